Source: an optimization exercise on an open RTL-to-GDS flow (aim: small area). Production flows keep margins and buffers that such runs may drop.
RTL that was checked went through simulation tests only; none was proved equivalent to the original.
Runs are listed by start time; runs that overlapped did not see each other's results, and the first one shown may already differ from the original design.
Some runs may be left out. An edit can pass the tests and still lose a function that they never use.
For runs 2 and 3, only the layout was checked, not whether the RTL still works.
Power is estimated from default activity; no workload was simulated.

$ cat flow/design.v
package conv_cotm_pkg;
    localparam logic [1:0] ST_IDLE  = 2'd0;
    localparam logic [1:0] ST_EVAL  = 2'd1;
    localparam logic [1:0] ST_DRAIN = 2'd2;
    localparam logic [1:0] ST_DONE  = 2'd3;
    function automatic int y_off();
        y_off = 0;
    endfunction
    function automatic int x_off(input int py_w);
        x_off = py_w;
    endfunction
    function automatic int p_off(input int py_w, input int px_w);
        p_off = py_w + px_w;
    endfunction
    function automatic logic cfg_bad(input logic [2:0] p, input int patch_max);
        cfg_bad = !p[0] || (p < 3'd3) || ({29'd0, p} > 32'(patch_max));
    endfunction
endpackage
module conv_clause_match #(
    parameter int HALF_W = 107
) (
    input  logic              clk,
    input  logic              rst_n,
    input  logic              en,
    input  logic [HALF_W-1:0] inc,
    input  logic [HALF_W-1:0] neg,
    input  logic [HALF_W-1:0] lit,
    output logic              match
);
    always_ff @(posedge clk or negedge rst_n) begin
        if (!rst_n) begin
            match <= 1'b0;
        end else begin
            match <= en & (&(lit | ~inc)) & (&(~lit | ~neg));
        end
    end
endmodule
module conv_clause_engine #(
    parameter int NUM_PE    = 8,
    parameter int IMG_W     = 32,
    parameter int IMG_H     = 32,
    parameter int PATCH_MAX = 7,
    parameter int CNT_W     = 10,
    localparam int PX_W     = IMG_W - 3,
    localparam int PY_W     = IMG_H - 3,
    localparam int PP_W     = PATCH_MAX * PATCH_MAX,
    localparam int HALF_W   = PY_W + PX_W + PP_W,
    localparam int CLAUSE_W = 2 * HALF_W
) (
    input  logic                     clk,
    input  logic                     rst_n,
    input  logic [2:0]               patch_size,
    output logic                     cfg_err,
    input  logic                     clause_valid,
    output logic                     clause_ready,
    input  logic [CLAUSE_W-1:0]      clause_data,
    input  logic                     win_valid,
    input  logic                     win_last,
    input  logic [NUM_PE-1:0]        pe_en,
    input  logic [PX_W-1:0]          win_x,
    input  logic [NUM_PE*PY_W-1:0]   win_y,
    input  logic [NUM_PE*PP_W-1:0]   win_patch,
    input  logic                     img_abort,
    input  logic                     prev_op,
    output logic                     fwd_valid,
    output logic                     fwd_last,
    output logic [NUM_PE-1:0]        fwd_pe_en,
    output logic [PX_W-1:0]          fwd_x,
    output logic [NUM_PE*PY_W-1:0]   fwd_y,
    output logic [NUM_PE*PP_W-1:0]   fwd_patch,
    output logic                     out_valid,
    input  logic                     out_ready,
    output logic                     clause_op,
    output logic [CNT_W-1:0]         match_cnt
);
    localparam int X_OFF = conv_cotm_pkg::x_off(PY_W);
    localparam int P_OFF = conv_cotm_pkg::p_off(PY_W, PX_W);
    logic [1:0]              state;
    logic                    drain_cnt;
    logic [HALF_W-1:0]       inc_q, neg_q, use_mask;
    logic [31:0]             p32;
    logic                    s1_valid, s1_eval, s1_last;
    logic [NUM_PE-1:0]       s1_pe_en;
    logic [PX_W-1:0]         s1_x;
    logic [NUM_PE*PY_W-1:0]  s1_y;
    logic [NUM_PE*PP_W-1:0]  s1_patch;
    logic [NUM_PE-1:0]       match;
    logic [CNT_W:0]          pop, sum;
    logic [CNT_W-1:0]        cnt_nxt;
    logic                    op_nxt;
    assign cfg_err      = conv_cotm_pkg::cfg_bad(patch_size, PATCH_MAX);
    assign clause_ready = (state == conv_cotm_pkg::ST_IDLE) & ~cfg_err;
    assign out_valid    = (state == conv_cotm_pkg::ST_DONE);
    assign p32          = {29'd0, patch_size};
    for (genvar b = 0; b < HALF_W; b++) begin : g_mask
        if (b < X_OFF) begin : g_y
            assign use_mask[b] = p32 < 32'(IMG_H - b);
        end else if (b < P_OFF) begin : g_x
            assign use_mask[b] = p32 < 32'(IMG_W - (b - X_OFF));
        end else begin : g_p
            localparam int R  = (b - P_OFF) / PATCH_MAX;
            localparam int C  = (b - P_OFF) % PATCH_MAX;
            localparam int RC = (R > C) ? R : C;
            assign use_mask[b] = p32 > 32'(RC);
        end
    end
    always_ff @(posedge clk or negedge rst_n) begin
        if (!rst_n) begin
            s1_valid  <= 1'b0;
            s1_eval   <= 1'b0;
            s1_last   <= 1'b0;
            s1_pe_en  <= '0;
            s1_x      <= '0;
            s1_y      <= '0;
            s1_patch  <= '0;
            fwd_valid <= 1'b0;
            fwd_last  <= 1'b0;
            fwd_pe_en <= '0;
            fwd_x     <= '0;
            fwd_y     <= '0;
            fwd_patch <= '0;
        end else begin
            s1_valid  <= win_valid & ~img_abort;
            s1_eval   <= win_valid & ~img_abort & (state == conv_cotm_pkg::ST_EVAL);
            s1_last   <= win_last;
            s1_pe_en  <= pe_en;
            s1_x      <= win_x;
            s1_y      <= win_y;
            s1_patch  <= win_patch;
            fwd_valid <= s1_valid & ~img_abort;
            fwd_last  <= s1_last;
            fwd_pe_en <= s1_pe_en;
            fwd_x     <= s1_x;
            fwd_y     <= s1_y;
            fwd_patch <= s1_patch;
        end
    end
    for (genvar i = 0; i < NUM_PE; i++) begin : g_pe
        logic [HALF_W-1:0] lit;
        assign lit = {s1_patch[i*PP_W +: PP_W], s1_x, s1_y[i*PY_W +: PY_W]};
        conv_clause_match #(.HALF_W(HALF_W)) u_match (
            .clk   (clk),
            .rst_n (rst_n),
            .en    (s1_eval & s1_pe_en[i]),
            .inc   (inc_q),
            .neg   (neg_q),
            .lit   (lit),
            .match (match[i])
        );
    end
    always_comb begin
        pop = '0;
        for (int i = 0; i < NUM_PE; i++) begin
            pop = pop + {{CNT_W{1'b0}}, match[i]};
        end
        sum     = {1'b0, match_cnt} + pop;
        cnt_nxt = sum[CNT_W] ? {CNT_W{1'b1}} : sum[CNT_W-1:0];
        op_nxt  = clause_op | prev_op | (|match);
    end
    always_ff @(posedge clk or negedge rst_n) begin
        if (!rst_n) begin
            state     <= conv_cotm_pkg::ST_IDLE;
            drain_cnt <= 1'b0;
            inc_q     <= '0;
            neg_q     <= '0;
            clause_op <= 1'b0;
            match_cnt <= '0;
        end else if (img_abort && state != conv_cotm_pkg::ST_IDLE) begin
            state <= conv_cotm_pkg::ST_IDLE;
        end else begin
            case (state)
                conv_cotm_pkg::ST_IDLE: begin
                    if (clause_valid && clause_ready) begin
                        inc_q     <= clause_data[HALF_W-1:0] & use_mask;
                        neg_q     <= clause_data[CLAUSE_W-1:HALF_W] & use_mask;
                        clause_op <= 1'b0;
                        match_cnt <= '0;
                        state     <= conv_cotm_pkg::ST_EVAL;
                    end
                end
                conv_cotm_pkg::ST_EVAL: begin
                    clause_op <= op_nxt;
                    match_cnt <= cnt_nxt;
                    if (win_valid && win_last) begin
                        drain_cnt <= 1'b1;
                        state     <= conv_cotm_pkg::ST_DRAIN;
                    end
                end
                conv_cotm_pkg::ST_DRAIN: begin
                    clause_op <= op_nxt;
                    match_cnt <= cnt_nxt;
                    if (drain_cnt == 1'b0) begin
                        state <= conv_cotm_pkg::ST_DONE;
                    end else begin
                        drain_cnt <= drain_cnt - 1'b1;
                    end
                end
                default: begin
                    if (out_ready) begin
                        state <= conv_cotm_pkg::ST_IDLE;
                    end
                end
            endcase
        end
    end
endmodule
$ cat flow/run.sh
#!/bin/bash
# synth_recipe.tcl (not shown) runs the flow's synth.tcl, then flattens the netlist and writes it again
# the make line also repeats each setting of config.mk as NAME=value (left out here)
make -C /OpenROAD-flow-scripts/flow DESIGN_CONFIG=/design/flow/config.mk WORK_HOME=/design/flow/orfs CLKGATE_MAP_FILE= SYNTH_SCRIPT=/design/flow/synth_recipe.tcl finish
$ cat flow/config.mk
export PLATFORM = sky130hd
export DESIGN_NAME = conv_clause_engine
export DESIGN_NICKNAME = conv_clause_engine
export VERILOG_FILES = /design/flow/design.v
export SDC_FILE = /design/flow/constraint.sdc
export NUM_CORES = 4
export LEC_CHECK = 0
export CAP_MARGIN = 20
export CORE_AREA = 10 10 550 550
export DIE_AREA = 0 0 560 560
export SLEW_MARGIN = 20
$ cat flow/constraint.sdc
create_clock -name core_clock -period 5.0 [get_ports {clk}]
set_input_delay 1.0000 -clock core_clock [delete_from_list [all_inputs] [get_ports {clk}]]
set_output_delay 1.0000 -clock core_clock [all_outputs]
set_load 0.01 [all_outputs]
==> reports/qor.csv, run 1 <==
stage,metric,value,unit
layout,nets,6237,
critical_path,arrival,4.77,ns
global_route,grt_pass1_wl,592,mm
yosys,synth_area,51200,µm²
timing,fmax,0.250,GHz
detailed_routing,routedWlPerCell,51.7,µm
placed_design,hpwl,407,mm
detailed_routing,postRouteAntennaNets,0,
global_route,grt.total_usage,30.1,%
timing,setup_violations,0,
timing,slew_headroom,12.1,%
clock_tree,cts_tree,built,
timing,setup_slack,0.999,ns
yosys,netlist_instances,3509,
detailed_routing,vias,44500,
yosys,yosysUniqueCellTypes,62,
timing,skew,0.0789,ns
yosys,yosysSeqAreaShare,76.4,%
detailed_routing,drt-vias-per-instance,4.67,
detailed_routing,drtPass1Iterations,8,
timing,rsz0062_at_grt,no,
yosys,ys_ff_latch,1563,
critical_path,path_cells,fa_1 -> inv_1 -> fa_1 -> fa_1 -> fa_1 -> fa_1 -> nor2b_1 -> o21ai_0 -> a21oi_1 -> nor2_1 -> a311oi_1,
critical_path,cpMostUsedCell,fa_1,
timing,tightest_slew,1.32,ns
yosys,synth-async-reset-ratio,100,%
run_status,status,no timing/DRC/antenna violations,
layout,layout-drive-gt1-share,11.9,%
pwr,powerDensity,552,nW/µm²
pwr,vdd_drop_max,370,µV
die,start_util,17.6,%
critical_path,critPathRequiredTime,5.76,ns
global_route,grt_pass1_vias,44100,
layout,final_util,27.5,%
layout,postLayoutCellArea,79900,µm²
critical_path,cp_max_fo,4,
yosys,syn_nets,4411,
critical_path,critical_path_class,reg2reg,
critical_path,cpPeakStageDelay,0.57,ns
clock_tree,clk_latency,0.91,ns
placed_design,gp_congestion,1.01,
pwr,p_leak,0.0329,µW
detailed_routing,dr.first_iter.drc_count,5973,
critical_path,cp_slowest_cell,fa_1,
die,die-area,314000,µm²
timing,post-route-min-period,4.00,ns
global_route,overflow,0,
critical_path,crit_path_end_kind,flop,
critical_path,startpoint_type,flop,
timing,maxSlewViolCount,0,
die,die_w,560,µm
clock_tree,cts_root_buf,clkbuf_16,
detailed_routing,drt-total-wl,493,mm
clock_tree,cts.htree.levels,4,
global_route,grt_max_degree,140,
timing,hold_viol,0,
placed_design,placed_area,73000,µm²
layout,syn_to_final_growth,55.9,%
layout,layout_common_cells,"dfrtp_1 (1561), clkdlybuf4s50_1 (1561), nand2_1 (507)",
layout,fillers,29800,
global_route,antenna_found_initial,437,
die,core_area,291000,µm²
yosys,yosysWarnings,2,
flow_run,maxCapViolCount,0,
die,die_y,560,µm
clock_tree,cts_buffers,185,
timing,tns,0,ns
detailed_routing,drc_errors,0,
layout,stdcell_count,9530,
clock_tree,cts_buffer_depth,4,
placed_design,pre_cts_slack,0.990,ns
die,ioPinCount,1563,
clock_tree,cts_resized,0,
timing,period_share,80.0,%
yosys,synth.avg_cell_area,14.6,µm²
yosys,synth_edf_count,0,
placed_design,portBuffers,1562,
yosys,ys.flop_type,dfrtp_1,
worst_hold_path,min_path_type,reg2reg,
die,fp-row-count,198,
placed_design,placed_cells,9047,
clock_tree,cts_sinks,1563,
clock_tree,clkTransAtPathRegs,0.06,ns
area by class of cell:
cell class                      instances  area [µm²]  area share (%)
Sequential cell                      1563       39100            49.0
Timing Repair Buffer                 1768       17400            21.8
Multi-Input combinational cell       1708       11200            14.0
Clock buffer                          228        5040            6.31
Tap cell                             3900        4880            6.11
Clock inverter                        108        1460            1.83
Inverter                              109         409           0.512
Antenna cell                          146         365           0.457
cell usage after synthesis, types with 3 or more instances:
cell type,number,area [µm²]
mux2i_1,87,871
buf_1,3,11.3
inv_1,109,409
nand3_1,16,80.1
buf_6,4,45.0
a21oi_1,8,40.0
nor2_1,19,71.3
a221oi_1,15,131
nor3_1,13,65.1
a22oi_1,106,796
ha_1,11,138
nor4_1,44,275
nand2_1,508,1910
a41oi_1,3,26.3
nor2b_1,7,43.8
mux2_2,103,1160
o2111ai_1,97,850
fa_1,5,100
and3_1,4,25.0
o22ai_1,18,113
a2bb2oi_1,18,158
nand2b_1,221,1380
a222oi_1,4,40.0
or3_1,3,18.8
o221ai_1,24,210
and2_1,3,18.8
o2111a_1,37,417
o21a_1,3,22.5
buf_2,16,80.1
and4_1,4,35.0
a31oi_1,3,18.8
o221a_2,6,67.6
a2111oi_0,8,70.1
dfrtp_1,1563,39100
clkbuf_1,106,398
a22o_1,13,114
o211ai_1,43,323
o21ai_0,143,716
or4_1,14,105
nand4_1,52,325
o211a_1,18,180
worst paths after layout:
| kind | from | to | slack (ns) | cells past startpoint |
|---|---|---|---|---|
| max in group asynchronous | rst_n | s1_patch[186]$_DFF_PN0_ | 2.59 | 3 |
| min in group asynchronous | rst_n | s1_y[48]$_DFF_PN0_ | 0.69 | 2 |
| hold reg to reg | s1_last$_DFF_PN0_ | fwd_last$_DFF_PN0_ | 0.36 | 0 |
| setup reg to reg | match_cnt[0]$_DFFE_PN0P_ | match_cnt[7]$_DFFE_PN0P_ | 1.0 | 11 |
| hold / removal | s1_last$_DFF_PN0_ | fwd_last$_DFF_PN0_ | 0.36 | 0 |
| setup / recovery | match_cnt[0]$_DFFE_PN0P_ | match_cnt[7]$_DFFE_PN0P_ | 1.0 | 11 |
through the flow:
stage / hold WS (ns) / power [µW]
finish: 0.364 / 44100
global route: 0.377 / 44400
CTS: 0.0299 / 43400
detailed placement: 0.347 / 28800
global placement: 0.344 / 28800
floorplan: 0.331 / 18900
worst max-delay path: cells and delay by family, from the launching register on:
family                   cells  cell delay (ns)
AND/OR/NAND/NOR              2             0.25
AO/OA/AOI/OAI                3             0.77
flip-flops                   1             0.42
buffers and inverters        1             0.07
adder cells (fa/ha/maj)      5             2.40
routing by layer:
metal,vias to the layer above,wire length [µm],share of wire [%],GRT usage [%]
li1,16100,-,-,-
met1,22800,181000,37,34.2
met2,4061,213000,43,45.2
met3,1405,60200,12,14.4
met4,126,37700,7.6,19.4
met5,-,926,0.19,0.259
power breakdown:
part,switching (µW),internal (µW),total [µW]
registers,2740,13900,16700
logic,8950,3860,12800
clock network,6150,8430,14600
total,17800,26200,44100
flip-flops by register name, indices dropped and copies added (netlist names), 29 cells and up:
signal	cells
s1_patch	392
neg_q	107
fwd_patch	392
fwd_x	29
s1_y	232
s1_x	29
fwd_y	232
inc_q	107
kinds of logic (layout without fill, tap and decap cells):
kind of cell,Yosys count,in the layout,share of synthesized area [%]
mux,190,190,3.96
xor+xnor,1,1,0.0171
fa+ha+maj,16,16,0.464
other cells,0,146,0
buf+inv,238,2213,1.84
flops,1563,1563,76.4
simple gates,915,915,8.61
compound gates,586,586,8.74
timing repair:
action | CTS | global route
hold endpoints to repair | 0 | 1
hold buffers | 0 | 1
setup buffers | 0 | 0
==> run 2, diff against run 1 <==
--- a/flow/design.v
+++ b/flow/design.v
@@ -21,5 +21,2 @@
 ) (
-    input  logic              clk,
-    input  logic              rst_n,
-    input  logic              en,
     input  logic [HALF_W-1:0] inc,
@@ -29,9 +26,3 @@
 );
-    always_ff @(posedge clk or negedge rst_n) begin
-        if (!rst_n) begin
-            match <= 1'b0;
-        end else begin
-            match <= en & (&(lit | ~inc)) & (&(~lit | ~neg));
-        end
-    end
+    assign match = ~|((lit & neg) | (~lit & inc));
 endmodule
@@ -77,4 +68,3 @@
     localparam int P_OFF = conv_cotm_pkg::p_off(PY_W, PX_W);
-    logic [1:0]              state;
-    logic                    drain_cnt;
+    logic                    ev, d1, d2, dn, idle, load;
     logic [HALF_W-1:0]       inc_q, neg_q, use_mask;
@@ -87,8 +77,10 @@
     logic [NUM_PE-1:0]       match;
-    logic [CNT_W:0]          pop, sum;
+    logic [3:0]              pop;
+    logic [CNT_W:0]          sum;
     logic [CNT_W-1:0]        cnt_nxt;
-    logic                    op_nxt;
     assign cfg_err      = conv_cotm_pkg::cfg_bad(patch_size, PATCH_MAX);
-    assign clause_ready = (state == conv_cotm_pkg::ST_IDLE) & ~cfg_err;
-    assign out_valid    = (state == conv_cotm_pkg::ST_DONE);
+    assign idle         = ~(ev | d1 | d2 | dn);
+    assign clause_ready = idle & ~cfg_err;
+    assign load         = clause_valid & clause_ready;
+    assign out_valid    = dn;
     assign p32          = {29'd0, patch_size};
@@ -110,27 +102,25 @@
             s1_eval   <= 1'b0;
-            s1_last   <= 1'b0;
-            s1_pe_en  <= '0;
-            s1_x      <= '0;
-            s1_y      <= '0;
-            s1_patch  <= '0;
             fwd_valid <= 1'b0;
-            fwd_last  <= 1'b0;
-            fwd_pe_en <= '0;
-            fwd_x     <= '0;
-            fwd_y     <= '0;
-            fwd_patch <= '0;
         end else begin
             s1_valid  <= win_valid & ~img_abort;
-            s1_eval   <= win_valid & ~img_abort & (state == conv_cotm_pkg::ST_EVAL);
-            s1_last   <= win_last;
-            s1_pe_en  <= pe_en;
-            s1_x      <= win_x;
-            s1_y      <= win_y;
-            s1_patch  <= win_patch;
+            s1_eval   <= win_valid & ~img_abort & ev;
             fwd_valid <= s1_valid & ~img_abort;
-            fwd_last  <= s1_last;
-            fwd_pe_en <= s1_pe_en;
-            fwd_x     <= s1_x;
-            fwd_y     <= s1_y;
-            fwd_patch <= s1_patch;
+        end
+    end
+    always_ff @(posedge clk) begin
+        s1_last   <= win_last;
+        s1_pe_en  <= pe_en;
+        s1_x      <= win_x;
+        s1_y      <= win_y;
+        s1_patch  <= win_patch;
+        fwd_last  <= s1_last;
+        fwd_pe_en <= s1_pe_en;
+        fwd_x     <= s1_x;
+        fwd_y     <= s1_y;
+        fwd_patch <= s1_patch;
+    end
+    always_ff @(posedge clk) begin
+        if (load) begin
+            inc_q <= clause_data[HALF_W-1:0] & use_mask;
+            neg_q <= clause_data[CLAUSE_W-1:HALF_W] & use_mask;
         end
@@ -141,5 +131,2 @@
         conv_clause_match #(.HALF_W(HALF_W)) u_match (
-            .clk   (clk),
-            .rst_n (rst_n),
-            .en    (s1_eval & s1_pe_en[i]),
             .inc   (inc_q),
@@ -153,7 +140,20 @@
         for (int i = 0; i < NUM_PE; i++) begin
-            pop = pop + {{CNT_W{1'b0}}, match[i]};
+            pop = pop + {3'b0, match[i] & s1_pe_en[i]};
         end
-        sum     = {1'b0, match_cnt} + pop;
+        sum     = {1'b0, match_cnt} + {{(CNT_W-3){1'b0}}, pop};
         cnt_nxt = sum[CNT_W] ? {CNT_W{1'b1}} : sum[CNT_W-1:0];
-        op_nxt  = clause_op | prev_op | (|match);
+    end
+    always_ff @(posedge clk) begin
+        if (load) begin
+            clause_op <= 1'b0;
+            match_cnt <= '0;
+        end else begin
+            if ((ev | d1 | d2) & prev_op)
+                clause_op <= 1'b1;
+            if (s1_eval) begin
+                if (|(match & s1_pe_en))
+                    clause_op <= 1'b1;
+                match_cnt <= cnt_nxt;
+            end
+        end
     end
@@ -161,44 +161,11 @@
         if (!rst_n) begin
-            state     <= conv_cotm_pkg::ST_IDLE;
-            drain_cnt <= 1'b0;
-            inc_q     <= '0;
-            neg_q     <= '0;
-            clause_op <= 1'b0;
-            match_cnt <= '0;
-        end else if (img_abort && state != conv_cotm_pkg::ST_IDLE) begin
-            state <= conv_cotm_pkg::ST_IDLE;
+            ev <= 1'b0;
+            d1 <= 1'b0;
+            d2 <= 1'b0;
+            dn <= 1'b0;
         end else begin
-            case (state)
-                conv_cotm_pkg::ST_IDLE: begin
-                    if (clause_valid && clause_ready) begin
-                        inc_q     <= clause_data[HALF_W-1:0] & use_mask;
-                        neg_q     <= clause_data[CLAUSE_W-1:HALF_W] & use_mask;
-                        clause_op <= 1'b0;
-                        match_cnt <= '0;
-                        state     <= conv_cotm_pkg::ST_EVAL;
-                    end
-                end
-                conv_cotm_pkg::ST_EVAL: begin
-                    clause_op <= op_nxt;
-                    match_cnt <= cnt_nxt;
-                    if (win_valid && win_last) begin
-                        drain_cnt <= 1'b1;
-                        state     <= conv_cotm_pkg::ST_DRAIN;
-                    end
-                end
-                conv_cotm_pkg::ST_DRAIN: begin
-                    clause_op <= op_nxt;
-                    match_cnt <= cnt_nxt;
-                    if (drain_cnt == 1'b0) begin
-                        state <= conv_cotm_pkg::ST_DONE;
-                    end else begin
-                        drain_cnt <= drain_cnt - 1'b1;
-                    end
-                end
-                default: begin
-                    if (out_ready) begin
-                        state <= conv_cotm_pkg::ST_IDLE;
-                    end
-                end
-            endcase
+            ev <= load | (~img_abort & ev & ~(win_valid & win_last));
+            d1 <= ~img_abort & ev & win_valid & win_last;
+            d2 <= ~img_abort & d1;
+            dn <= ~img_abort & (d2 | (dn & ~out_ready));
         end
==> flow/flow/run.sh (new file) <==
#!/bin/bash
# Standard ORFS layout with three changes to how it is made:
#  - port buffers are the smallest buffer (buf_1) instead of the default pick,
#  - I/O pins may sit on adjacent routing tracks so the die can be smaller,
#  - CTS inserts no dummy loads.
set -euo pipefail
export BUFFER_PORTS_ARGS="-buffer_cell sky130_fd_sc_hd__buf_1"
export PLACE_PINS_ARGS="-min_distance 1 -min_distance_in_tracks"
export CTS_ARGS="-sink_clustering_enable -repair_clock_nets -dont_use_dummy_load"
bash standard.sh > standard_flow.log 2>&1
==> flow/standard.sh (new file) <==
#!/bin/bash
# synth_recipe.tcl (not shown) runs the flow's synth.tcl, then flattens the netlist and writes it again
# the make line also repeats each setting of config.mk as NAME=value (left out here)
make -C /OpenROAD-flow-scripts/flow DESIGN_CONFIG=/design/flow/config.mk WORK_HOME=/design/flow/orfs CLKGATE_MAP_FILE= SYNTH_SCRIPT=/design/flow/synth_recipe.tcl "${@:-finish}"
--- a/flow/config.mk
+++ b/flow/config.mk
@@ -8,4 +8,4 @@
 export CAP_MARGIN = 20
-export CORE_AREA = 10 10 550 550
-export DIE_AREA = 0 0 560 560
+export CORE_AREA = 2 2 298 298
+export DIE_AREA = 0 0 300 300
 export SLEW_MARGIN = 20
removed: flow/run.sh
==> reports/qor.csv, run 2 <==
stage,metric,value,unit
run_status,status,did not finish,
run_status,lastStage,5_1_grt,
run_status,stop_error,[ERROR GRT-0116] Global routing finished with congestion. Check the congestion regions in the DRC Viewer.,
yosys,synth_area,43200,µm²
yosys,yosysSeqAreaShare,77.1,%
yosys,netlist_instances,3113,
placed_design,placed_cells,6146,
die,start_util,49.9,%
yosys,synth-async-reset-ratio,0.450,%
yosys,synth_most_common_cell,dfxtp_1,
yosys,ys.flop_type,dfxtp_1,
clock_tree,cts_buffer_depth,3,
yosys,synth_common_cells,"dfxtp_1 (1335), nand2_1 (276), edfxtp_1 (214), nand2b_1 (205), o2111ai_1 (107)",
die,ioPinCount,1563,
die,die_y,300,µm
placed_design,hpwl,194,mm
global_route,grt_max_degree,106,
placed_design,portBuffers,1562,
yosys,syn_nets,4010,
yosys,yosysTopAreaCellShare,61.8,%
global_route,grt.total_usage,52.1,%
placed_design,gp_congestion,1.11,
yosys,ys_top_cells_by_area,"dfxtp_1 (62%), edfxtp_1 (15%), nand2b_1 (3.0%), nand2_1 (2.4%), mux2i_1 (2.4%)",
yosys,yosysWarnings,1,
yosys,synth.avg_cell_area,13.9,µm²
clock_tree,cts_sinks,1556,
clock_tree,cts_root_buf,clkbuf_16,
global_route,grt_pass1_vias,38300,
yosys,ys_ff_latch,1556,
clock_tree,cts_buffers,145,
yosys,synth_top_cell_by_area,dfxtp_1,
global_route,overflow,4,
global_route,grt_pass1_wl,311,mm
clock_tree,cts.htree.levels,4,
yosys,synth_edf_count,214,
die,die_w,300,µm
die,fp-row-count,108,
yosys,yosysUniqueCellTypes,63,
==> run 2: cell types whose count changed after synthesis, sizes merged, moves of 102 or more <==
cell,before,now
mux2,103,1
dfrtp,1563,7
o21ai,143,36
nand2,508,276
dfxtp,0,1335
edfxtp,0,214
==> run 2: cells by family after synthesis <==
group	after synthesis	synth area share, %
fa+ha+maj	11	0.405
flops	1556	77.1
mux	104	2.41
buf+inv	209	1.93
compound gates	441	8.30
simple gates	787	9.79
xor+xnor	5	0.101
==> run 2: how the worst max path moves through the flow <==
stage,from,end,slack (ns),cells past startpoint
CTS,neg_q[98]$_DFFE_PP_,match_cnt[7]$_SDFFE_PP0P_,-0.46,22
global placement,neg_q[98]$_DFFE_PP_,match_cnt[6]$_SDFFE_PP0P_,-1.24,23
detailed placement,neg_q[98]$_DFFE_PP_,match_cnt[5]$_SDFFE_PP0P_,-0.98,23
floorplan,neg_q[64]$_DFFE_PP_,match_cnt[9]$_SDFFE_PP0P_,0.09,21
==> run 2: power by group through the flow <==
| stage | clock [µW] | sequential [µW] | combinational, µW |
|---|---|---|---|
| floorplan | 0 | 14000 | 494 |
| global placement | 0 | 14100 | 1820 |
| detailed placement | 0 | 14200 | 1820 |
| CTS | 9390 | 13900 | 1850 |
==> run 2: layer usage <==
| metal | track usage [%] | overflow |
|---|---|---|
| met3 | 24.1 | 0 |
| met4 | 38.9 | 0 |
| met5 | 1.11 | 0 |
| met1 | 63.0 | 0 |
| met2 | 72.4 | 4 |
==> run 2: per-stage QoR <==
| stage | total power (µW) | hold slack [ns] | instance area, µm² | setup slack (ns) | utilization (%) |
|---|---|---|---|---|---|
| after CTS | 25100 | 0.211 | 57300 | -0.457 | 66.0 |
| after detailed placement | 16000 | 0.321 | 53500 | -0.975 | 61.7 |
| after global placement | 16000 | 0.311 | 53500 | -1.24 | 61.7 |
| after floorplan | 14500 | 0.310 | 43200 | 0.0881 | - |
==> run 2: repair_timing <==
item	4_1_cts
setup buffers	9
hold buffers	0
resized for setup	24
setup endpoints to repair	10
pin swaps	24
==> run 3, diff against run 2 <==
--- a/flow/design.v
+++ b/flow/design.v
@@ -19,10 +19,10 @@
 module conv_clause_match #(
-    parameter int HALF_W = 107
+    parameter int W = 107
 ) (
-    input  logic [HALF_W-1:0] inc,
-    input  logic [HALF_W-1:0] neg,
-    input  logic [HALF_W-1:0] lit,
-    output logic              match
+    input  logic [W-1:0] inc_n,
+    input  logic [W-1:0] neg,
+    input  logic [W-1:0] lit,
+    output logic         match
 );
-    assign match = ~|((lit & neg) | (~lit & inc));
+    assign match = (&(lit | inc_n)) & ~(|(lit & neg));
 endmodule
@@ -69,3 +69,4 @@
     logic                    ev, d1, d2, dn, idle, load;
-    logic [HALF_W-1:0]       inc_q, neg_q, use_mask;
+    logic [HALF_W-1:0]       inc_n_q, neg_q, use_mask;
+    logic                    x_ok;
     logic [31:0]             p32;
@@ -123,15 +124,21 @@
         if (load) begin
-            inc_q <= clause_data[HALF_W-1:0] & use_mask;
-            neg_q <= clause_data[CLAUSE_W-1:HALF_W] & use_mask;
+            inc_n_q <= ~(clause_data[HALF_W-1:0] & use_mask);
+            neg_q   <= clause_data[CLAUSE_W-1:HALF_W] & use_mask;
         end
     end
+    conv_clause_match #(.W(PX_W)) u_match_x (
+        .inc_n (inc_n_q[X_OFF +: PX_W]),
+        .neg   (neg_q[X_OFF +: PX_W]),
+        .lit   (s1_x),
+        .match (x_ok)
+    );
     for (genvar i = 0; i < NUM_PE; i++) begin : g_pe
-        logic [HALF_W-1:0] lit;
-        assign lit = {s1_patch[i*PP_W +: PP_W], s1_x, s1_y[i*PY_W +: PY_W]};
-        conv_clause_match #(.HALF_W(HALF_W)) u_match (
-            .inc   (inc_q),
-            .neg   (neg_q),
-            .lit   (lit),
-            .match (match[i])
+        logic m_yp;
+        conv_clause_match #(.W(PY_W + PP_W)) u_match (
+            .inc_n ({inc_n_q[P_OFF +: PP_W], inc_n_q[0 +: PY_W]}),
+            .neg   ({neg_q[P_OFF +: PP_W], neg_q[0 +: PY_W]}),
+            .lit   ({s1_patch[i*PP_W +: PP_W], s1_y[i*PY_W +: PY_W]}),
+            .match (m_yp)
         );
+        assign match[i] = m_yp & x_ok;
     end
==> flow/flow/run.sh (replaced) <==
#!/bin/bash
# Standard ORFS layout with these changes to how it is made:
#  - port buffers are the smallest buffer (buf_1) instead of the default pick,
#  - I/O pins may sit on adjacent routing tracks so the die can be smaller,
#  - CTS uses small clock buffers, larger sink clusters and no dummy loads,
#  - global routing layer adjustment from flow/fastroute.tcl (if present).
set -euo pipefail
export BUFFER_PORTS_ARGS="-buffer_cell sky130_fd_sc_hd__buf_1"
export PLACE_PINS_ARGS="-min_distance 1 -min_distance_in_tracks"
export CTS_ARGS="-sink_clustering_enable -repair_clock_nets -dont_use_dummy_load -buf_list {sky130_fd_sc_hd__clkbuf_4 sky130_fd_sc_hd__clkbuf_8} -sink_clustering_size 30 -sink_clustering_max_diameter 80"
if [[ -f flow/fastroute.tcl ]]; then export FASTROUTE_TCL="$PWD/flow/fastroute.tcl"; fi
bash standard.sh > standard_flow.log 2>&1
--- a/flow/config.mk
+++ b/flow/config.mk
@@ -8,4 +8,5 @@
 export CAP_MARGIN = 20
-export CORE_AREA = 2 2 298 298
-export DIE_AREA = 0 0 300 300
+export CORE_AREA = 2 2 318 318
+export DIE_AREA = 0 0 320 320
+export GPL_TIMING_DRIVEN = 0
 export SLEW_MARGIN = 20
==> reports/qor.csv, run 3 <==
stage,metric,value,unit
run_status,status,did not finish,
run_status,lastStage,5_1_grt,
run_status,stop_error,[ERROR GRT-0116] Global routing finished with congestion. Check the congestion regions in the DRC Viewer.,
yosys,yosysUniqueCellTypes,68,
clock_tree,cts_sinks,1556,
yosys,yosysWarnings,1,
yosys,synth_most_common_cell,dfxtp_1,
yosys,synth_common_cells,"dfxtp_1 (1335), nor2_1 (237), edfxtp_1 (214), clkbuf_1 (127), o22ai_1 (125)",
die,die_y,320,µm
global_route,grt_pass1_wl,346,mm
placed_design,gp_congestion,1.08,
yosys,synth-async-reset-ratio,0.450,%
yosys,ys_top_cells_by_area,"dfxtp_1 (63%), edfxtp_1 (15%), nor2_1 (2.1%), a211oi_1 (2.1%), a221oi_1 (2.1%)",
clock_tree,cts_buffers,66,
yosys,yosysSeqAreaShare,79.0,%
yosys,syn_nets,3927,
die,die_w,320,µm
die,start_util,42.7,%
clock_tree,cts_buffer_depth,3,
placed_design,placed_cells,5883,
global_route,overflow,6,
yosys,yosysTopAreaCellShare,63.3,%
placed_design,hpwl,199,mm
die,ioPinCount,1563,
placed_design,portBuffers,1561,
yosys,ys.flop_type,dfxtp_1,
die,fp-row-count,115,
clock_tree,cts.htree.levels,3,
yosys,synth_top_cell_by_area,dfxtp_1,
global_route,grt_pass1_vias,36300,
yosys,synth.avg_cell_area,13.9,µm²
yosys,synth_edf_count,214,
global_route,grt_max_degree,150,
yosys,netlist_instances,3030,
clock_tree,cts_root_buf,clkbuf_8,
yosys,ys_ff_latch,1556,
yosys,synth_area,42200,µm²
global_route,grt.total_usage,52.6,%
clock_tree,cts-hold-fix-buffers,0,
-- run 3: stage by stage --
| step | cell area [µm²] | setup slack, ns | util [%] | hold WS, ns |
|---|---|---|---|---|
| after floorplan | 42200 | 0.361 | - | 0.310 |
| after global placement | 49700 | -2.26 | 50.3 | 0.312 |
| after detailed placement | 49800 | -1.39 | 50.5 | 0.318 |
| after CTS | 51800 | -0.295 | 52.5 | 0.0457 |
-- run 3: what timing repair did --
| item | 4_1_cts |
|---|---|
| setup buffers | 103 |
| gates resized for setup | 74 |
| pin swaps | 14 |
| setup endpoints to repair | 10 |
-- run 3: kinds of logic after synthesis --
logic type,synth area share (%)
DFF,79.0
muxes,0.0474
adders and majority gates,0.415
xor gates and xnor gates,0.104
and+or+nand+nor,6.72
buffers and inverters,2.09
AOI/OAI and AO/OA,11.6
-- run 3: worst max path at each step --
| stage | depth (start not counted) | endpoint | slack, ns | from |
|---|---|---|---|---|
| after floorplan | 19 | match_cnt[9]$_SDFFE_PP0P_ | 0.36 | neg_q[86]$_DFFE_PP_ |
| after global placement | 21 | match_cnt[7]$_SDFFE_PP0P_ | -2.26 | inc_n_q[106]$_DFFE_PP_ |
| after detailed placement | 22 | match_cnt[4]$_SDFFE_PP0P_ | -1.39 | inc_n_q[106]$_DFFE_PP_ |
| after CTS | 19 | match_cnt[9]$_SDFFE_PP0P_ | -0.29 | neg_q[83]$_DFFE_PP_ |
-- run 3: power groups by stage --
stage | logic [µW] | clock network, µW | registers (µW)
4_1_cts | 1670 | 4800 | 13900
3_5_place_dp | 1620 | 0 | 14200
3_3_place_gp | 1600 | 0 | 14200
2_1_floorplan | 463 | 0 | 14000
-- run 3: layer usage --
metal	global-route usage [%]	GRT overflow
met2	73.3	3
met3	34.7	0
met1	52.5	0
met4	47.9	3
met5	4.92	0
==> run 4, diff against run 3 <==
--- a/flow/design.v
+++ b/flow/design.v
@@ -26,3 +26,88 @@
 );
-    assign match = (&(lit | inc_n)) & ~(|(lit & neg));
+    localparam int NI  = W / 2;
+    localparam int NN  = W / 3;
+    localparam int RI  = W % 2;
+    localparam int RN  = W % 3;
+    localparam int NIF = NI + RI;
+    localparam int NNP = NN + (RN > 0 ? 1 : 0);
+    logic [NIF-1:0] inc_fail;   
+    logic [NNP-1:0] neg_pass;   
+    for (genvar k = 0; k < NI; k++) begin : g_inc
+        cm_oai22 u (
+            .a (lit[2*k]),   .b (inc_n[2*k]),
+            .c (lit[2*k+1]), .d (inc_n[2*k+1]),
+            .y (inc_fail[k])
+        );
+    end
+    if (RI != 0) begin : g_inc_r
+        cm_nor2 u (.a(lit[W-1]), .b(inc_n[W-1]), .y(inc_fail[NI]));
+    end
+    for (genvar k = 0; k < NN; k++) begin : g_neg
+        cm_aoi222 u (
+            .a (lit[3*k]),   .b (neg[3*k]),
+            .c (lit[3*k+1]), .d (neg[3*k+1]),
+            .e (lit[3*k+2]), .f (neg[3*k+2]),
+            .y (neg_pass[k])
+        );
+    end
+    if (RN == 1) begin : g_neg_r1
+        cm_nand2 u (.a(lit[W-1]), .b(neg[W-1]), .y(neg_pass[NN]));
+    end else if (RN == 2) begin : g_neg_r2
+        cm_aoi22 u (
+            .a (lit[W-2]), .b (neg[W-2]),
+            .c (lit[W-1]), .d (neg[W-1]),
+            .y (neg_pass[NN])
+        );
+    end
+    assign match = (&neg_pass) & ~(|inc_fail);
+endmodule
+module cm_oai22 (
+    input  logic a, b, c, d,
+    output logic y
+);
+    assign y = ~((a | b) & (c | d));
+endmodule
+module cm_aoi222 (
+    input  logic a, b, c, d, e, f,
+    output logic y
+);
+    assign y = ~((a & b) | (c & d) | (e & f));
+endmodule
+module cm_aoi22 (
+    input  logic a, b, c, d,
+    output logic y
+);
+    assign y = ~((a & b) | (c & d));
+endmodule
+module cm_nor2 (
+    input  logic a, b,
+    output logic y
+);
+    assign y = ~(a | b);
+endmodule
+module cm_nand2 (
+    input  logic a, b,
+    output logic y
+);
+    assign y = ~(a & b);
+endmodule
+module cm_hold (
+    input  logic d, lm, nl, q,
+    output logic y
+);
+    assign y = (lm & d) | (nl & q);
+endmodule
+module cm_hold_inv (
+    input  logic d, lm, ld, q,
+    output logic y
+);
+    logic x;
+    cm_nand2 u_n (.a(d), .b(lm), .y(x));
+    cm_oa21 u_o (.a(ld), .b(q), .c(x), .y(y));
+endmodule
+module cm_oa21 (
+    input  logic a, b, c,
+    output logic y
+);
+    assign y = (a | b) & c;
 endmodule
@@ -69,5 +154,4 @@
     logic                    ev, d1, d2, dn, idle, load;
-    logic [HALF_W-1:0]       inc_n_q, neg_q, use_mask;
+    logic [HALF_W-1:0]       inc_n_q, neg_q;
     logic                    x_ok;
-    logic [31:0]             p32;
     logic                    s1_valid, s1_eval, s1_last;
@@ -77,3 +161,3 @@
     logic [NUM_PE*PP_W-1:0]  s1_patch;
-    logic [NUM_PE-1:0]       match;
+    logic [NUM_PE-1:0]       match, match_q;
     logic [3:0]              pop;
@@ -86,15 +170,2 @@
     assign out_valid    = dn;
-    assign p32          = {29'd0, patch_size};
-    for (genvar b = 0; b < HALF_W; b++) begin : g_mask
-        if (b < X_OFF) begin : g_y
-            assign use_mask[b] = p32 < 32'(IMG_H - b);
-        end else if (b < P_OFF) begin : g_x
-            assign use_mask[b] = p32 < 32'(IMG_W - (b - X_OFF));
-        end else begin : g_p
-            localparam int R  = (b - P_OFF) / PATCH_MAX;
-            localparam int C  = (b - P_OFF) % PATCH_MAX;
-            localparam int RC = (R > C) ? R : C;
-            assign use_mask[b] = p32 > 32'(RC);
-        end
-    end
     always_ff @(posedge clk or negedge rst_n) begin
@@ -122,7 +193,34 @@
     end
-    always_ff @(posedge clk) begin
-        if (load) begin
-            inc_n_q <= ~(clause_data[HALF_W-1:0] & use_mask);
-            neg_q   <= clause_data[CLAUSE_W-1:HALF_W] & use_mask;
-        end
+    logic [4:0]        lm_grp;
+    logic [HALF_W-1:0] lm;
+    logic [HALF_W-1:0] inc_n_d, neg_d;
+    logic              nload;
+    assign nload  = ~load;
+    assign lm_grp = {load & patch_size[2] & patch_size[1],
+                     load & patch_size[2],
+                     load & ~patch_size[2],
+                     load & ~(patch_size[2] & patch_size[1]),
+                     load};
+    for (genvar b = 0; b < HALF_W; b++) begin : g_clause
+        if (b < P_OFF) begin : g_pos
+            localparam int K = (b < X_OFF) ? b : b - X_OFF;
+            localparam int G = (K < 25) ? 0 : (K < 27) ? 1 : 2;
+            assign lm[b] = lm_grp[G];
+        end else begin : g_pix
+            localparam int R  = (b - P_OFF) / PATCH_MAX;
+            localparam int C  = (b - P_OFF) % PATCH_MAX;
+            localparam int RC = (R > C) ? R : C;
+            localparam int G  = (RC < 3) ? 0 : (RC < 5) ? 3 : 4;
+            assign lm[b] = lm_grp[G];
+        end
+        cm_hold_inv u_inc (
+            .d (clause_data[b]), .lm (lm[b]), .ld (load), .q (inc_n_q[b]), .y (inc_n_d[b])
+        );
+        cm_hold u_neg (
+            .d (clause_data[HALF_W + b]), .lm (lm[b]), .nl (nload), .q (neg_q[b]), .y (neg_d[b])
+        );
+    end
+    always_ff @(posedge clk) begin
+        inc_n_q <= inc_n_d;
+        neg_q   <= neg_d;
     end
@@ -144,2 +242,5 @@
     end
+    always_ff @(posedge clk) begin
+        match_q <= match & s1_pe_en & {NUM_PE{s1_eval}};
+    end
     always_comb begin
@@ -147,3 +248,3 @@
         for (int i = 0; i < NUM_PE; i++) begin
-            pop = pop + {3'b0, match[i] & s1_pe_en[i]};
+            pop = pop + {3'b0, match_q[i]};
         end
@@ -156,10 +257,5 @@
             match_cnt <= '0;
-        end else begin
-            if ((ev | d1 | d2) & prev_op)
-                clause_op <= 1'b1;
-            if (s1_eval) begin
-                if (|(match & s1_pe_en))
-                    clause_op <= 1'b1;
-                match_cnt <= cnt_nxt;
-            end
+        end else if (ev | d1 | d2) begin
+            clause_op <= clause_op | prev_op | (|match_q);
+            match_cnt <= cnt_nxt;
         end
==> flow/flow/run.sh (replaced) <==
#!/bin/bash
# Standard ORFS layout with these changes to how it is made:
#  - port buffers are the smallest buffer (buf_1) instead of the default pick,
#  - I/O pins may sit on adjacent routing tracks so the die can be smaller,
#  - CTS uses its own buffer list and sink clusters and no dummy loads,
#  - global routing layer adjustment from flow/fastroute.tcl (if present).
set -euo pipefail
export BUFFER_PORTS_ARGS="-buffer_cell sky130_fd_sc_hd__buf_1"
export PLACE_PINS_ARGS="-min_distance 1 -min_distance_in_tracks"
export CTS_ARGS="-sink_clustering_enable -repair_clock_nets -dont_use_dummy_load -buf_list {sky130_fd_sc_hd__clkbuf_8} -sink_clustering_size 16 -sink_clustering_max_diameter 50"
if [[ -f flow/fastroute.tcl ]]; then export FASTROUTE_TCL="$PWD/flow/fastroute.tcl"; fi
bash standard.sh > standard_flow.log 2>&1
--- a/flow/config.mk
+++ b/flow/config.mk
@@ -8,5 +8,7 @@
 export CAP_MARGIN = 20
-export CORE_AREA = 2 2 318 318
-export DIE_AREA = 0 0 320 320
+export CORE_AREA = 2 2 378 378
+export DIE_AREA = 0 0 380 380
 export GPL_TIMING_DRIVEN = 0
 export SLEW_MARGIN = 20
+export SYNTH_HIERARCHICAL = 1
+export SYNTH_MINIMUM_KEEP_SIZE = 0
==> reports/qor.csv, run 4 <==
stage,metric,value,unit
die,die_w,380,µm
die,ioPinCount,1563,
yosys,ys_top_cells_by_area,"dfxtp_1 (78%), a222oi_1 (5.5%), o22ai_1 (5.1%), a22o_1 (2.4%), o21a_1 (2.1%)",
yosys,netlist_instances,2735,
placed_design,placed_cells,6185,
yosys,yosysUniqueCellTypes,49,
die,fp-row-count,137,
timing,setup_slack,1.00,ns
clock_tree,cts_sinks,1564,
global_route,grt_max_degree,113,
global_route,grt.total_usage,29.9,%
layout,layout-drive-gt1-share,4.28,%
clock_tree,cts_setup_buffers,0,
die,core_area,140000,µm²
global_route,grt_pass1_vias,33000,
critical_path,crit_path_end_kind,flop,
layout,postLayoutCellArea,50600,µm²
layout,final_util,36.2,%
worst_hold_path,min_path_cells,1,
yosys,synth.avg_cell_area,14.6,µm²
pwr,powerDensity,486,nW/µm²
layout,layout_commonest_cell,buf_1,
layout,nets,5363,
clock_tree,cts_buffer_depth,3,
critical_path,reg2reg_depth,11,
placed_design,pre_cts_slack,0.160,ns
flow_run,maxCapViolCount,0,
placed_design,portBuffers,1562,
timing,tightest_slew,1.16,ns
clock_tree,cts.htree.levels,4,
clock_tree,clk_latency,0.95,ns
detailed_routing,routedWlPerCell,35.2,µm
worst_hold_path,min_path_type,in2reg,
yosys,synth-async-reset-ratio,0.448,%
critical_path,startpoint_type,flop,
placed_design,hpwl,184,mm
yosys,synth_top_cell_by_area,dfxtp_1,
timing,skew,0.170,ns
timing,maxSlewViolCount,0,
placed_design,placed_area,48200,µm²
timing,slew_headroom,22.7,%
yosys,synth_most_common_cell,dfxtp_1,
timing,period_share,80.0,%
clock_tree,cts-hold-fix-buffers,1,
critical_path,cpMostUsedCell,buf_16,
detailed_routing,vias,34500,
run_status,status,no timing/DRC/antenna violations,
yosys,yosysTopAreaCellShare,78.3,%
pwr,p_leak,0.0186,µW
detailed_routing,drt-total-wl,227,mm
clock_tree,cts_buffers,154,
timing,setup_violations,0,
yosys,yosysSeqAreaShare,78.8,%
layout,fillers,14200,
critical_path,arrival,4.75,ns
detailed_routing,drt-vias-per-instance,5.34,
clock_tree,cts_root_buf,clkbuf_8,
yosys,yosysWarnings,7,
critical_path,cp_slowest_cell,and3_4,
layout,stdcell_count,6458,
yosys,synth_edf_count,0,
detailed_routing,postRouteAntennaNets,0,
layout,seqCellArea,31300,µm²
critical_path,cp_max_fo,112,
detailed_routing,drtPass1Iterations,14,
layout,multi_input_area,8390,µm²
detailed_routing,drc_errors,0,
timing,post-route-min-period,4.00,ns
yosys,synth_area,39800,µm²
yosys,syn_nets,3632,
die,start_util,28.5,%
global_route,overflow,0,
layout,layout_common_cells,"buf_1 (1562), dfxtp_1 (1557), o22ai_1 (326)",
critical_path,critPathRequiredTime,5.75,ns
clock_tree,clkTransAtPathRegs,0.10,ns
layout,reg_top3,"fwd_patch: 392 flops, s1_patch: 392 flops",
die,die_y,380,µm
critical_path,critical_path_class,reg2reg,
clock_tree,cts_resized,0,
clock_tree,cts_tree,built,
yosys,ys.flop_type,dfxtp_1,
die,die-area,144000,µm²
yosys,synth_common_cells,"dfxtp_1 (1557), o22ai_1 (326), a222oi_1 (217), nand2_1 (137), o21a_1 (109)",
critical_path,cpPeakStageDelay,0.47,ns
pwr,finalPower,24600,µW
placed_design,gp_congestion,1.02,
timing,fmax,0.250,GHz
yosys,ys_ff_latch,1564,
pwr,vdd_drop_max,341,µV
critical_path,path_cells,or3_4 -> nor3_4 -> nand2_8 -> buf_16 -> inv_4 -> buf_8 -> buf_16 -> and3_4 -> buf_12 -> nand2_1 -> o21a_1,
global_route,antenna_found_initial,146,
global_route,grt_pass1_wl,292,mm
layout,syn_to_final_growth,27.2,%
timing,hold_viol,0,
detailed_routing,dr.first_iter.drc_count,5533,
timing,rsz0062_at_grt,no,
[run 4: changes by cell type after synthesis, sizes merged, moves of 116 or more]
cell / before / now
edfxtp: 214 / 0
dfxtp: 1335 / 1557
clkbuf: 128 / 1
a222oi: 1 / 217
a211oi: 118 / 2
nor2: 237 / 9
o22ai: 125 / 326
[run 4: worst max-delay path, delay by kind of cell (launching register included)]
family	cells	cell delay (ns)
and+or+nand+nor	5	1.57
AOI/OAI and AO/OA	1	0.11
buffers and inverters	5	1.59
DFF	1	0.42
[run 4: final timing paths]
kind / end / slack, ns / start
worst min-delay path: s1_patch[86]$_DFF_P_ / 0.13 / win_patch[86]
worst max register to register: inc_n_q[98]$_DFF_P_ / 1.00 / ev$_DFF_PN0_
max in group asynchronous: s1_eval$_DFF_PN0_ / 4.07 / rst_n
worst max-delay path: inc_n_q[98]$_DFF_P_ / 1.00 / ev$_DFF_PN0_
min in group asynchronous: dn$_DFF_PN0_ / 0.61 / rst_n
worst min register to register: fwd_patch[60]$_DFF_P_ / 0.27 / s1_patch[60]$_DFF_P_
[run 4: power breakdown]
| group | internal (µW) | switching, µW | total, µW |
|---|---|---|---|
| combinational | 1190 | 1880 | 3070 |
| sequential | 13400 | 1290 | 14700 |
| clock | 2730 | 4090 | 6820 |
| total | 17300 | 7270 | 24600 |
[run 4: cell families after synthesis]
group	synth area share, %
flip-flops	78.8
AO/OA/AOI/OAI	15.4
AND/OR/NAND/NOR	5.10
buffers and inverters	0.189
adder cells (fa/ha/maj)	0.440
XOR/XNOR	0.0660
[run 4: per-layer routing]
metal / vias to the layer above / routed length [µm] / GRT usage (%)
li1: 14200 / - / -
met1: 16300 / 83100 / 34.7
met2: 3078 / 94500 / 43.5
met3: 855 / 29800 / 13.0
met4: 58 / 19400 / 22.3
met5: - / 483 / 0.132
[run 4: layout make-up]
cell class | instances | area share, %
multi-input cells | 1156 | 16.6
repair buffers | 1575 | 11.9
flip-flops and latches | 1564 | 61.9
clock buffers | 154 | 4.19
inverters | 12 | 0.0939
well taps | 1876 | 4.64
plain buffers | 3 | 0.0618
diodes | 118 | 0.583
[run 4: modules after synthesis (local to each module, per instance), a selection]
module	times used	flops+latches	cell area, µm²	cells inside
cm_hold	107	0	8.76	1
cm_aoi22	1	0	12.5	1
cm_nor2	1	0	3.75	1
cm_oa21	107	0	7.51	1
cm_oai22	326	0	6.26	1
conv_clause_engine	1	1564	32100	1668
cm_aoi222	217	0	10.0	1
[run 4: through the flow]
stage	setup TNS (ns)	hold WS, ns
after global routing	0	0.0498
after CTS	0	0.0162
after detailed placement	0	0.314
after global placement	-117.97	0.313
after floorplan	0	0.310
final	0	0.134
==> run 5, diff against run 4 <==
--- a/flow/flow/run.sh
+++ b/flow/flow/run.sh
@@ -9,3 +9,3 @@
 export PLACE_PINS_ARGS="-min_distance 1 -min_distance_in_tracks"
-export CTS_ARGS="-sink_clustering_enable -repair_clock_nets -dont_use_dummy_load -buf_list {sky130_fd_sc_hd__clkbuf_8} -sink_clustering_size 16 -sink_clustering_max_diameter 50"
+export CTS_ARGS="-sink_clustering_enable -repair_clock_nets -dont_use_dummy_load -buf_list {sky130_fd_sc_hd__clkbuf_16} -sink_clustering_size 30 -sink_clustering_max_diameter 60"
 if [[ -f flow/fastroute.tcl ]]; then export FASTROUTE_TCL="$PWD/flow/fastroute.tcl"; fi
==> reports/qor.csv, run 5 <==
stage,metric,value,unit
run_status,status,no timing/DRC/antenna violations,
worst_hold_path,min_path_type,in2async,
yosys,ys.flop_type,dfxtp_1,
timing,skew,0.102,ns
clock_tree,cts_buffers,111,
flow_run,maxCapViolCount,0,
pwr,powerDensity,503,nW/µm²
global_route,grt_pass1_wl,291,mm
die,start_util,28.5,%
layout,nets,5319,
layout,syn_to_final_growth,28.8,%
yosys,yosysUniqueCellTypes,49,
yosys,syn_nets,3632,
detailed_routing,vias,34200,
critical_path,r2r_end,inc_n_q[98]$_DFF_P_,
detailed_routing,drtPass1Iterations,14,
die,die_y,380,µm
yosys,synth.avg_cell_area,14.6,µm²
critical_path,critPathRequiredTime,5.57,ns
timing,tightest_slew,1.17,ns
timing,maxSlewViolCount,0,
clock_tree,cts_buffer_depth,3,
timing,period_share,82.9,%
clock_tree,clkTransAtPathRegs,0.08,ns
clock_tree,cts_root_buf,clkbuf_16,
global_route,grt.total_usage,29.7,%
timing,slew_headroom,22.2,%
clock_tree,cts_setup_buffers,0,
timing,post-route-min-period,4.15,ns
global_route,overflow,0,
clock_tree,cts_resized,0,
die,fp-row-count,137,
layout,layout_common_cells,"buf_1 (1562), dfxtp_1 (1557), o22ai_1 (326)",
yosys,synth_common_cells,"dfxtp_1 (1557), o22ai_1 (326), a222oi_1 (217), nand2_1 (137), o21a_1 (109)",
layout,reg_top3,"fwd_patch: 392 flops, s1_patch: 392 flops",
timing,setup_violations,0,
clock_tree,clk_latency,0.79,ns
yosys,yosysWarnings,7,
placed_design,hpwl,184,mm
yosys,yosysTopAreaCellShare,78.3,%
critical_path,r2r_slack,0.94,ns
detailed_routing,routedWlPerCell,35.1,µm
die,core_area,140000,µm²
yosys,synth_most_common_cell,dfxtp_1,
placed_design,gp_congestion,1.02,
yosys,netlist_instances,2735,
layout,stdcell_count,6419,
clock_tree,cts.htree.levels,3,
detailed_routing,postRouteAntennaNets,0,
timing,hold_viol,0,
global_route,antenna_found_initial,153,
critical_path,critical_path_class,in2reg,
timing,tns,0,ns
pwr,vdd_drop_max,365,µV
yosys,synth_edf_count,0,
placed_design,portBuffers,1562,
die,ioPinCount,1563,
layout,layout_commonest_cell,buf_1,
yosys,yosysSeqAreaShare,78.8,%
pwr,p_leak,0.0189,µW
global_route,grt_max_degree,113,
global_route,grt_pass1_vias,32500,
yosys,ys_top_cells_by_area,"dfxtp_1 (78%), a222oi_1 (5.5%), o22ai_1 (5.1%), a22o_1 (2.4%), o21a_1 (2.1%)",
detailed_routing,drc_errors,0,
clock_tree,cts_tree,built,
critical_path,r2r-start,ev$_DFF_PN0_,
yosys,synth_top_cell_by_area,dfxtp_1,
timing,fmax,0.241,GHz
critical_path,crit_path_end_kind,flop,
clock_tree,cts_sinks,1564,
critical_path,arrival,4.72,ns
die,die_w,380,µm
critical_path,startpoint_type,input port,
placed_design,placed_cells,6185,
die,die-area,144000,µm²
timing,rsz0062_at_grt,no,
detailed_routing,drt-vias-per-instance,5.33,
clock_tree,cts-hold-fix-buffers,0,
layout,layout-drive-gt1-share,3.35,%
yosys,synth_area,39800,µm²
yosys,ys_ff_latch,1564,
critical_path,reg2reg_depth,11,
yosys,synth-async-reset-ratio,0.448,%
detailed_routing,drt-total-wl,226,mm
critical_path,cp_max_fo,112,
detailed_routing,dr.first_iter.drc_count,5276,
run 5: cell counts after synthesis:
No cell type changed its count.
run 5: cell type report:
cell class                      instances  area, µm²
Tap cell                             1876       2350
Clock buffer                          111       2780
Antenna cell                          123        308
Multi-Input combinational cell       1156       8390
Fill cell                           14100      88600
Buffer                                  3       31.3
Timing Repair Buffer                 1574       6020
Inverter                               12       47.5
Sequential cell                      1564      31300
run 5: per-module statistics from Yosys (local to each module, per instance), excerpt:
| module | area, µm² | copies in the design |
|---|---|---|
| cm_aoi22 | 12.5 | 1 |
| cm_aoi222 | 10.0 | 217 |
| cm_hold | 8.76 | 107 |
| cm_nand2 | 3.75 | 107 |
| cm_nor2 | 3.75 | 1 |
| cm_oa21 | 7.51 | 107 |
| cm_oai22 | 6.26 | 326 |
| conv_clause_engine | 32100 | 1 |
run 5: worst max path at each step:
stage,start,to,slack (ns),cells after the start
2_1_floorplan,patch_size[2],inc_n_q[100]$_DFF_P_,0.55,8
3_3_place_gp,patch_size[2],inc_n_q[96]$_DFF_P_,-2.52,9
3_5_place_dp,patch_size[2],inc_n_q[98]$_DFF_P_,0.16,12
4_1_cts,ev$_DFF_PN0_,inc_n_q[98]$_DFF_P_,0.87,11
5_1_grt,patch_size[2],inc_n_q[98]$_DFF_P_,0.64,12
6_report,patch_size[2],inc_n_q[98]$_DFF_P_,0.85,12
run 5: power by group:
| group | total [µW] | internal [µW] | switching, µW |
|---|---|---|---|
| registers | 14700 | 13400 | 1290 |
| logic | 3070 | 1190 | 1890 |
| clock network | 8020 | 3880 | 4140 |
run 5: worst max-delay path, cell delays in order:
cell	delay, ns
buf_1	0.26
o21ai_0	0.31
nor3_4	0.37
nand2_8	0.31
buf_16	0.34
inv_4	0.09
buf_8	0.44
buf_16	0.43
and3_4	0.47
buf_12	0.27
nand2_1	0.10
o21a_1	0.11
run 5: kinds of logic after synthesis:
family                   share of synthesized area (%)
AND/OR/NAND/NOR                                   5.10
adder cells (fa/ha/maj)                          0.440
XOR/XNOR                                        0.0660
flip-flops                                        78.8
buffers and inverters                            0.189
AO/OA/AOI/OAI                                     15.4
run 5: layer usage:
layer / routed length [µm] / share of wire [%] / GRT usage [%]
met1: 81700 / 36 / 34.1
met3: 29500 / 13 / 13.4
met5: 379 / 0.17 / 0.132
met4: 19900 / 8.8 / 22.3
met2: 94000 / 42 / 43.3
run 5: per-stage QoR:
stage | hold WS [ns] | setup WS (ns) | area (µm²) | util, % | power, µW
6_report | 0.123 | 0.854 | 51300 | 36.7 | 25800
5_1_grt | 0.112 | 0.636 | 51200 | 36.6 | 26500
4_1_cts | 0.0740 | 0.874 | 51000 | 36.4 | 25700
3_5_place_dp | 0.314 | 0.160 | 48200 | 34.4 | 17900
3_3_place_gp | 0.313 | -2.52 | 48000 | 34.3 | 17800
2_1_floorplan | 0.310 | 0.554 | 39800 | - | 15700
==> run 6, diff against run 5 <==
--- a/flow/flow/run.sh
+++ b/flow/flow/run.sh
@@ -9,3 +9,3 @@
 export PLACE_PINS_ARGS="-min_distance 1 -min_distance_in_tracks"
-export CTS_ARGS="-sink_clustering_enable -repair_clock_nets -dont_use_dummy_load -buf_list {sky130_fd_sc_hd__clkbuf_16} -sink_clustering_size 30 -sink_clustering_max_diameter 60"
+export CTS_ARGS="-sink_clustering_enable -repair_clock_nets -dont_use_dummy_load -buf_list {sky130_fd_sc_hd__clkbuf_16} -sink_clustering_size 30 -sink_clustering_max_diameter 90"
 if [[ -f flow/fastroute.tcl ]]; then export FASTROUTE_TCL="$PWD/flow/fastroute.tcl"; fi
--- a/flow/config.mk
+++ b/flow/config.mk
@@ -8,4 +8,4 @@
 export CAP_MARGIN = 20
-export CORE_AREA = 2 2 378 378
-export DIE_AREA = 0 0 380 380
+export CORE_AREA = 2 2 338 338
+export DIE_AREA = 0 0 340 340
 export GPL_TIMING_DRIVEN = 0
==> reports/qor.csv, run 6 <==
stage,metric,value,unit
yosys,synth_top_cell_by_area,dfxtp_1,
clock_tree,cts_setup_buffers,0,
die,ioPinCount,1563,
placed_design,hpwl,172,mm
die,die_y,340,µm
global_route,grt.total_usage,36.1,%
global_route,grt_max_degree,108,
global_route,overflow,3,
yosys,netlist_instances,2735,
die,start_util,35.5,%
yosys,synth_edf_count,0,
clock_tree,cts_buffer_depth,3,
run_status,stop_error,[ERROR GRT-0116] Global routing finished with congestion. Check the congestion regions in the DRC Viewer.,
yosys,synth_area,39800,µm²
placed_design,gp_congestion,1.05,
yosys,syn_nets,3632,
yosys,ys.flop_type,dfxtp_1,
yosys,yosysUniqueCellTypes,49,
yosys,ys_ff_latch,1564,
global_route,grt_pass1_vias,33600,
clock_tree,cts.htree.levels,3,
run_status,lastStage,5_1_grt,
yosys,yosysTopAreaCellShare,78.3,%
yosys,yosysWarnings,7,
clock_tree,cts_resized,0,
yosys,synth-async-reset-ratio,0.448,%
placed_design,placed_area,47700,µm²
clock_tree,cts_sinks,1564,
placed_design,portBuffers,1562,
clock_tree,cts-hold-fix-buffers,0,
die,die_w,340,µm
global_route,grt_pass1_wl,280,mm
clock_tree,cts_root_buf,clkbuf_16,
yosys,synth_common_cells,"dfxtp_1 (1557), o22ai_1 (326), a222oi_1 (217), nand2_1 (137), o21a_1 (109)",
clock_tree,cts_buffers,66,
run_status,status,did not finish,
yosys,synth_most_common_cell,dfxtp_1,
yosys,synth.avg_cell_area,14.6,µm²
die,fp-row-count,123,
yosys,ys_top_cells_by_area,"dfxtp_1 (78%), a222oi_1 (5.5%), o22ai_1 (5.1%), a22o_1 (2.4%), o21a_1 (2.1%)",
yosys,yosysSeqAreaShare,78.8,%
## run 6: logic make-up after synthesis
group           Yosys count  share of synthesized area [%]
flops                  1564                           78.8
compound gates          787                           15.4
simple gates            355                           5.10
buf+inv                  15                          0.189
fa+ha+maj                11                          0.440
xor+xnor                  3                         0.0660
## run 6: how the worst max path moves through the flow
stage                                      to  slack [ns]
floorplan                inc_n_q[100]$_DFF_P_        0.55
global placement         inc_n_q[102]$_DFF_P_       -2.28
detailed placement       inc_n_q[102]$_DFF_P_        0.50
CTS                 match_cnt[5]$_SDFFE_PP0P_        1.11
## run 6: per-layer routing
metal  overflow  track usage [%]
met1          0             39.1
met3          0             14.1
met5          0             1.63
met4          0             34.6
met2          3             53.7
## run 6: Yosys stat by module, one instance, submodules excluded, a selection
module,cells inside,cell area [µm²]
cm_oa21,1,7.51
cm_oai22,1,6.26
cm_hold,1,8.76
cm_aoi222,1,10.0
cm_nor2,1,3.75
conv_clause_engine,1668,32100
cm_aoi22,1,12.5
cm_nand2,1,3.75
## run 6: through the flow
stage	cells	setup TNS, ns	worst slack (ns)	utilization [%]	total power (µW)
4_1_cts	5868	0	1.11	44.0	23700
3_5_place_dp	5802	0	0.502	42.5	17700
3_3_place_gp	5797	-100.76	-2.28	42.4	17700
2_1_floorplan	2735	0	0.554	-	15700
## run 6: power groups by stage
stage	Sequential (µW)	Clock, µW	Combinational (µW)
floorplan	14500	0	1240
global placement	14800	0	2830
detailed placement	14900	0	2860
CTS	14600	6200	2870
==> run 7, diff against run 6 <==
--- a/flow/flow/run.sh
+++ b/flow/flow/run.sh
@@ -9,3 +9,3 @@
 export PLACE_PINS_ARGS="-min_distance 1 -min_distance_in_tracks"
-export CTS_ARGS="-sink_clustering_enable -repair_clock_nets -dont_use_dummy_load -buf_list {sky130_fd_sc_hd__clkbuf_16} -sink_clustering_size 30 -sink_clustering_max_diameter 90"
+export CTS_ARGS="-sink_clustering_enable -repair_clock_nets -dont_use_dummy_load -buf_list {sky130_fd_sc_hd__clkbuf_8} -sink_clustering_size 18 -sink_clustering_max_diameter 80"
 if [[ -f flow/fastroute.tcl ]]; then export FASTROUTE_TCL="$PWD/flow/fastroute.tcl"; fi
--- a/flow/config.mk
+++ b/flow/config.mk
@@ -8,4 +8,4 @@
 export CAP_MARGIN = 20
-export CORE_AREA = 2 2 338 338
-export DIE_AREA = 0 0 340 340
+export CORE_AREA = 2 2 378 378
+export DIE_AREA = 0 0 380 380
 export GPL_TIMING_DRIVEN = 0
==> reports/qor.csv, run 7 <==
stage,metric,value,unit
pwr,p_switching,7060,µW
die,die-area,144000,µm²
layout,final_util,35.8,%
global_route,overflow,0,
yosys,synthSimpleGateAreaFrac,5.10,%
timing,tightest_slew,1.15,ns
yosys,synth_most_common_cell,dfxtp_1,
critical_path,reg2reg_depth,6,
yosys,synth_common_cells,"dfxtp_1 (1557), o22ai_1 (326), a222oi_1 (217), nand2_1 (137), o21a_1 (109)",
pwr,powerDensity,472,nW/µm²
die,start_util,28.5,%
yosys,ys_ff_latch,1564,
timing,tns,0,ns
layout,layout-drive-gt1-share,3.30,%
yosys,yosysTopAreaCellShare,78.3,%
global_route,grt_pass1_wl,291,mm
yosys,synth_top_cell_by_area,dfxtp_1,
detailed_routing,drc_errors,0,
clock_tree,cts_root_buf,clkbuf_8,
placed_design,portBuffers,1562,
worst_hold_path,min_path_cells,1,
yosys,synth-async-reset-ratio,0.448,%
critical_path,critPathRequiredTime,5.76,ns
critical_path,r2r_end,match_q[2]$_DFF_P_,
global_route,grt_pass1_vias,32700,
timing,post-route-min-period,4.01,ns
yosys,yosysUniqueCellTypes,49,
timing,period_share,80.3,%
critical_path,r2r-start,inc_n_q[18]$_DFF_P_,
yosys,ys.flop_type,dfxtp_1,
layout,fillers,14200,
timing,slew_headroom,23.3,%
run_status,status,no timing/DRC/antenna violations,
layout,syn_to_final_growth,25.7,%
die,ioPinCount,1563,
critical_path,critical_path_class,reg2reg,
yosys,yosysSeqAreaShare,78.8,%
placed_design,gp_congestion,1.02,
pwr,finalPower,23600,µW
detailed_routing,routedWlPerCell,35.1,µm
clock_tree,clkTransAtPathRegs,0.11,ns
clock_tree,cts_buffers,109,
critical_path,crit_path_end_kind,flop,
detailed_routing,vias,34100,
flow_run,maxCapViolCount,0,
placed_design,hpwl,184,mm
global_route,grt_max_degree,113,
yosys,ys_top_cells_by_area,"dfxtp_1 (78%), a222oi_1 (5.5%), o22ai_1 (5.1%), a22o_1 (2.4%), o21a_1 (2.1%)",
timing,skew,0.142,ns
clock_tree,cts_buffer_depth,3,
detailed_routing,dr.first_iter.drc_count,5302,
worst_hold_path,min_path_type,in2reg,
worst_hold_path,min_from,win_patch[277],
yosys,yosysWarnings,7,
worst_hold_path,hold_end,s1_patch[277]$_DFF_P_,
clock_tree,cts_sinks,1564,
yosys,synth_area,39800,µm²
pwr,power_frac_comb,13.0,%
global_route,antenna_found_initial,148,
yosys,synth_compound_area_share,15.4,%
layout,layout_commonest_cell,buf_1,
die,die_y,380,µm
die,core_area,140000,µm²
yosys,netlist_instances,2735,
layout,reg_top3,"fwd_patch: 392 flops, s1_patch: 392 flops",
timing,hold_viol,0,
timing,holdWs,0.151,ns
timing,setup_violations,0,
critical_path,r2r_slack,0.99,ns
detailed_routing,drt-total-wl,226,mm
critical_path,arrival,4.77,ns
timing,fmax,0.249,GHz
layout,nets,5318,
die,die_w,380,µm
critical_path,cp_max_fo,9,
yosys,synth.avg_cell_area,14.6,µm²
yosys,synthMuxAreaShare,0,%
timing,rsz0062_at_grt,no,
timing,maxSlewViolCount,0,
yosys,syn_nets,3632,
pwr,p_sw_share,29.9,%
yosys,synthXorXnorAreaFrac,0.0660,%
layout,layout_common_cells,"buf_1 (1562), dfxtp_1 (1557), o22ai_1 (326)",
pwr,p_clk_share,24.7,%
yosys,synth_comb_area_leader,compound AO/OA/AOI/OAI gates,
pwr,vdd_drop_max,382,µV
pwr,p_leak,0.0183,µW
clock_tree,clk_latency,0.93,ns
yosys,synth_edf_count,0,
clock_tree,cts.htree.levels,3,
detailed_routing,drtPass1Iterations,14,
pwr,intPower,16500,µW
detailed_routing,postRouteAntennaNets,0,
global_route,grt.total_usage,29.7,%
die,fp-row-count,137,
clock_tree,cts_tree,built,
critical_path,startpoint_type,flop,
yosys,synth_fa_ha_area_share,0.440,%
pwr,p_seq_share,62.3,%
detailed_routing,drt-vias-per-instance,5.31,
[run 7: how the worst max path moves through the flow]
stage,cells after the start,from,slack (ns),to
3_3_place_gp,9,patch_size[2],-2.52,inc_n_q[96]$_DFF_P_
3_5_place_dp,12,patch_size[2],0.16,inc_n_q[98]$_DFF_P_
6_report,6,inc_n_q[18]$_DFF_P_,0.99,match_q[2]$_DFF_P_
4_1_cts,6,inc_n_q[18]$_DFF_P_,0.99,match_q[2]$_DFF_P_
5_1_grt,11,ev$_DFF_PN0_,0.80,inc_n_q[96]$_DFF_P_
2_1_floorplan,8,patch_size[2],0.55,inc_n_q[100]$_DFF_P_
[run 7: per-stage QoR]
stage               setup slack, ns  cells  instance area [µm²]
finish                        0.986   6424                50000
detailed placement            0.160   6185                48200
floorplan                     0.554   2735                39800
global route                  0.802   6380                49900
CTS                           0.987   6295                49700
global placement              -2.52   6173                48000
[run 7: worst max-delay path: stages, from the launching register on]
cell     delay [ns]
dfxtp_1        0.58
o22ai_1        0.37
or4_1          0.68
nor3b_1        0.83
nand4_1        0.64
nor4_2         0.55
and3_1         0.22
[run 7: per-module statistics from Yosys, one instance, submodules excluded, excerpt]
| module | area [µm²] | copies in the design | cells inside |
|---|---|---|---|
| cm_aoi22 | 12.5 | 1 | 1 |
| cm_oai22 | 6.26 | 326 | 1 |
| cm_aoi222 | 10.0 | 217 | 1 |
| cm_oa21 | 7.51 | 107 | 1 |
| conv_clause_engine | 32100 | 1 | 1668 |
| cm_nor2 | 3.75 | 1 | 1 |
| cm_nand2 | 3.75 | 107 | 1 |
[run 7: area by class of cell]
type                            instances  area (µm²)  share of cell area (%)
Buffer                                  3        31.3                  0.0625
Antenna cell                          129         323                   0.645
Sequential cell                      1564       31300                    62.7
Inverter                               12        47.5                  0.0951
Tap cell                             1876        2350                    4.69
Clock buffer                          109        1500                    3.00
Multi-Input combinational cell       1156        8390                    16.8
Timing Repair Buffer                 1575        6030                    12.1
[run 7: logic make-up after synthesis]
| group | Yosys count |
|---|---|
| DFF | 1564 |
| AOI/OAI and AO/OA | 787 |
| and+or+nand+nor | 355 |
| buffers and inverters | 15 |
| adders and majority gates | 11 |
| xor gates and xnor gates | 3 |
[run 7: timing repair]
| item | CTS | global route |
|---|---|---|
| gates resized for setup | 0 | 0 |
| setup buffers | 0 | 0 |
| endpoints found under the hold margin | 7 | 0 |
| hold buffers | 1 | 0 |
[run 7: metal layers]
| metal | vias to the layer above | wire [µm] | global-route usage [%] |
|---|---|---|---|
| met5 | - | 283 | 0.0331 |
| met4 | 42 | 18900 | 22.0 |
| met3 | 823 | 29200 | 12.9 |
| met2 | 2964 | 95200 | 43.6 |
| met1 | 16200 | 82100 | 34.2 |
| li1 | 14100 | - | - |
[run 7: power by group through the flow]
stage | clock [µW] | combinational, µW | sequential, µW
floorplan | 0 | 1240 | 14500
global placement | 0 | 2930 | 14900
detailed placement | 0 | 2970 | 14900
CTS | 5940 | 2990 | 14600
global route | 6370 | 3160 | 14800
finish | 5830 | 3070 | 14700
==> run 8, diff against run 7 <==
--- a/flow/flow/run.sh
+++ b/flow/flow/run.sh
@@ -9,3 +9,3 @@
 export PLACE_PINS_ARGS="-min_distance 1 -min_distance_in_tracks"
-export CTS_ARGS="-sink_clustering_enable -repair_clock_nets -dont_use_dummy_load -buf_list {sky130_fd_sc_hd__clkbuf_8} -sink_clustering_size 18 -sink_clustering_max_diameter 80"
+export CTS_ARGS="-sink_clustering_enable -repair_clock_nets -dont_use_dummy_load -buf_list {sky130_fd_sc_hd__clkbuf_8} -sink_clustering_size 17 -sink_clustering_max_diameter 70"
 if [[ -f flow/fastroute.tcl ]]; then export FASTROUTE_TCL="$PWD/flow/fastroute.tcl"; fi
==> reports/qor.csv, run 8 <==
stage,metric,value,unit
detailed_routing,postRouteAntennaNets,0,
clock_tree,cts_setup_buffers,0,
yosys,synth-async-reset-ratio,0.448,%
pwr,p_clk_share,25.4,%
yosys,synth_top_cell_by_area,dfxtp_1,
placed_design,hpwl,184,mm
yosys,yosysTopAreaCellShare,78.3,%
die,start_util,28.5,%
yosys,ys_ff_latch,1564,
detailed_routing,drt-vias-per-instance,5.32,
die,fp-row-count,137,
clock_tree,clk_latency,0.89,ns
yosys,syn_nets,3632,
pwr,intPower,16700,µW
pwr,power_frac_comb,12.9,%
layout,fillers,14200,
pwr,p_seq_share,61.7,%
run_status,status,no timing/DRC/antenna violations,
clock_tree,cts_sinks,1564,
detailed_routing,dr.first_iter.drc_count,5408,
yosys,synth_edf_count,0,
yosys,netlist_instances,2735,
critical_path,cp_max_fo,9,
global_route,grt_max_degree,113,
layout,stdcell_count,6420,
pwr,p_switching,7080,µW
yosys,synth_most_common_cell,dfxtp_1,
critical_path,timing.critical_path.buf_inv,0,
clock_tree,cts_buffer_depth,3,
placed_design,gp_congestion,1.02,
critical_path,startpoint_type,flop,
yosys,yosysWarnings,7,
detailed_routing,drt-total-wl,226,mm
yosys,synthXorXnorAreaFrac,0.0660,%
worst_hold_path,min_from,win_patch[277],
clock_tree,cts_tree,built,
global_route,grt.total_usage,29.7,%
timing,hold_viol,0,
pwr,p_leak,0.0184,µW
layout,layout-drive-gt1-share,3.54,%
pwr,powerDensity,475,nW/µm²
global_route,grt_pass1_vias,32700,
yosys,synthSimpleGateAreaFrac,5.10,%
global_route,overflow,0,
timing,fmax,0.247,GHz
clock_tree,clkTransAtPathRegs,0.11,ns
critical_path,crit_path_end_kind,flop,
critical_path,critPathRequiredTime,5.75,ns
detailed_routing,drtPass1Iterations,13,
pwr,vdd_drop_max,347,µV
critical_path,cp_slowest_cell,nor3b_1,
die,ioPinCount,1563,
yosys,ys.flop_type,dfxtp_1,
critical_path,cpPeakStageDelay,0.86,ns
clock_tree,cts-hold-fix-buffers,1,
detailed_routing,drc_errors,0,
die,die_y,380,µm
layout,layout_common_cells,"buf_1 (1562), dfxtp_1 (1557), o22ai_1 (326)",
clock_tree,cts_buffers,120,
clock_tree,cts.htree.levels,3,
detailed_routing,routedWlPerCell,35.2,µm
worst_hold_path,min_path_type,in2reg,
timing,rsz0062_at_grt,no,
timing,slew_headroom,25.2,%
timing,skew,0.151,ns
critical_path,critical_path_class,reg2reg,
layout,syn_to_final_growth,26.0,%
layout,nets,5329,
yosys,yosysSeqAreaShare,78.8,%
die,die_w,380,µm
timing,setup_violations,0,
yosys,synth_common_cells,"dfxtp_1 (1557), o22ai_1 (326), a222oi_1 (217), nand2_1 (137), o21a_1 (109)",
critical_path,critical-path-top-delay-family,simple AND/OR/NAND/NOR gates,
layout,layout_commonest_cell,buf_1,
yosys,synth_fa_ha_area_share,0.440,%
pwr,p_sw_share,29.8,%
timing,maxSlewViolCount,0,
yosys,ys_top_cells_by_area,"dfxtp_1 (78%), a222oi_1 (5.5%), o22ai_1 (5.1%), a22o_1 (2.4%), o21a_1 (2.1%)",
timing,tns,0,ns
yosys,synthMuxAreaShare,0,%
timing,period_share,81.0,%
critical_path,critPathLaunch,inc_n_q[18]$_DFF_P_,
global_route,antenna_found_initial,141,
detailed_routing,vias,34200,
die,die-area,144000,µm²
yosys,synth_compound_area_share,15.4,%
critical_path,arrival,4.80,ns
yosys,synth_area,39800,µm²
timing,post-route-min-period,4.05,ns
global_route,grt_pass1_wl,291,mm
timing,tightest_slew,1.12,ns
die,core_area,140000,µm²
layout,reg_top3,"fwd_patch: 392 flops, s1_patch: 392 flops",
yosys,synth.avg_cell_area,14.6,µm²
clock_tree,cts_resized,0,
placed_design,portBuffers,1562,
flow_run,maxCapViolCount,0,
critical_path,path_cells,o22ai_1 -> or4_1 -> nor3b_1 -> nand4_1 -> nor4_2 -> and3_1,
placed_design,placed_cells,6185,
clock_tree,cts_root_buf,clkbuf_8,
yosys,synth_comb_area_leader,compound AO/OA/AOI/OAI gates,
critical_path,r2r-start,inc_n_q[18]$_DFF_P_,
yosys,yosysUniqueCellTypes,49,
## run 8: cell counts after synthesis
Identical to the previous run, type by type.
## run 8: final cells by class
type                            count  area (µm²)  area share [%]
Clock buffer                      120        1650            3.29
Multi-Input combinational cell   1156        8390            16.7
Sequential cell                  1564       31300            62.5
Buffer                              3        31.3          0.0624
Tap cell                         1876        2350            4.68
Timing Repair Buffer             1575        6030            12.0
Inverter                           12        47.5          0.0948
Antenna cell                      114         285           0.569
## run 8: power groups by stage
stage / Sequential [µW] / Combinational (µW) / Clock (µW)
final: 14700 / 3080 / 6030
after CTS: 14600 / 2990 / 6140
after global routing: 14800 / 3170 / 6580
after global placement: 14900 / 2930 / 0
after floorplan: 14500 / 1240 / 0
after detailed placement: 14900 / 2970 / 0
## run 8: per-module statistics from Yosys (local to each module, per instance), excerpt
module | cells | flops+latches | cell area, µm²
conv_clause_engine | 1668 | 1564 | 32100
cm_aoi22 | 1 | 0 | 12.5
cm_aoi222 | 1 | 0 | 10.0
cm_hold | 1 | 0 | 8.76
cm_oa21 | 1 | 0 | 7.51
cm_oai22 | 1 | 0 | 6.26
cm_nand2 | 1 | 0 | 3.75
cm_nor2 | 1 | 0 | 3.75
## run 8: worst register-to-register path, cell delays in order, from the launching register on
cell	delay (ns)
dfxtp_1	0.59
o22ai_1	0.38
or4_1	0.68
nor3b_1	0.86
nand4_1	0.62
nor4_2	0.55
and3_1	0.21
## run 8: stage by stage
step	total power, µW	cell area (µm²)	setup WS [ns]	util, %	hold WS (ns)
2_1_floorplan	15700	39800	0.554	-	0.310
5_1_grt	24500	50000	0.807	35.8	0.0913
4_1_cts	23800	49800	0.920	35.6	0.0621
6_report	23800	50100	0.950	35.8	0.157
3_5_place_dp	17900	48200	0.160	34.4	0.314
3_3_place_gp	17800	48000	-2.52	34.3	0.313
## run 8: layer usage
layer  wire [µm]  global-route usage, %
met1       82000                   34.0
met2       94400                   43.6
met3       29900                   13.4
met4       19200                   21.6
met5         314                      0
## run 8: worst paths after layout
check | depth (start not counted) | slack, ns | to
worst max register to register | 6 | 0.95 | match_q[2]$_DFF_P_
worst min register to register | 0 | 0.26 | fwd_y[96]$_DFF_P_
min in group asynchronous | 2 | 0.63 | fwd_valid$_DFF_PN0_
max in group asynchronous | 2 | 4.04 | s1_eval$_DFF_PN0_
worst max-delay path | 6 | 0.95 | match_q[2]$_DFF_P_
worst min-delay path | 1 | 0.16 | s1_patch[277]$_DFF_P_
## run 8: logic make-up (layout without fill, tap and decap cells)
family,count (synthesis),after routing
simple gates,355,355
compound gates,787,787
buf+inv,15,1710
other cells,0,114
xor+xnor,3,3
fa+ha+maj,11,11
flops,1564,1564
==> run 9, diff against run 8 <==
--- a/flow/flow/run.sh
+++ b/flow/flow/run.sh
@@ -9,3 +9,3 @@
 export PLACE_PINS_ARGS="-min_distance 1 -min_distance_in_tracks"
-export CTS_ARGS="-sink_clustering_enable -repair_clock_nets -dont_use_dummy_load -buf_list {sky130_fd_sc_hd__clkbuf_8} -sink_clustering_size 17 -sink_clustering_max_diameter 70"
+export CTS_ARGS="-sink_clustering_enable -repair_clock_nets -dont_use_dummy_load -buf_list {sky130_fd_sc_hd__clkbuf_8} -sink_clustering_size 18 -sink_clustering_max_diameter 80"
 if [[ -f flow/fastroute.tcl ]]; then export FASTROUTE_TCL="$PWD/flow/fastroute.tcl"; fi
--- a/flow/config.mk
+++ b/flow/config.mk
@@ -11,2 +11,3 @@
 export GPL_TIMING_DRIVEN = 0
+export PLACE_DENSITY = 0.8
 export SLEW_MARGIN = 20
==> reports/qor.csv, run 9 <==
stage,metric,value,unit
placed_design,hpwl,194,mm
detailed_routing,drt-vias-per-instance,5.47,
timing,fmax,0.254,GHz
yosys,yosysSeqAreaShare,78.8,%
detailed_routing,drtPass1Iterations,14,
timing,slew_headroom,24.1,%
critical_path,critPathRequiredTime,5.75,ns
yosys,netlist_instances,2735,
placed_design,placed_area,48200,µm²
layout,reg_top3,"fwd_patch: 392 flops, s1_patch: 392 flops",
global_route,grt_pass1_vias,33000,
worst_hold_path,min_path_type,in2reg,
timing,skew,0.122,ns
timing,setup_violations,0,
yosys,yosysTopAreaCellShare,78.3,%
layout,syn_to_final_growth,25.6,%
die,start_util,28.5,%
global_route,grt.total_usage,31.2,%
clock_tree,cts.htree.levels,3,
die,die-area,144000,µm²
clock_tree,cts_buffers,108,
die,fp-row-count,137,
layout,stdcell_count,6407,
yosys,synth-async-reset-ratio,0.448,%
die,die_y,380,µm
timing,post-route-min-period,3.93,ns
layout,layout_common_cells,"buf_1 (1562), dfxtp_1 (1557), o22ai_1 (326)",
critical_path,critical_path_class,reg2reg,
clock_tree,cts_buffer_depth,3,
clock_tree,cts_tree,built,
yosys,synth_most_common_cell,dfxtp_1,
clock_tree,cts_sinks,1564,
critical_path,crit_path_end_kind,flop,
placed_design,portBuffers,1562,
placed_design,placed_cells,6181,
pwr,finalPower,23700,µW
yosys,yosysUniqueCellTypes,49,
detailed_routing,postRouteAntennaNets,0,
layout,postLayoutCellArea,50000,µm²
critical_path,startpoint_type,flop,
critical_path,arrival,4.69,ns
timing,rsz0062_at_grt,no,
yosys,syn_nets,3632,
die,core_area,140000,µm²
run_status,status,no timing/DRC/antenna violations,
yosys,ys_ff_latch,1564,
layout,layout-drive-gt1-share,3.22,%
pwr,p_leak,0.0183,µW
yosys,ys_top_cells_by_area,"dfxtp_1 (78%), a222oi_1 (5.5%), o22ai_1 (5.1%), a22o_1 (2.4%), o21a_1 (2.1%)",
timing,maxSlewViolCount,0,
global_route,grt_max_degree,105,
pwr,powerDensity,474,nW/µm²
placed_design,gp_congestion,1.02,
yosys,synth.avg_cell_area,14.6,µm²
detailed_routing,vias,35100,
yosys,ys.flop_type,dfxtp_1,
flow_run,maxCapViolCount,0,
detailed_routing,drc_errors,0,
global_route,antenna_found_initial,169,
yosys,synth_top_cell_by_area,dfxtp_1,
yosys,synth_edf_count,0,
die,die_w,380,µm
timing,tightest_slew,1.13,ns
yosys,synth_common_cells,"dfxtp_1 (1557), o22ai_1 (326), a222oi_1 (217), nand2_1 (137), o21a_1 (109)",
clock_tree,cts_resized,0,
clock_tree,cts_root_buf,clkbuf_8,
pwr,vdd_drop_max,312,µV
global_route,overflow,0,
clock_tree,clk_latency,0.86,ns
yosys,yosysWarnings,7,
global_route,grt_pass1_wl,303,mm
detailed_routing,routedWlPerCell,37.1,µm
clock_tree,cts_setup_buffers,0,
die,ioPinCount,1563,
timing,period_share,78.7,%
layout,layout_commonest_cell,buf_1,
clock_tree,clkTransAtPathRegs,0.12,ns
layout,nets,5313,
timing,hold_viol,0,
yosys,synth_area,39800,µm²
critical_path,cp_max_fo,7,
detailed_routing,dr.first_iter.drc_count,5700,
detailed_routing,drt-total-wl,238,mm
run 9: cell counts after synthesis:
Identical to the previous run, type by type.
run 9: logic make-up after synthesis:
family | share of synthesized area (%)
xor+xnor | 0.0660
flops | 78.8
compound gates | 15.4
simple gates | 5.10
buf+inv | 0.189
fa+ha+maj | 0.440
run 9: final timing paths:
path	startpoint	end	slack, ns	cells after the start
worst min-delay path	win_patch[230]	s1_patch[230]$_DFF_P_	0.19	1
min in group asynchronous	rst_n	s1_valid$_DFF_PN0_	0.60	2
worst max-delay path	match_cnt[0]$_SDFFE_PP0P_	match_cnt[0]$_SDFFE_PP0P_	1.07	11
worst min register to register	s1_y[212]$_DFF_P_	fwd_y[212]$_DFF_P_	0.31	0
max in group asynchronous	rst_n	d1$_DFF_PN0_	4.15	2
worst max register to register	match_cnt[0]$_SDFFE_PP0P_	match_cnt[0]$_SDFFE_PP0P_	1.07	11
run 9: report_power, final:
| group | internal, µW | switching [µW] | total (µW) |
|---|---|---|---|
| clock network | 1930 | 3920 | 5850 |
| registers | 13400 | 1390 | 14800 |
| logic | 1180 | 1860 | 3040 |
| total | 16500 | 7180 | 23700 |
run 9: what timing repair did:
item                                    in CTS  in global routing
endpoints found under the setup margin       0                  0
hold endpoints to repair                     7                  0
hold buffers                                 1                  0
run 9: through the flow:
stage	util (%)	setup TNS (ns)	hold slack (ns)	worst slack, ns
3_3_place_gp	34.3	-128.53	0.315	-2.57
3_5_place_dp	34.4	0	0.318	0.438
2_1_floorplan	-	0	0.310	0.554
6_report	35.7	0	0.193	1.07
5_1_grt	35.6	0	0.124	0.937
4_1_cts	35.5	0	0.103	1.02
run 9: area by class of cell:
type | count | area [µm²]
antenna | 117 | 293
inverter | 12 | 47.5
sequential | 1564 | 31300
tap | 1876 | 2350
multi-input combinational | 1156 | 8400
timing repair buffer | 1571 | 6020
buffer | 3 | 31.3
clock buffer | 108 | 1490
fill | 14000 | 89900
run 9: layer usage:
metal / vias up / share of wire [%] / global-route usage [%]
met3: 961 / 14 / 15.3
met4: 78 / 8.8 / 23.2
met5: - / 0.24 / 0.761
met2: 3327 / 41 / 44.3
met1: 16700 / 36 / 36.1
li1: 14000 / - / -
run 9: modules after synthesis (local to each module, per instance), excerpt:
| module | times used | area [µm²] |
|---|---|---|
| cm_oai22 | 326 | 6.26 |
| cm_nand2 | 107 | 3.75 |
| cm_hold | 107 | 8.76 |
| conv_clause_engine | 1 | 32100 |
| cm_nor2 | 1 | 3.75 |
| cm_aoi222 | 217 | 10.0 |
| cm_oa21 | 107 | 7.51 |
| cm_aoi22 | 1 | 12.5 |
run 9: worst max-delay path, stage by stage, from the launching register on:
cell	delay, ns
dfxtp_1	0.35
fa_1	0.55
inv_1	0.05
fa_1	0.50
fa_1	0.44
fa_1	0.47
fa_1	0.44
nand2b_1	0.16
o2bb2ai_1	0.19
or3_1	0.38
clkbuf_2	0.19
a21oi_1	0.14
==> run 10, diff against run 9 <==
--- a/flow/flow/run.sh
+++ b/flow/flow/run.sh
@@ -5,2 +5,3 @@
 #  - CTS uses its own buffer list and sink clusters and no dummy loads,
+#  - after global routing, non-critical gates are downsized (RECOVER_POWER),
 #  - global routing layer adjustment from flow/fastroute.tcl (if present).
@@ -9,2 +10,3 @@
 export PLACE_PINS_ARGS="-min_distance 1 -min_distance_in_tracks"
+export RECOVER_POWER=100
 export CTS_ARGS="-sink_clustering_enable -repair_clock_nets -dont_use_dummy_load -buf_list {sky130_fd_sc_hd__clkbuf_8} -sink_clustering_size 18 -sink_clustering_max_diameter 80"
--- a/flow/config.mk
+++ b/flow/config.mk
@@ -11,3 +11,2 @@
 export GPL_TIMING_DRIVEN = 0
-export PLACE_DENSITY = 0.8
 export SLEW_MARGIN = 20
==> reports/qor.csv, run 10 <==
stage,metric,value,unit
clock_tree,clkTransAtPathRegs,0.12,ns
yosys,synth_area,39800,µm²
detailed_routing,routedWlPerCell,35.1,µm
die,start_util,28.5,%
clock_tree,cts_buffer_depth,3,
timing,skew,0.143,ns
yosys,netlist_instances,2735,
timing,setup_violations,0,
yosys,yosysTopAreaCellShare,78.3,%
layout,final_util,35.7,%
clock_tree,cts.htree.levels,3,
global_route,grt.total_usage,29.7,%
yosys,yosysUniqueCellTypes,49,
timing,hold_viol,0,
pwr,p_leak,0.0183,µW
clock_tree,clk_latency,0.93,ns
critical_path,r2r-start,inc_n_q[18]$_DFF_P_,
yosys,yosysSeqAreaShare,78.8,%
critical_path,startpoint_type,flop,
die,fp-row-count,137,
yosys,synth_common_cells,"dfxtp_1 (1557), o22ai_1 (326), a222oi_1 (217), nand2_1 (137), o21a_1 (109)",
yosys,ys_ff_latch,1564,
yosys,synth_most_common_cell,dfxtp_1,
critical_path,critPathLaunch,inc_n_q[18]$_DFF_P_,
pwr,powerDensity,472,nW/µm²
yosys,synth_fa_ha_area_share,0.440,%
worst_hold_path,min_from,win_patch[277],
detailed_routing,drc_errors,0,
die,ioPinCount,1563,
pwr,p_clk_share,24.7,%
detailed_routing,postRouteAntennaNets,0,
placed_design,gp_congestion,1.02,
placed_design,portBuffers,1562,
pwr,intPower,16500,µW
clock_tree,cts_root_buf,clkbuf_8,
die,die-area,144000,µm²
detailed_routing,drt-total-wl,225,mm
yosys,syn_nets,3632,
detailed_routing,dr.first_iter.drc_count,5171,
critical_path,cp_max_fo,9,
yosys,synthXorXnorAreaFrac,0.0660,%
detailed_routing,drt-vias-per-instance,5.30,
clock_tree,cts_tree,built,
yosys,ys.flop_type,dfxtp_1,
clock_tree,cts_buffers,109,
yosys,synth_top_cell_by_area,dfxtp_1,
layout,layout_common_cells,"dfxtp_1 (1557), buf_1 (1488), o22ai_1 (326)",
yosys,synth-async-reset-ratio,0.448,%
yosys,synthMuxAreaShare,0,%
pwr,vdd_drop_max,381,µV
yosys,synth.avg_cell_area,14.6,µm²
yosys,synth_compound_area_share,15.4,%
pwr,finalPower,23600,µW
yosys,ys_top_cells_by_area,"dfxtp_1 (78%), a222oi_1 (5.5%), o22ai_1 (5.1%), a22o_1 (2.4%), o21a_1 (2.1%)",
critical_path,critical_path_class,reg2reg,
pwr,p_sw_share,30.0,%
die,core_area,140000,µm²
timing,post-route-min-period,4.32,ns
yosys,synth_comb_area_leader,compound AO/OA/AOI/OAI gates,
die,die_w,380,µm
worst_hold_path,min_path_type,in2reg,
detailed_routing,drtPass1Iterations,14,
yosys,synth_edf_count,0,
die,die_y,380,µm
layout,nets,5318,
yosys,synthSimpleGateAreaFrac,5.10,%
global_route,overflow,0,
pwr,p_switching,7070,µW
layout,reg_top3,"fwd_patch: 392 flops, s1_patch: 392 flops",
critical_path,crit_path_end_kind,flop,
critical_path,critPathRequiredTime,5.76,ns
layout,syn_to_final_growth,25.5,%
layout,fillers,14300,
timing,rsz0062_at_grt,no,
flow_run,maxCapViolCount,2,
pwr,p_seq_share,62.3,%
critical_path,arrival,5.08,ns
pwr,power_frac_comb,13.0,%
timing,slew_headroom,-47.1,%
global_route,grt_pass1_vias,32700,
timing,fmax,0.232,GHz
timing,period_share,86.4,%
global_route,antenna_found_initial,150,
timing,maxSlewViolCount,86,
yosys,yosysWarnings,7,
global_route,grt_max_degree,113,
timing,tightest_slew,2.21,ns
global_route,grt_pass1_wl,291,mm
placed_design,hpwl,184,mm
layout,layout_commonest_cell,dfxtp_1,
clock_tree,cts_sinks,1564,
layout,layout-drive-gt1-share,3.01,%
run_status,status,"complete, but fails checks",
detailed_routing,vias,34100,
run_status,violatedChecks,"max-capacitance violations, max-slew violations",
-- run 10: repair_timing --
| item | 4_1_cts | 5_1_grt |
|---|---|---|
| setup buffers | 0 | 0 |
| hold buffers | 1 | 0 |
| resized for setup | 0 | 0 |
| endpoints found under the hold margin | 7 | 0 |
-- run 10: final cells by class --
cell class / instances / area [µm²] / share of cell area [%]
Antenna cell: 132 / 330 / 0.661
Tap cell: 1876 / 2350 / 4.70
Sequential cell: 1564 / 31300 / 62.8
Inverter: 12 / 46.3 / 0.0927
Clock buffer: 109 / 1500 / 3.00
Buffer: 3 / 30.0 / 0.0601
Timing Repair Buffer: 1575 / 6010 / 12.0
Multi-Input combinational cell: 1156 / 8330 / 16.7
-- run 10: kinds of logic after synthesis --
| kind of cell | after synthesis |
|---|---|
| adders and majority gates | 11 |
| buffers and inverters | 15 |
| xor gates and xnor gates | 3 |
| DFF | 1564 |
| AOI/OAI and AO/OA | 787 |
| and+or+nand+nor | 355 |
-- run 10: stage by stage --
step / setup TNS [ns] / setup slack, ns / instances / hold slack [ns] / cell area (µm²)
CTS: 0 / 0.987 / 6295 / 0.0694 / 49700
global placement: -117.97 / -2.52 / 6173 / 0.313 / 48000
finish: 0 / 0.681 / 6427 / 0.148 / 49900
global route: 0 / 0.496 / 6380 / 0.0881 / 49800
floorplan: 0 / 0.554 / 2735 / 0.310 / 39800
detailed placement: 0 / 0.160 / 6185 / 0.314 / 48200
-- run 10: final timing paths --
kind,end,cells after the start,slack [ns]
setup / recovery,match_q[2]$_DFF_P_,6,0.68
hold / removal,s1_patch[277]$_DFF_P_,1,0.15
setup reg to reg,match_q[2]$_DFF_P_,6,0.68
hold reg to reg,fwd_y[96]$_DFF_P_,0,0.27
max in group asynchronous,s1_eval$_DFF_PN0_,2,4.06
min in group asynchronous,dn$_DFF_PN0_,2,0.63
-- run 10: power groups by stage --
stage | Clock [µW] | Combinational [µW] | Sequential (µW)
final | 5840 | 3070 | 14700
after floorplan | 0 | 1240 | 14500
after detailed placement | 0 | 2970 | 14900
after global placement | 0 | 2930 | 14900
after global routing | 6370 | 3150 | 14800
after CTS | 5940 | 2990 | 14600
-- run 10: modules after synthesis (local to each module, per instance), a selection --
module / area [µm²] / cells / flip-flops and latches
cm_oai22: 6.26 / 1 / 0
cm_oa21: 7.51 / 1 / 0
conv_clause_engine: 32100 / 1668 / 1564
cm_nand2: 3.75 / 1 / 0
cm_nor2: 3.75 / 1 / 0
cm_hold: 8.76 / 1 / 0
cm_aoi22: 12.5 / 1 / 0
cm_aoi222: 10.0 / 1 / 0
-- run 10: routing by layer --
metal  share of wire, %  vias up  track usage (%)
li1                   -    14100                -
met2                 42     2960             43.6
met1                 36    16200             34.2
met4                8.7       42             22.0
met5               0.12        -           0.0331
met3                 13      840             12.9
-- run 10: worst max-delay path, cell delays in order, from the launching register on --
cell,delay [ns]
dfxtp_1,0.59
o22ai_1,0.38
or4_1,0.68
nor3b_1,0.87
nand4_1,0.64
nor4_1,0.76
and3_1,0.26
==> run 11, diff against run 10 <==
--- a/flow/design.v
+++ b/flow/design.v
@@ -103,11 +103,3 @@
 );
-    logic x;
-    cm_nand2 u_n (.a(d), .b(lm), .y(x));
-    cm_oa21 u_o (.a(ld), .b(q), .c(x), .y(y));
-endmodule
-module cm_oa21 (
-    input  logic a, b, c,
-    output logic y
-);
-    assign y = (a | b) & c;
+    assign y = (~d | ~lm) & (ld | q);
 endmodule
==> flow/flow/run.sh (replaced) <==
#!/bin/bash
# Standard ORFS layout with these changes to how it is made:
#  - after the standard synthesis, logic gates are set to their smallest drive
#    strength (flow/downsize.tcl); repair steps later size up where needed,
#  - port buffers are the smallest buffer (buf_1) instead of the default pick,
#  - I/O pins may sit on adjacent routing tracks so the die can be smaller,
#  - CTS uses its own buffer list and sink clusters and no dummy loads.
set -euo pipefail
export BUFFER_PORTS_ARGS="-buffer_cell sky130_fd_sc_hd__buf_1"
export PLACE_PINS_ARGS="-min_distance 1 -min_distance_in_tracks"
export CTS_ARGS="-sink_clustering_enable -repair_clock_nets -dont_use_dummy_load -buf_list {sky130_fd_sc_hd__clkbuf_8} -sink_clustering_size 17 -sink_clustering_max_diameter 70"
bash standard.sh synth > standard_synth.log 2>&1
SYNTH_ODB=$(ls "$PWD"/orfs/results/*/conv_clause_engine/base/1_synth.odb)
export SYNTH_ODB
openroad -no_init -exit flow/downsize.tcl > downsize.log 2>&1
bash standard.sh > standard_flow.log 2>&1
==> flow/flow/downsize.tcl (new file) <==
# Set every combinational logic gate of the synthesized netlist to its smallest
# drive strength (_1, or _0 where that is the smallest); later repair steps size up
# whatever timing, slew or load needs. Registers, buffers and inverters are kept.
read_db $::env(SYNTH_ODB)
set db [ord::get_db]
set block [ord::get_db_block]
set n_swapped 0
set gain 0.0
foreach inst [$block getInsts] {
  set m [$inst getMaster]
  set name [$m getName]
  if {![regexp {^sky130_fd_sc_hd__([a-z0-9]+)_([0-9]+)$} $name -> fam size]} { continue }
  if {![regexp {^(a[0-9]|o[0-9]|nand|nor|and|or|xor|xnor|mux|maj)} $fam]} { continue }
  foreach s {0 1} {
    if {$s >= $size} { break }
    set new [$db findMaster "sky130_fd_sc_hd__${fam}_$s"]
    if {$new ne "NULL"} {
      set gain [expr {$gain + ([$m getWidth] - [$new getWidth]) * [$m getHeight] / 1e6}]
      $inst swapMaster $new
      incr n_swapped
      break
    }
  }
}
puts "downsized $n_swapped gates, area saved $gain um2"
write_db $::env(SYNTH_ODB)
==> reports/qor.csv, run 11 <==
stage,metric,value,unit
run_status,status,no timing/DRC/antenna violations,
worst_hold_path,min_path_type,in2reg,
worst_hold_path,min_path_cells,1,
die,ioPinCount,1563,
layout,layout_commonest_cell,buf_1,
global_route,grt_pass1_wl,289,mm
critical_path,cp_slowest_cell,a222oi_1,
yosys,netlist_instances,2631,
layout,layout_common_cells,"buf_1 (1562), dfxtp_1 (1557), o22ai_1 (326)",
timing,maxSlewViolCount,0,
timing,skew,0.164,ns
clock_tree,cts_buffers,116,
global_route,grt_max_degree,119,
critical_path,critical-path-top-delay-family,simple AND/OR/NAND/NOR gates,
critical_path,arrival,4.64,ns
layout,reg_top3,"fwd_patch: 392 flops, s1_patch: 392 flops",
timing,tightest_slew,1.27,ns
worst_hold_path,min_from,win_y[132],
clock_tree,cts_setup_buffers,0,
global_route,grt_pass1_vias,32300,
yosys,synth.avg_cell_area,15.0,µm²
clock_tree,clkTransAtPathRegs,0.11,ns
detailed_routing,drc_errors,0,
die,die-area,144000,µm²
timing,period_share,78.0,%
critical_path,cpPeakStageDelay,0.99,ns
worst_hold_path,hold_end,s1_y[132]$_DFF_P_,
global_route,grt.total_usage,29.5,%
pwr,powerDensity,476,nW/µm²
placed_design,gp_congestion,1.01,
clock_tree,cts_buffer_depth,3,
timing,setup_violations,0,
die,start_util,28.2,%
critical_path,critical_path_class,reg2reg,
clock_tree,cts.htree.levels,3,
critical_path,r2r-start,neg_q[86]$_DFF_P_,
placed_design,placed_area,47800,µm²
die,die_w,380,µm
pwr,p_leak,0.0183,µW
critical_path,crit_path_end_kind,flop,
placed_design,hpwl,181,mm
flow_run,maxCapViolCount,0,
yosys,syn_nets,3528,
critical_path,r2r_end,match_q[7]$_DFF_P_,
critical_path,r2r_slack,1.10,ns
layout,fillers,14200,
layout,nets,5218,
clock_tree,cts_resized,0,
critical_path,path_cells,a222oi_1 -> nand4_1 -> or4_1 -> or4_1 -> nor4_1 -> and3_1,
layout,postLayoutCellArea,49700,µm²
detailed_routing,dr.first_iter.drc_count,5511,
layout,layout-drive-gt1-share,3.03,%
critical_path,critPathRequiredTime,5.74,ns
critical_path,timing.critical_path.buf_inv,0,
global_route,overflow,0,
die,fp-row-count,137,
placed_design,portBuffers,1562,
detailed_routing,drtPass1Iterations,14,
pwr,vdd_drop_max,333,µV
clock_tree,clk_latency,0.94,ns
die,core_area,140000,µm²
global_route,antenna_found_initial,191,
detailed_routing,vias,34100,
timing,tns,0,ns
detailed_routing,routedWlPerCell,35.4,µm
yosys,synth_area,39400,µm²
detailed_routing,drt-total-wl,224,mm
timing,post-route-min-period,3.90,ns
timing,rsz0062_at_grt,no,
critical_path,startpoint_type,flop,
yosys,yosysWarnings,7,
detailed_routing,postRouteAntennaNets,0,
critical_path,cp_max_fo,9,
critical_path,reg2reg_depth,6,
timing,slew_headroom,15.4,%
critical_path,cpMostUsedCell,or4_1,
timing,hold_viol,0,
clock_tree,cts-hold-fix-buffers,1,
clock_tree,cts_tree,built,
die,die_y,380,µm
timing,fmax,0.257,GHz
layout,syn_to_final_growth,26.2,%
clock_tree,cts_sinks,1564,
clock_tree,cts_root_buf,clkbuf_8,
detailed_routing,drt-vias-per-instance,5.38,
[run 11: how the worst max path moves through the flow]
stage                            from                  to  slack, ns  cells past startpoint
finish              neg_q[86]$_DFF_P_  match_q[7]$_DFF_P_       1.10                      6
floorplan               patch_size[2]  neg_q[100]$_DFF_P_       0.06                      6
detailed placement      patch_size[2]   neg_q[94]$_DFF_P_       0.56                      9
CTS                      ev$_DFF_PN0_   neg_q[94]$_DFF_P_       1.11                      9
global route             ev$_DFF_PN0_   neg_q[94]$_DFF_P_       0.98                      9
global placement        patch_size[2]  neg_q[106]$_DFF_P_      -3.23                      7
[run 11: per-stage QoR]
stage               worst slack (ns)  instances  hold slack, ns  power [µW]  utilization, %
finish                          1.10       6327           0.137       23700            35.6
global route                   0.981       6277          0.0637       24400            35.5
CTS                             1.11       6195          0.0381       23600            35.3
detailed placement             0.565       6078           0.312       17800            34.2
global placement               -3.23       6069           0.312       17800            34.1
floorplan                     0.0581       2631           0.310       15800               -
[run 11: cell type report]
type,instances,area (µm²),share of cell area (%)
Sequential cell,1564,31300,63.0
Timing Repair Buffer,1572,6000,12.1
Buffer,1,5.00,0.0101
Tap cell,1876,2350,4.72
Multi-Input combinational cell,1053,8050,16.2
Clock buffer,116,1600,3.21
Inverter,13,61.3,0.123
Antenna cell,132,330,0.664
[run 11: per-layer routing]
| layer | global-route usage [%] | part of all wire (%) | vias to the layer above |
|---|---|---|---|
| met5 | 0.364 | 0.26 | - |
| met3 | 13.5 | 13 | 850 |
| met1 | 35.4 | 38 | 16200 |
| li1 | - | - | 13900 |
| met4 | 20.1 | 7.9 | 90 |
| met2 | 42.0 | 41 | 3000 |
[run 11: power breakdown]
| part | leakage (µW) | internal [µW] | switching, µW | total (µW) |
|---|---|---|---|---|
| Combinational | 0.00427 | 1210 | 1800 | 3010 |
| Sequential | 0.0132 | 13400 | 1320 | 14700 |
| Clock | 0.000835 | 2060 | 3910 | 5960 |
| Total | 0.0183 | 16700 | 7030 | 23700 |
[run 11: worst register-to-register path: cells and delay by family (launching register included)]
kind,cells,cell delay (ns)
and+or+nand+nor,5,2.32
AOI/OAI and AO/OA,1,0.99
DFF,1,0.42
==> run 12, diff against run 11 <==
--- a/flow/flow/run.sh
+++ b/flow/flow/run.sh
@@ -10,3 +10,3 @@
 export PLACE_PINS_ARGS="-min_distance 1 -min_distance_in_tracks"
-export CTS_ARGS="-sink_clustering_enable -repair_clock_nets -dont_use_dummy_load -buf_list {sky130_fd_sc_hd__clkbuf_8} -sink_clustering_size 17 -sink_clustering_max_diameter 70"
+export CTS_ARGS="-sink_clustering_enable -repair_clock_nets -dont_use_dummy_load -buf_list {sky130_fd_sc_hd__clkbuf_8} -sink_clustering_size 16 -sink_clustering_max_diameter 80"
 bash standard.sh synth > standard_synth.log 2>&1
==> reports/qor.csv, run 12 <==
stage,metric,value,unit
critical_path,cpPeakStageDelay,0.80,ns
placed_design,placed_cells,6078,
critical_path,crit_path_end_kind,flop,
critical_path,r2r-start,neg_q[6]$_DFF_P_,
global_route,antenna_found_initial,193,
detailed_routing,drt-vias-per-instance,5.40,
global_route,grt_busiest_layer,met2,
timing,slew_headroom,17.2,%
critical_path,reg2reg_depth,6,
critical_path,cp_max_fo,9,
layout,final_util,35.5,%
global_route,overflow,0,
die,die_y,380,µm
pwr,powerDensity,478,nW/µm²
detailed_routing,vias,34100,
detailed_routing,drc_errors,0,
die,fp-row-count,137,
pwr,p_seq_share,62.0,%
die,start_util,28.2,%
worst_hold_path,min_path_type,in2reg,
worst_hold_path,hold_end,s1_patch[34]$_DFF_P_,
critical_path,path_cells,a222oi_1 -> nor4bb_1 -> nand4_1 -> or4_1 -> nor4_1 -> and3_1,
placed_design,portBuffers,1562,
global_route,grt_use_met1,35.5,%
clock_tree,cts_root_buf,clkbuf_8,
yosys,yosysWarnings,7,
global_route,grt_max_degree,119,
pwr,finalPower,23700,µW
detailed_routing,postRouteAntennaNets,0,
clock_tree,cts_sinks,1564,
critical_path,cp_slowest_cell,nor4_1,
timing,hold_viol,0,
clock_tree,cts_buffers,115,
critical_path,startpoint_type,flop,
layout,reg_top3,"fwd_patch: 392 flops, s1_patch: 392 flops",
die,ioPinCount,1563,
layout,postLayoutCellArea,49700,µm²
critical_path,critPathRequiredTime,5.84,ns
yosys,syn_nets,3528,
clock_tree,cts_setup_buffers,0,
clock_tree,cts_buffer_depth,3,
die,core_area,140000,µm²
clock_tree,clkTransAtPathRegs,0.11,ns
pwr,p_switching,7090,µW
detailed_routing,routedWlPerCell,35.4,µm
timing,tightest_slew,1.24,ns
timing,maxSlewViolCount,0,
layout,layout_commonest_cell,buf_1,
timing,skew,0.135,ns
layout,layout_common_cells,"buf_1 (1562), dfxtp_1 (1557), o22ai_1 (326)",
timing,post-route-min-period,4.01,ns
clock_tree,cts_tree,built,
layout,stdcell_count,6319,
placed_design,gp_congestion,1.01,
layout,layout-drive-gt1-share,3.01,%
placed_design,hpwl,181,mm
pwr,p_sw_share,29.9,%
placed_design,placed_area,47800,µm²
timing,setup_violations,0,
worst_hold_path,min_path_cells,1,
layout,nets,5217,
critical_path,arrival,4.85,ns
yosys,netlist_instances,2631,
global_route,met2_usage,41.8,%
pwr,intPower,16600,µW
detailed_routing,drt-total-wl,224,mm
global_route,grt_pass1_vias,32300,
timing,fmax,0.249,GHz
critical_path,r2r_end,match_q[6]$_DFF_P_,
worst_hold_path,min_from,win_patch[34],
die,die_w,380,µm
critical_path,critical_path_class,reg2reg,
layout,syn_to_final_growth,26.1,%
yosys,synth.avg_cell_area,15.0,µm²
detailed_routing,drtPass1Iterations,14,
critical_path,r2r_slack,0.99,ns
detailed_routing,dr.first_iter.drc_count,5623,
pwr,power_frac_comb,12.7,%
timing,holdWs,0.124,ns
pwr,p_leak,0.0183,µW
timing,period_share,80.2,%
global_route,gr-usage-met3,13.1,%
clock_tree,clk_latency,0.96,ns
global_route,grt_pass1_wl,289,mm
flow_run,maxCapViolCount,0,
die,die-area,144000,µm²
timing,rsz0062_at_grt,no,
run_status,status,no timing/DRC/antenna violations,
pwr,p_clk_share,25.3,%
pwr,vdd_drop_max,376,µV
global_route,grt.total_usage,29.5,%
yosys,synth_area,39400,µm²
clock_tree,cts.htree.levels,3,
-- run 12: critical path, delay by kind of cell, from the launching register on --
kind | cells | cell delay (ns)
AOI/OAI and AO/OA | 1 | 0.77
DFF | 1 | 0.44
and+or+nand+nor | 5 | 2.73
-- run 12: layout make-up --
cell class | count | area, µm²
Antenna cell | 125 | 313
Buffer | 1 | 5.00
Clock buffer | 115 | 1580
Fill cell | 14200 | 90200
Inverter | 13 | 61.3
Multi-Input combinational cell | 1053 | 8050
Sequential cell | 1564 | 31300
Tap cell | 1876 | 2350
Timing Repair Buffer | 1572 | 6000
-- run 12: worst max path at each step --
stage	startpoint	to	slack [ns]	cells past startpoint
2_1_floorplan	patch_size[2]	neg_q[100]$_DFF_P_	0.06	6
5_1_grt	ev$_DFF_PN0_	neg_q[104]$_DFF_P_	0.96	9
3_5_place_dp	patch_size[2]	neg_q[94]$_DFF_P_	0.56	9
4_1_cts	ev$_DFF_PN0_	neg_q[102]$_DFF_P_	1.11	9
3_3_place_gp	patch_size[2]	neg_q[106]$_DFF_P_	-3.23	7
6_report	neg_q[6]$_DFF_P_	match_q[6]$_DFF_P_	0.99	6
-- run 12: repair_timing --
item / 4_1_cts / 5_1_grt
hold endpoints to repair: 7 / 0
hold buffers: 1 / 0
gates resized for setup: 0 / 0
-- run 12: routing by layer --
layer / up-vias / routed length (µm)
met5: - / 698
met4: 98 / 18400
met3: 889 / 28900
met2: 2984 / 90600
met1: 16300 / 85300
li1: 13900 / -
-- run 12: power groups by stage --
stage,sequential [µW],combinational [µW],clock (µW)
finish,14700,3020,6000
floorplan,14500,1260,0
CTS,14600,2930,6070
global placement,14900,2890,0
global route,14800,3100,6500
detailed placement,14900,2920,0
-- run 12: per-stage QoR --
stage / setup slack (ns) / setup TNS [ns]
after detailed placement: 0.565 / 0
after floorplan: 0.0581 / 0
after CTS: 1.11 / 0
after global routing: 0.963 / 0
after global placement: -3.23 / -307.70
final: 0.992 / 0
==> run 13, diff against run 12 <==
--- a/flow/flow/run.sh
+++ b/flow/flow/run.sh
@@ -10,3 +10,3 @@
 export PLACE_PINS_ARGS="-min_distance 1 -min_distance_in_tracks"
-export CTS_ARGS="-sink_clustering_enable -repair_clock_nets -dont_use_dummy_load -buf_list {sky130_fd_sc_hd__clkbuf_8} -sink_clustering_size 16 -sink_clustering_max_diameter 80"
+export CTS_ARGS="-sink_clustering_enable -repair_clock_nets -dont_use_dummy_load -buf_list {sky130_fd_sc_hd__clkbuf_8} -sink_clustering_size 17 -sink_clustering_max_diameter 70"
 bash standard.sh synth > standard_synth.log 2>&1
--- a/flow/config.mk
+++ b/flow/config.mk
@@ -8,4 +8,4 @@
 export CAP_MARGIN = 20
-export CORE_AREA = 2 2 378 378
-export DIE_AREA = 0 0 380 380
+export CORE_AREA = 2 2 358 358
+export DIE_AREA = 0 0 360 360
 export GPL_TIMING_DRIVEN = 0
==> reports/qor.csv, run 13 <==
stage,metric,value,unit
yosys,synth_area,39400,µm²
yosys,syn_nets,3528,
run_status,lastStage,5_1_grt,
global_route,grt_max_degree,156,
die,start_util,31.4,%
die,ioPinCount,1563,
die,die_w,360,µm
placed_design,placed_area,47500,µm²
global_route,grt_pass1_wl,294,mm
clock_tree,cts_resized,0,
placed_design,gp_congestion,1.01,
placed_design,portBuffers,1562,
global_route,grt_pass1_vias,34400,
die,fp-row-count,130,
clock_tree,cts-hold-fix-buffers,0,
yosys,yosysWarnings,7,
global_route,overflow,13,
clock_tree,cts_root_buf,clkbuf_8,
placed_design,hpwl,178,mm
run_status,stop_error,[ERROR GRT-0116] Global routing finished with congestion. Check the congestion regions in the DRC Viewer.,
clock_tree,cts_buffers,113,
yosys,synth.avg_cell_area,15.0,µm²
clock_tree,cts_setup_buffers,0,
run_status,status,did not finish,
die,die_y,360,µm
global_route,grt.total_usage,34.1,%
yosys,netlist_instances,2631,
clock_tree,cts.htree.levels,3,
clock_tree,cts_buffer_depth,3,
run 13: how the worst min path moves through the flow:
| stage | to | slack [ns] | startpoint |
|---|---|---|---|
| detailed placement | fwd_last$_DFF_P_ | 0.31 | s1_last$_DFF_P_ |
| global placement | fwd_last$_DFF_P_ | 0.31 | s1_last$_DFF_P_ |
| CTS | s1_valid$_DFF_PN0_ | 0.001 | rst_n |
| floorplan | fwd_last$_DFF_P_ | 0.31 | s1_last$_DFF_P_ |
run 13: metal layers:
layer  global-route usage [%]  GRT overflow
met1                     38.5             0
met2                     47.7            11
met3                     15.9             0
met4                     29.9             2
met5                     3.07             0
run 13: power by group through the flow:
stage / registers [µW] / logic [µW] / clock network [µW]
detailed placement: 14900 / 2860 / 0
global placement: 14900 / 2840 / 0
floorplan: 14500 / 1260 / 0
CTS: 14600 / 2870 / 5980
run 13: through the flow:
stage                     std cells  util [%]  hold slack [ns]  setup slack (ns)  setup TNS, ns
after CTS                      5961      39.0          0.00135             0.722              0
after global placement         5843      37.7            0.312             -2.87        -253.57
after detailed placement       5848      37.8            0.313             0.162              0
after floorplan                2631         -            0.310            0.0581              0
==> run 14, diff against run 13 <==
--- a/flow/flow/run.sh
+++ b/flow/flow/run.sh
@@ -5,2 +5,4 @@
 #  - port buffers are the smallest buffer (buf_1) instead of the default pick,
+#  - after global placement each input buffer is moved next to its pin
+#    (flow/inbufs.tcl), which keeps the undriven pin nets short,
 #  - I/O pins may sit on adjacent routing tracks so the die can be smaller,
@@ -10,7 +12,10 @@
 export PLACE_PINS_ARGS="-min_distance 1 -min_distance_in_tracks"
-export CTS_ARGS="-sink_clustering_enable -repair_clock_nets -dont_use_dummy_load -buf_list {sky130_fd_sc_hd__clkbuf_8} -sink_clustering_size 17 -sink_clustering_max_diameter 70"
+export CTS_ARGS="-sink_clustering_enable -repair_clock_nets -dont_use_dummy_load -buf_list {sky130_fd_sc_hd__clkbuf_8} -sink_clustering_size 16 -sink_clustering_max_diameter 80"
 bash standard.sh synth > standard_synth.log 2>&1
-SYNTH_ODB=$(ls "$PWD"/orfs/results/*/conv_clause_engine/base/1_synth.odb)
-export SYNTH_ODB
+RES=$(ls -d "$PWD"/orfs/results/*/conv_clause_engine/base)
+export SYNTH_ODB=$RES/1_synth.odb
 openroad -no_init -exit flow/downsize.tcl > downsize.log 2>&1
+bash standard.sh "$RES/3_3_place_gp.odb" > standard_place.log 2>&1
+export PLACE_ODB=$RES/3_3_place_gp.odb
+openroad -no_init -exit flow/inbufs.tcl > inbufs.log 2>&1
 bash standard.sh > standard_flow.log 2>&1
==> flow/flow/inbufs.tcl (new file) <==
# Put each input port's buffer right next to its pin (detailed placement then
# legalizes it). The net from an input pin to its buffer has no driver diffusion,
# so a long one needs antenna diodes; a short one does not.
read_db $::env(PLACE_ODB)
set block [ord::get_db_block]
set core [$block getCoreArea]
set cx0 [expr {[$core xMin] + 1000}]
set cy0 [expr {[$core yMin] + 1000}]
set cx1 [expr {[$core xMax] - 3000}]
set cy1 [expr {[$core yMax] - 4000}]
set moved 0
foreach bt [$block getBTerms] {
  if {[$bt getIoType] ne "INPUT"} { continue }
  set net [$bt getNet]
  if {$net eq "NULL"} { continue }
  set its [$net getITerms]
  if {[llength $its] != 1} { continue }
  set inst [[lindex $its 0] getInst]
  if {![string match "*buf_*" [[$inst getMaster] getName]]} { continue }
  if {[string match "*clkbuf*" [[$inst getMaster] getName]]} { continue }
  set bb [$bt getBBox]
  set x [expr {([$bb xMin] + [$bb xMax]) / 2}]
  set y [expr {([$bb yMin] + [$bb yMax]) / 2}]
  set x [expr {max($cx0, min($cx1, $x))}]
  set y [expr {max($cy0, min($cy1, $y))}]
  $inst setLocation $x $y
  incr moved
}
puts "moved $moved input buffers next to their pins"
write_db $::env(PLACE_ODB)
--- a/flow/config.mk
+++ b/flow/config.mk
@@ -8,4 +8,4 @@
 export CAP_MARGIN = 20
-export CORE_AREA = 2 2 358 358
-export DIE_AREA = 0 0 360 360
+export CORE_AREA = 2 2 378 378
+export DIE_AREA = 0 0 380 380
 export GPL_TIMING_DRIVEN = 0
==> reports/qor.csv, run 14 <==
stage,metric,value,unit
die,die_w,380,µm
global_route,grt_pass1_vias,32900,
yosys,syn_nets,3528,
pwr,power_frac_comb,13.4,%
pwr,powerDensity,483,nW/µm²
layout,layout_common_cells,"buf_1 (1562), dfxtp_1 (1557), o22ai_1 (326)",
yosys,yosysWarnings,7,
clock_tree,cts_resized,0,
layout,reg_top3,"fwd_patch: 392 flops, s1_patch: 392 flops",
timing,setup_violations,0,
timing,post-route-min-period,3.90,ns
die,start_util,28.2,%
layout,fillers,13900,
detailed_routing,drt-vias-per-instance,5.50,
layout,syn_to_final_growth,25.4,%
detailed_routing,dr.first_iter.drc_count,5475,
timing,holdWs,0.123,ns
layout,postLayoutCellArea,49400,µm²
clock_tree,cts_buffers,115,
pwr,p_seq_share,61.7,%
global_route,grt.total_usage,29.5,%
pwr,p_switching,7210,µW
clock_tree,clkTransAtPathRegs,0.11,ns
pwr,p_clk_share,24.9,%
timing,skew,0.176,ns
clock_tree,clk_latency,0.96,ns
die,ioPinCount,1563,
placed_design,portBuffers,1562,
die,fp-row-count,137,
clock_tree,cts_tree,built,
yosys,synth.avg_cell_area,15.0,µm²
die,core_area,140000,µm²
clock_tree,cts-hold-fix-buffers,0,
critical_path,r2r-start,neg_q[6]$_DFF_P_,
yosys,netlist_instances,2631,
timing,rsz0062_at_grt,no,
global_route,grt_max_degree,119,
detailed_routing,routedWlPerCell,36.1,µm
timing,slew_headroom,13.1,%
timing,fmax,0.256,GHz
timing,period_share,78.0,%
detailed_routing,postRouteAntennaNets,0,
detailed_routing,drt-total-wl,224,mm
critical_path,r2r_end,match_q[6]$_DFF_P_,
flow_run,maxCapViolCount,0,
placed_design,placed_area,47800,µm²
global_route,grt_pass1_wl,289,mm
layout,layout_commonest_cell,buf_1,
critical_path,critical_path_class,reg2reg,
timing,hold_viol,0,
pwr,p_leak,0.0183,µW
run_status,status,no timing/DRC/antenna violations,
worst_hold_path,min_path_type,in2async,
timing,tns,0,ns
layout,layout-drive-gt1-share,3.01,%
clock_tree,cts_buffer_depth,3,
critical_path,cp_max_fo,9,
detailed_routing,drtPass1Iterations,15,
critical_path,startpoint_type,flop,
placed_design,gp_congestion,1.01,
critical_path,r2r_slack,1.10,ns
critical_path,reg2reg_depth,6,
critical_path,crit_path_end_kind,flop,
global_route,antenna_found_initial,43,
clock_tree,cts_sinks,1564,
clock_tree,cts_root_buf,clkbuf_8,
placed_design,hpwl,181,mm
placed_design,placed_cells,6078,
detailed_routing,drc_errors,0,
pwr,intPower,16600,µW
detailed_routing,vias,34200,
critical_path,arrival,4.68,ns
layout,nets,5216,
critical_path,critPathRequiredTime,5.78,ns
layout,stdcell_count,6216,
clock_tree,cts.htree.levels,3,
timing,tightest_slew,1.30,ns
clock_tree,cts_setup_buffers,0,
die,die-area,144000,µm²
pwr,p_sw_share,30.2,%
timing,maxSlewViolCount,0,
die,die_y,380,µm
pwr,finalPower,23900,µW
yosys,synth_area,39400,µm²
global_route,overflow,0,
pwr,vdd_drop_max,307,µV
-- run 14: layout make-up --
cell class | instances | area, µm² | share of cell area, %
repair buffers | 1571 | 5990 | 12.1
flip-flops and latches | 1564 | 31300 | 63.4
plain buffers | 1 | 5.00 | 0.0101
inverters | 13 | 61.3 | 0.124
well taps | 1876 | 2350 | 4.75
diodes | 23 | 57.6 | 0.116
clock buffers | 115 | 1580 | 3.20
multi-input cells | 1053 | 8050 | 16.3
-- run 14: power by group through the flow --
| stage | registers, µW | logic [µW] | clock network, µW |
|---|---|---|---|
| global route | 14800 | 3270 | 6470 |
| detailed placement | 14900 | 3090 | 0 |
| CTS | 14600 | 3100 | 6030 |
| finish | 14700 | 3200 | 5950 |
| global placement | 14900 | 2890 | 0 |
| floorplan | 14500 | 1260 | 0 |
-- run 14: layer usage --
metal  vias to the layer above  part of all wire (%)  track usage [%]
met5                         -                 0.077            0.661
met2                      3183                    41             42.4
met4                         8                   7.8             19.5
li1                      13700                     -                -
met3                       814                    11             10.0
met1                     16400                    40             37.5
-- run 14: metrics by stage --
stage	setup WS, ns	util, %
after global routing	1.02	35.3
after CTS	1.16	35.3
after floorplan	0.0581	-
after detailed placement	0.522	34.2
final	1.10	35.3
after global placement	-3.23	34.1
-- run 14: worst max path at each step --
| stage | slack, ns | cells after the start | to | start |
|---|---|---|---|---|
| 2_1_floorplan | 0.06 | 6 | neg_q[100]$_DFF_P_ | patch_size[2] |
| 3_3_place_gp | -3.23 | 7 | neg_q[106]$_DFF_P_ | patch_size[2] |
| 3_5_place_dp | 0.52 | 9 | neg_q[106]$_DFF_P_ | patch_size[2] |
| 4_1_cts | 1.16 | 9 | neg_q[97]$_DFF_P_ | ev$_DFF_PN0_ |
| 5_1_grt | 1.02 | 11 | match_cnt[6]$_SDFFE_PP0P_ | match_cnt[0]$_SDFFE_PP0P_ |
| 6_report | 1.10 | 6 | match_q[6]$_DFF_P_ | neg_q[6]$_DFF_P_ |
-- run 14: critical path: stages (launching register included) --
cell and delay [ns]:
dfxtp_1 0.44, a222oi_1 0.73, nor4bb_1 0.83, nand4_1 0.14, or4_1 0.73, nor4_1 0.65, and3_1 0.26
==> run 15, diff against run 14 <==
--- a/flow/flow/run.sh
+++ b/flow/flow/run.sh
@@ -12,3 +12,3 @@
 export PLACE_PINS_ARGS="-min_distance 1 -min_distance_in_tracks"
-export CTS_ARGS="-sink_clustering_enable -repair_clock_nets -dont_use_dummy_load -buf_list {sky130_fd_sc_hd__clkbuf_8} -sink_clustering_size 16 -sink_clustering_max_diameter 80"
+export CTS_ARGS="-sink_clustering_enable -repair_clock_nets -dont_use_dummy_load -buf_list {sky130_fd_sc_hd__clkbuf_16} -sink_clustering_size 28 -sink_clustering_max_diameter 100"
 bash standard.sh synth > standard_synth.log 2>&1
==> reports/qor.csv, run 15 <==
stage,metric,value,unit
timing,setup_violations,0,
timing,tightest_slew,1.37,ns
detailed_routing,postRouteAntennaNets,0,
pwr,p_leak,0.0184,µW
timing,period_share,78.5,%
global_route,grt_pass1_wl,287,mm
detailed_routing,drt-vias-per-instance,5.52,
run_status,status,no timing/DRC/antenna violations,
timing,skew,0.129,ns
clock_tree,cts_buffers,72,
placed_design,placed_area,47800,µm²
clock_tree,clkTransAtPathRegs,0.11,ns
critical_path,timing.critical_path.buf_inv,0,
die,die_w,380,µm
layout,multi_input_area,8050,µm²
global_route,grt_max_degree,119,
critical_path,critical_path_class,reg2reg,
detailed_routing,vias,34000,
detailed_routing,drc_errors,0,
die,core_area,140000,µm²
global_route,antenna_found_initial,43,
layout,layout-drive-gt1-share,2.04,%
layout,syn_to_final_growth,25.9,%
layout,layout_common_cells,"buf_1 (1562), dfxtp_1 (1557), o22ai_1 (326)",
layout,nets,5173,
detailed_routing,drtPass1Iterations,13,
yosys,netlist_instances,2631,
timing,slew_headroom,8.89,%
yosys,yosysWarnings,7,
layout,postLayoutCellArea,49600,µm²
clock_tree,cts_resized,0,
timing,hold_viol,0,
pwr,vdd_drop_max,371,µV
layout,seqCellArea,31300,µm²
critical_path,critical-path-top-delay-family,simple AND/OR/NAND/NOR gates,
critical_path,cp_slowest_cell,nor4bb_1,
die,ioPinCount,1563,
critical_path,r2r-start,neg_q[6]$_DFF_P_,
clock_tree,cts_buffer_depth,3,
clock_tree,clk_latency,0.77,ns
global_route,grt.total_usage,29.4,%
pwr,finalPower,24300,µW
global_route,grt_pass1_vias,32600,
detailed_routing,routedWlPerCell,36.1,µm
clock_tree,cts_tree,built,
flow_run,maxCapViolCount,0,
die,fp-row-count,137,
die,die-area,144000,µm²
layout,reg_top3,"fwd_patch: 392 flops, s1_patch: 392 flops",
yosys,synth.avg_cell_area,15.0,µm²
pwr,powerDensity,490,nW/µm²
critical_path,cp_max_fo,9,
yosys,synth_area,39400,µm²
detailed_routing,dr.first_iter.drc_count,5851,
critical_path,startpoint_type,flop,
timing,rsz0062_at_grt,no,
timing,maxSlewViolCount,0,
timing,post-route-min-period,3.93,ns
placed_design,portBuffers,1562,
yosys,syn_nets,3528,
clock_tree,cts_setup_buffers,0,
layout,fillers,13800,
die,start_util,28.2,%
placed_design,hpwl,181,mm
critical_path,critPathLaunch,neg_q[6]$_DFF_P_,
critical_path,critPathRequiredTime,5.59,ns
layout,layout_commonest_cell,buf_1,
critical_path,path_cells,a222oi_1 -> nor4bb_1 -> nand4_1 -> or4_1 -> nor4_1 -> and3_1,
die,die_y,380,µm
timing,fmax,0.255,GHz
clock_tree,cts.htree.levels,3,
clock_tree,cts-hold-fix-buffers,0,
placed_design,gp_congestion,1.01,
clock_tree,cts_sinks,1564,
critical_path,cpPeakStageDelay,0.77,ns
critical_path,crit_path_end_kind,flop,
critical_path,arrival,4.51,ns
worst_hold_path,min_path_type,in2async,
clock_tree,cts_root_buf,clkbuf_16,
global_route,overflow,0,
detailed_routing,drt-total-wl,223,mm
[run 15: cell count changes in the layout (fill, tap and decap cells not counted)]
| cell | before | now |
|---|---|---|
| clkbuf_16 | 0 | 72 |
| diode_2 | 23 | 16 |
| clkbuf_8 | 115 | 0 |
[run 15: path summary, 6_finish.rpt]
kind	end	slack, ns	cells past startpoint
hold / removal	fwd_valid$_DFF_PN0_	0.26	1
setup reg to reg	match_q[6]$_DFF_P_	1.07	6
max in group asynchronous	s1_valid$_DFF_PN0_	4.40	1
min in group core_clock	fwd_patch[390]$_DFF_P_	0.32	0
hold reg to reg	fwd_patch[390]$_DFF_P_	0.32	0
setup / recovery	match_q[6]$_DFF_P_	1.07	6
[run 15: worst register-to-register path: stages, from the launching register on]
cell and delay [ns]:
dfxtp_1 0.45, a222oi_1 0.76, nor4bb_1 0.77, nand4_1 0.14, or4_1 0.72, nor4_1 0.70, and3_1 0.27
[run 15: per-layer routing]
metal	up-vias	global-route usage [%]	wire length, µm	part of all wire, %
met5	-	1.09	213	0.096
met4	10	20.5	18300	8.2
met3	833	9.08	23300	10
met2	3042	41.8	91200	41
met1	16500	37.8	89800	40
li1	13700	-	-	-
[run 15: layout make-up]
type	instances	share of cell area (%)
Clock buffer	72	3.63
Tap cell	1876	4.73
Inverter	13	0.124
Sequential cell	1564	63.1
Timing Repair Buffer	1571	12.1
Antenna cell	16	0.0807
Multi-Input combinational cell	1053	16.2
Buffer	1	0.0101
[run 15: metrics by stage]
step / hold WS (ns) / instances / setup slack (ns) / utilization, % / TNS, ns
floorplan: 0.310 / 2631 / 0.0581 / - / 0
global placement: 0.312 / 6069 / -3.23 / 34.1 / -307.70
detailed placement: 0.312 / 6078 / 0.522 / 34.2 / 0
CTS: 0.203 / 6150 / 1.12 / 35.5 / 0
global route: 0.238 / 6153 / 1.04 / 35.5 / 0
finish: 0.258 / 6166 / 1.07 / 35.5 / 0
[run 15: power breakdown]
group	total, µW	switching (µW)	leakage [µW]	internal (µW)
logic	3190	1980	0.00426	1210
clock network	6430	3840	0.000887	2590
registers	14700	1320	0.0132	13400
total	24300	7140	0.0184	17200
==> run 16, diff against run 15 <==
--- a/flow/flow/run.sh
+++ b/flow/flow/run.sh
@@ -12,3 +12,3 @@
 export PLACE_PINS_ARGS="-min_distance 1 -min_distance_in_tracks"
-export CTS_ARGS="-sink_clustering_enable -repair_clock_nets -dont_use_dummy_load -buf_list {sky130_fd_sc_hd__clkbuf_16} -sink_clustering_size 28 -sink_clustering_max_diameter 100"
+export CTS_ARGS="-sink_clustering_enable -repair_clock_nets -dont_use_dummy_load -buf_list {sky130_fd_sc_hd__clkbuf_8 sky130_fd_sc_hd__clkbuf_16} -sink_clustering_size 16 -sink_clustering_max_diameter 80"
 bash standard.sh synth > standard_synth.log 2>&1
==> reports/qor.csv, run 16 <==
stage,metric,value,unit
critical_path,cp.depth,6,
detailed_routing,drtPass1Iterations,14,
timing,setup_slack,1.12,ns
clock_tree,clk_latency,0.82,ns
layout,layout_commonest_cell,buf_1,
layout,reg_top3,"fwd_patch: 392 flops, s1_patch: 392 flops",
detailed_routing,postRouteAntennaNets,0,
timing,tightest_slew,1.21,ns
critical_path,cp_slowest_cell,nor4bb_1,
global_route,overflow,0,
critical_path,critical_path_class,reg2reg,
die,die-area,144000,µm²
detailed_routing,drc_errors,0,
timing,period_share,77.7,%
critical_path,reg2reg_depth,6,
critical_path,crit_path_end_kind,flop,
die,core_area,140000,µm²
layout,layout-drive-gt1-share,3.01,%
run_status,status,no timing/DRC/antenna violations,
timing,setup_violations,0,
global_route,antenna_found_initial,45,
clock_tree,cts_sinks,1564,
critical_path,critPathLaunch,neg_q[6]$_DFF_P_,
timing,post-route-min-period,3.88,ns
clock_tree,cts.htree.levels,3,
die,ioPinCount,1563,
detailed_routing,routedWlPerCell,36.1,µm
placed_design,placed_cells,6078,
global_route,grt_pass1_vias,33100,
timing,maxSlewViolCount,0,
die,die_w,380,µm
critical_path,path_cells,a222oi_1 -> nor4bb_1 -> nand4_1 -> or4_1 -> nor4_1 -> and3_1,
global_route,grt.total_usage,29.6,%
yosys,synth.avg_cell_area,15.0,µm²
die,start_util,28.2,%
critical_path,r2r_slack,1.12,ns
critical_path,crit_path_end,match_q[6]$_DFF_P_,
timing,slew_headroom,19.0,%
placed_design,hpwl,181,mm
clock_tree,cts_root_buf,clkbuf_16,
critical_path,r2r_end,match_q[6]$_DFF_P_,
layout,layout_common_cells,"buf_1 (1562), dfxtp_1 (1557), o22ai_1 (326)",
critical_path,critical-path-top-delay-family,simple AND/OR/NAND/NOR gates,
detailed_routing,drt-vias-per-instance,5.53,
yosys,yosysWarnings,7,
yosys,netlist_instances,2631,
critical_path,arrival,4.52,ns
layout,stdcell_count,6207,
clock_tree,cts_resized,0,
global_route,grt_max_degree,119,
pwr,p_leak,0.0189,µW
clock_tree,cts-hold-fix-buffers,0,
critical_path,startpoint_type,flop,
placed_design,pre_cts_slack,0.522,ns
detailed_routing,drt-total-wl,224,mm
yosys,synth_area,39400,µm²
critical_path,timing.critical_path.buf_inv,0,
timing,skew,0.143,ns
critical_path,cp_max_fo,9,
worst_hold_path,min_path_type,in2async,
pwr,vdd_drop_max,342,µV
placed_design,gp_congestion,1.01,
critical_path,r2r-start,neg_q[6]$_DFF_P_,
flow_run,maxCapViolCount,0,
die,fp-row-count,137,
detailed_routing,vias,34300,
layout,nets,5216,
critical_path,critPathRequiredTime,5.64,ns
placed_design,portBuffers,1562,
global_route,grt_pass1_wl,289,mm
clock_tree,cts_buffer_depth,3,
pwr,powerDensity,515,nW/µm²
clock_tree,cts_setup_buffers,0,
critical_path,cpPeakStageDelay,0.80,ns
timing,hold_viol,0,
timing,fmax,0.257,GHz
pwr,finalPower,26100,µW
die,die_y,380,µm
layout,syn_to_final_growth,28.6,%
clock_tree,cts_tree,built,
yosys,syn_nets,3528,
clock_tree,clkTransAtPathRegs,0.08,ns
clock_tree,cts_buffers,115,
detailed_routing,dr.first_iter.drc_count,5479,
timing,rsz0062_at_grt,no,
==> run 16: changes by cell type in the layout (fill, tap and decap cells not counted), sizes merged <==
cell    delta
clkbuf    +43
diode      -2
==> run 16: worst min-delay path by stage <==
stage / start / endpoint / slack, ns / cells past startpoint
after floorplan: s1_last$_DFF_P_ / fwd_last$_DFF_P_ / 0.31 / 0
after global placement: s1_last$_DFF_P_ / fwd_last$_DFF_P_ / 0.31 / 0
after detailed placement: s1_last$_DFF_P_ / fwd_last$_DFF_P_ / 0.31 / 0
after CTS: rst_n / fwd_valid$_DFF_PN0_ / 0.19 / 1
after global routing: rst_n / s1_valid$_DFF_PN0_ / 0.23 / 1
final: rst_n / s1_valid$_DFF_PN0_ / 0.23 / 1
==> run 16: layout make-up <==
| type | instances | area (µm²) |
|---|---|---|
| fillers | 13700 | 89200 |
| repair buffers | 1571 | 5990 |
| plain buffers | 1 | 5.00 |
| diodes | 14 | 35.0 |
| flip-flops and latches | 1564 | 31300 |
| clock buffers | 115 | 2880 |
| multi-input cells | 1053 | 8050 |
| well taps | 1876 | 2350 |
| inverters | 13 | 61.3 |
==> run 16: report_power, final <==
group	leakage (µW)	total, µW	switching (µW)	internal, µW
clock	0.00142	8210	4190	4020
sequential	0.0132	14700	1320	13400
combinational	0.00426	3190	1990	1210
total	0.0189	26100	7490	18600
==> run 16: per-stage QoR <==
step	TNS, ns	utilization (%)	hold WS [ns]	cell area, µm²
after floorplan	0	-	0.310	39400
after global placement	-307.70	34.1	0.312	47600
after detailed placement	0	34.2	0.312	47800
after CTS	0	36.2	0.193	50700
after global routing	0	36.2	0.233	50700
final	0	36.3	0.234	50700
==> run 16: routing by layer <==
metal	global-route usage [%]	vias to the layer above	share of wire, %
li1	-	13800	-
met2	42.2	3205	41
met1	37.9	16500	40
met4	20.2	14	8.0
met3	9.27	847	11
met5	0.926	-	0.092

## what the ideal ports hide
The results above use ideal ports. As a check the final layouts listed here were re-extracted and re-timed, cells and wires unchanged. Step 1: set_driving_cell puts a clkbuf_16 on clk and a buf_2 on each other input, an assumption about the parent block. Step 2, shift: input delay + t, output delay - t, t = (earliest + latest rising clock arrival at the registers) / 2. This alone moves slack from input paths to output paths. Three values: ideal ports, drivers, drivers and shift; two values: the first two.
| run | t (ns) | setup slack, ns | latest minus earliest clock arrival (ns) |
|---|---|---|---|
| run 1 | 0.967 | 0.999 / 0.999 / 0.999 | 0.088 / 0.088 |
| run 4 | 0.935 | 1.002 / 1.002 / 0.154 | 0.171 / 0.172 |
| run 5 | 0.789 | 0.854 / 0.894 / 0.105 | 0.154 / 0.154 |
| run 7 | 0.898 | 0.986 / 0.986 / 0.218 | 0.204 / 0.204 |
| run 8 | 0.899 | 0.950 / 0.950 / 0.208 | 0.185 / 0.185 |
| run 9 | 0.877 | 1.067 / 1.067 / 0.525 | 0.154 / 0.153 |
| run 10 | 0.898 | 0.681 / 0.681 / -0.017 | 0.207 / 0.206 |
| run 11 | 0.936 | 1.102 / 1.102 / 0.588 | 0.165 / 0.166 |
| run 12 | 0.945 | 0.992 / 0.992 / 0.551 | 0.170 / 0.170 |
| run 14 | 0.933 | 1.099 / 1.099 / 0.560 | 0.204 / 0.204 |
| run 15 | 0.767 | 1.075 / 1.075 / 0.553 | 0.158 / 0.159 |
| run 16 | 0.813 | 1.116 / 1.116 / 0.517 | 0.161 / 0.160 |
For run 4, which loses most, drivers alone change the setup slack by 0.000 ns; drivers and shift together by -0.848 ns.
